What follows belongs to an exercise in optimizing a design on an open flow for small area, a short achievable clock period and few clock cycles per item; a production flow would make more cautious choices. Only simulation tests tie the RTL to the original design; equivalence was not proved. Order is by start time. A run may have started before the one above it ended, and the first run may already hold edits. The series may have gaps, and a smaller design here may also do less where the tests do not look. No activity file was given, so power comes from the tool's default toggle rates. The flow treats the clock pin as an ideal source, which a real chip does not have.

===== design.v =====
`default_nettype none
package blur_pkg;
    typedef logic [3*4-1:0] pixel_t;
    typedef logic [4-1:0] chan_t;
    typedef logic [8-1:0] col_t;
    typedef logic [8-1:0] row_t;
    typedef struct packed {
        logic   sof;
        pixel_t pixel;
    } in_beat_t;
    typedef struct packed {
        pixel_t pixel;
        row_t   row;
        col_t   col;
    } pos_pixel_t;
    typedef struct packed {
        pixel_t p0, p1, p2;
        pixel_t p3, p4, p5;
        pixel_t p6, p7, p8;
    } window_t;
    typedef struct packed {
        chan_t p0, p1, p2;
        chan_t p3, p4, p5;
        chan_t p6, p7, p8;
    } chan_window_t;
    typedef enum logic [1:0] {
        hs_idle,
        hs_hold,
        hs_release
    } hs_state_t;
endpackage
`default_nettype wire
`default_nettype none
module pixel_in_port (
    input  logic                 clk,
    input  logic                 reset,
    input  logic                 in_req,
    input  blur_pkg::in_beat_t   in_beat,
    input  logic                 space,
    output logic                 in_ack,
    output logic                 accept,
    output blur_pkg::pos_pixel_t accept_beat
);
    localparam blur_pkg::col_t LAST_COL = blur_pkg::col_t'(160 - 1);
    blur_pkg::hs_state_t state;
    blur_pkg::row_t row_cnt;
    blur_pkg::col_t col_cnt;
    blur_pkg::row_t beat_row;
    blur_pkg::col_t beat_col;
    logic take;
    assign beat_row = in_beat.sof ? '0 : row_cnt;
    assign beat_col = in_beat.sof ? '0 : col_cnt;
    assign take = (state == blur_pkg::hs_idle) && in_req && space;
    always_ff @(posedge clk) begin
        if (reset) begin
            state  <= blur_pkg::hs_idle;
            in_ack <= 1'b0;
            accept <= 1'b0;
        end else begin
            accept <= 1'b0;
            case (state)
                blur_pkg::hs_idle: begin
                    if (take) begin
                        in_ack <= 1'b1;
                        accept <= 1'b1;
                        state  <= blur_pkg::hs_hold;
                    end
                end
                blur_pkg::hs_hold: begin
                    if (!in_req) begin
                        in_ack <= 1'b0;
                        state  <= blur_pkg::hs_release;
                    end
                end
                blur_pkg::hs_release: begin
                    state <= blur_pkg::hs_idle;
                end
                default: begin
                    state <= blur_pkg::hs_idle;
                end
            endcase
        end
    end
    always_ff @(posedge clk) begin
        if (reset) begin
            row_cnt <= '0;
            col_cnt <= '0;
        end else if (take) begin
            if (beat_col == LAST_COL) begin
                col_cnt <= '0;
                row_cnt <= beat_row + 1'b1;
            end else begin
                col_cnt <= beat_col + 1'b1;
                row_cnt <= beat_row;
            end
        end
    end
    always_ff @(posedge clk) begin
        if (take) begin
            accept_beat.pixel <= in_beat.pixel;
            accept_beat.row   <= beat_row;
            accept_beat.col   <= beat_col;
        end
    end
endmodule
`default_nettype wire
`default_nettype none
module window_former (
    input  logic                 clk,
    input  logic                 reset,
    input  logic                 accept,
    input  blur_pkg::pos_pixel_t accept_beat,
    output logic                 win_valid,
    output blur_pkg::window_t    window
);
    blur_pkg::pixel_t line_prev [160];
    blur_pkg::pixel_t line_old  [160];
    blur_pkg::pixel_t col_now [3];
    blur_pkg::pixel_t hist [3][2];
    logic fresh;
    logic mask_all;
    logic mask_top;
    logic mask_left;
    blur_pkg::window_t raw_win;
    blur_pkg::window_t masked_win;
    assign col_now[0] = line_old[accept_beat.col];
    assign col_now[1] = line_prev[accept_beat.col];
    assign col_now[2] = accept_beat.pixel;
    assign fresh = (accept_beat.col == '0);
    assign mask_all  = (accept_beat.row == '0) || (accept_beat.col == '0);
    assign mask_top  = (accept_beat.row == blur_pkg::row_t'(1));
    assign mask_left = (accept_beat.col == blur_pkg::col_t'(1));
    always_comb begin
        raw_win.p0 = hist[0][1]; raw_win.p1 = hist[0][0]; raw_win.p2 = col_now[0];
        raw_win.p3 = hist[1][1]; raw_win.p4 = hist[1][0]; raw_win.p5 = col_now[1];
        raw_win.p6 = hist[2][1]; raw_win.p7 = hist[2][0]; raw_win.p8 = col_now[2];
    end
    always_comb begin
        masked_win = raw_win;
        if (mask_top) begin
            masked_win.p0 = '0;
            masked_win.p1 = '0;
            masked_win.p2 = '0;
        end
        if (mask_left) begin
            masked_win.p0 = '0;
            masked_win.p3 = '0;
            masked_win.p6 = '0;
        end
        if (mask_all) begin
            masked_win = '0;
        end
    end
    always_ff @(posedge clk) begin
        if (accept) begin
            line_old[accept_beat.col]  <= col_now[1];
            line_prev[accept_beat.col] <= col_now[2];
            for (int i = 0; i < 3; i++) begin
                hist[i][0] <= col_now[i];
                hist[i][1] <= fresh ? '0 : hist[i][0];
            end
            window <= masked_win;
        end
    end
    always_ff @(posedge clk) begin
        if (reset) begin
            win_valid <= 1'b0;
        end else begin
            win_valid <= accept;
        end
    end
endmodule
`default_nettype wire
`default_nettype none
module gauss_lane (
    input  logic                   clk,
    input  logic                   reset,
    input  logic                   win_valid,
    input  blur_pkg::chan_window_t chan_win,
    output logic                   lane_valid,
    output blur_pkg::chan_t        result
);
    localparam int SUM_W = 4 + 4;
    logic [SUM_W-1:0] corner_sum;
    logic [SUM_W-1:0] edge_sum;
    logic [SUM_W-1:0] centre_tap;
    logic [SUM_W-1:0] total;
    assign corner_sum = SUM_W'(chan_win.p0) + SUM_W'(chan_win.p2)
                      + SUM_W'(chan_win.p6) + SUM_W'(chan_win.p8);
    assign edge_sum = SUM_W'(chan_win.p1) + SUM_W'(chan_win.p3)
                    + SUM_W'(chan_win.p5) + SUM_W'(chan_win.p7);
    assign centre_tap = SUM_W'(chan_win.p4);
    assign total = corner_sum + (edge_sum << 1) + (centre_tap << 2);
    always_ff @(posedge clk) begin
        if (win_valid) begin
            result <= total[SUM_W-1 -: 4];
        end
    end
    always_ff @(posedge clk) begin
        if (reset) begin
            lane_valid <= 1'b0;
        end else begin
            lane_valid <= win_valid;
        end
    end
endmodule
`default_nettype wire
`default_nettype none
module pixel_out_port (
    input  logic             clk,
    input  logic             reset,
    input  logic             accept,
    input  logic             lane_valid,
    input  blur_pkg::pixel_t results,
    input  logic             out_ack,
    output logic             space,
    output logic             out_req,
    output blur_pkg::pixel_t out_pixel
);
    localparam int DEPTH = 4;
    localparam int PTR_W = $clog2(DEPTH);
    localparam int CNT_W = $clog2(DEPTH + 1);
    blur_pkg::pixel_t queue_mem [DEPTH];
    logic [PTR_W-1:0] wr_ptr;
    logic [PTR_W-1:0] rd_ptr;
    logic [CNT_W-1:0] fill;
    logic [CNT_W-1:0] credits;
    blur_pkg::hs_state_t state;
    logic push;
    logic pop;
    logic launch;
    function automatic logic [PTR_W-1:0] next_ptr(input logic [PTR_W-1:0] ptr);
        next_ptr = (ptr == PTR_W'(DEPTH - 1)) ? '0 : ptr + 1'b1;
    endfunction
    assign push   = lane_valid;
    assign pop    = (state == blur_pkg::hs_hold) && out_ack;
    assign launch = (state == blur_pkg::hs_idle) && (fill != '0);
    assign space = (credits < CNT_W'(DEPTH));
    always_ff @(posedge clk) begin
        if (push) begin
            queue_mem[wr_ptr] <= results;
        end
    end
    always_ff @(posedge clk) begin
        if (reset) begin
            wr_ptr <= '0;
            rd_ptr <= '0;
            fill   <= '0;
        end else begin
            if (push) begin
                wr_ptr <= next_ptr(wr_ptr);
            end
            if (pop) begin
                rd_ptr <= next_ptr(rd_ptr);
            end
            case ({push, pop})
                2'b10:   fill <= fill + 1'b1;
                2'b01:   fill <= fill - 1'b1;
                default: fill <= fill;
            endcase
        end
    end
    always_ff @(posedge clk) begin
        if (reset) begin
            credits <= '0;
        end else begin
            case ({accept, pop})
                2'b10:   credits <= credits + 1'b1;
                2'b01:   credits <= credits - 1'b1;
                default: credits <= credits;
            endcase
        end
    end
    always_ff @(posedge clk) begin
        if (reset) begin
            state   <= blur_pkg::hs_idle;
            out_req <= 1'b0;
        end else begin
            case (state)
                blur_pkg::hs_idle: begin
                    if (launch) begin
                        out_req <= 1'b1;
                        state   <= blur_pkg::hs_hold;
                    end
                end
                blur_pkg::hs_hold: begin
                    if (out_ack) begin
                        out_req <= 1'b0;
                        state   <= blur_pkg::hs_release;
                    end
                end
                blur_pkg::hs_release: begin
                    if (!out_ack) begin
                        state <= blur_pkg::hs_idle;
                    end
                end
                default: begin
                    state <= blur_pkg::hs_idle;
                end
            endcase
        end
    end
    always_ff @(posedge clk) begin
        if (launch) begin
            out_pixel <= queue_mem[rd_ptr];
        end
    end
endmodule
`default_nettype wire
`default_nettype none
module blur_top (
    input  logic               clk,
    input  logic               reset,
    input  logic               in_req,
    input  logic [12:0]        in_beat,
    output logic               in_ack,
    output logic               out_req,
    input  logic               out_ack,
    output logic [11:0]        out_pixel
);
    localparam int CB = 4;
    logic       accept;
    blur_pkg::pos_pixel_t accept_beat;
    logic space;
    logic    win_valid;
    blur_pkg::window_t window;
    logic [35:0]              chan_win [3];
    logic [3-1:0] lane_valid;
    blur_pkg::pixel_t                   results;
    pixel_in_port in_port_i (
        .clk         (clk),
        .reset       (reset),
        .in_req      (in_req),
        .in_beat     (in_beat),
        .space       (space),
        .in_ack      (in_ack),
        .accept      (accept),
        .accept_beat (accept_beat)
    );
    window_former window_i (
        .clk         (clk),
        .reset       (reset),
        .accept      (accept),
        .accept_beat (accept_beat),
        .win_valid   (win_valid),
        .window      (window)
    );
    for (genvar ch = 0; ch < 3; ch++) begin : g_lane
        assign chan_win[ch] = {
            window.p0[ch*CB +: CB], window.p1[ch*CB +: CB], window.p2[ch*CB +: CB],
            window.p3[ch*CB +: CB], window.p4[ch*CB +: CB], window.p5[ch*CB +: CB],
            window.p6[ch*CB +: CB], window.p7[ch*CB +: CB], window.p8[ch*CB +: CB]
        };
        gauss_lane lane_i (
            .clk        (clk),
            .reset      (reset),
            .win_valid  (win_valid),
            .chan_win   (chan_win[ch]),
            .lane_valid (lane_valid[ch]),
            .result     (results[ch*CB +: CB])
        );
    end
    pixel_out_port out_port_i (
        .clk        (clk),
        .reset      (reset),
        .accept     (accept),
        .lane_valid (lane_valid[0]),
        .results    (results),
        .out_ack    (out_ack),
        .space      (space),
        .out_req    (out_req),
        .out_pixel  (out_pixel)
    );
endmodule
`default_nettype wire

===== run.sh =====
#!/bin/bash
# synth_recipe.tcl (not shown) runs the flow's synth.tcl, then flattens the netlist and writes it again
# the make line also repeats each setting of config.mk as NAME=value (left out here)
make -C /OpenROAD-flow-scripts/flow DESIGN_CONFIG=/design/flow/config.mk WORK_HOME=/design/flow/orfs CLKGATE_MAP_FILE= SYNTH_SCRIPT=/design/flow/synth_recipe.tcl finish

===== config.mk =====
export PLATFORM = sky130hd
export DESIGN_NAME = blur_top
export DESIGN_NICKNAME = blur_top
export VERILOG_FILES = /design/flow/design.v
export SDC_FILE = /design/flow/constraint.sdc
export NUM_CORES = 4
export LEC_CHECK = 0
export CAP_MARGIN = 20
export CORE_MARGIN = 2
export CORE_UTILIZATION = 45
export SLEW_MARGIN = 20

===== constraint.sdc =====
create_clock -name core_clock -period 10.0 [get_ports {clk}]
set_input_delay 2.0000 -clock core_clock [delete_from_list [all_inputs] [get_ports {clk}]]
set_output_delay 2.0000 -clock core_clock [all_outputs]
set_load 0.01 [all_outputs]

==> flow_metrics.py, run 1 <==
metrics = {
    "routing": {
        "drt_iter0_markers": 11600,
        "dr.pass1.iters": 6,
        "wl_per_cell_um": 34.63,
        "postRouteAntennaNets": 0,
        "wl_um": 445600,
        "routed-via-count": 79920,
        "via_per_inst": 6.211,
        "post-route-drc-count": 0,
    },
    "die": {
        "die-area_um2": 363600,
        "dieHeight_um": 603.0,
        "core_region_area_um2": 356500,
        "start_util_pct": 45.29,
        "die_w_um": 603.0,
        "io_pins": 31,
        "rows": 219,
    },
    "synthesis": {
        "synth-simple-area-share_pct": 2.595,
        "ys.flop_type": "edfxtp_1",
        "ys_types": 73,
        "avgSynthCellArea_um2": 21.92,
        "syn_area_um2": 161500,
        "yosysTopAreaCellShare_pct": 76.62,
        "synthXorXnorAreaFrac_pct": 0.1953,
        "synth_nets": 7510,
        "synth_comb_area_leader": "multiplexers",
        "synthArstFlopShare_pct": 0,
        "ys_seq_area_share_pct": 77.16,
        "yosysWarnings": 9,
        "yosys-top-cells-area": "edfxtp_1 77%, mux4_2 14%, mux2i_1 0.98%",
        "muxShareOfSynthArea_pct": 14.93,
        "netlist_instances": 7365,
        "synth_compound_area_share_pct": 2.367,
        "ys_ff_latch": 4163,
        "synth_fa_ha_area_share_pct": 1.224,
        "synth_top_area_cell": "edfxtp_1",
        "synth_edf_count": 4120,
    },
    "job": {
        "cap_viol_max_count": 0,
    },
    "sta": {
        "finalCritPeriodShare_pct": 61.47,
        "setup_viol": 0,
        "relSlewSlack_pct": 22.31,
        "fmax_ghz": 0.1627,
        "worstMarginPinSlew_ns": 1.153,
        "fin_skew_ns": 0.07105,
        "slew_violations": 0,
        "period_minus_slack_ns": 6.147,
        "fin_ws_ns": 3.853,
        "finalSetupTns_ns": 0,
        "hold_violations": 0,
        "rsz0062_at_grt": "no",
    },
    "layout": {
        "utilization_pct": 51.34,
        "final_cell_mix": "4120 x edfxtp_1, 988 x mux4_2, 430 x clkbuf_16",
        "area_delta_synth_final_pct": 13.35,
        "mostFrequentLayoutCell": "edfxtp_1",
        "final_area_um2": 183000,
        "drive_gt1_share_pct": 26.66,
        "fin_nets": 7917,
    },
    "global_route": {
        "grt_usage_pct": 24.32,
        "grt_pass1_vias": 79410,
        "grt_max_degree": 171,
        "antenna_found_initial": 19,
        "overflow": 0,
        "grt_pass1_wl_um": 622600,
    },
    "clock_tree": {
        "cts_tree": "done",
        "postCtsResizedCells": 0,
        "cts_buffers": 425,
        "root_buffer": "clkbuf_16",
        "post-cts-setup-buffer-count": 0,
        "cts.sinks": 4163,
        "ctsHoldBuffers": 0,
        "clk_pin_slew_ns": 0.06,
        "cts_buffer_depth": 4,
        "cts-htree-levels": 5,
        "clk_latency_ns": 1.00,
    },
    "power": {
        "clock_power_share_pct": 39.6,
        "p_switching_w": 0.009169,
        "powerDensity_nw_per_um2": 213.8,
        "p_comb_share_pct": 9.4,
        "p_seq_share_pct": 51.0,
        "irDropWorstVdd_v": 0.0001600,
        "swShare_pct": 23.43,
        "cell_internal_pwr_w": 0.02997,
        "p_leak_nw": 57.03,
    },
    "hold_path": {
        "hold_start": "in_port_i.state[1]$_SDFFE_PP0P_",
        "hold-path-cell-count": 1,
        "holdPathEnd": "in_port_i.state[1]$_SDFFE_PP0P_",
        "hold_path.class": "flip-flop to flip-flop",
    },
    "place": {
        "port_buffers": 30,
        "dp_slack_ns": 3.475,
        "postPlaceCellArea_um2": 169300,
        "gp_congestion": 0.8371,
        "dp_hpwl_um": 249600,
    },
    "worst_setup_path": {
        "crit_path_end_kind": "flip-flop",
        "reg2reg_to": "window_i.line_old[40][1]$_DFFE_PP_",
        "worst_r2r_path_depth": 11,
        "critPathMaxFanout": 77,
        "crit_type": "flip-flop to flip-flop",
        "critical_path_arrival_ns": 6.89,
        "cp.required_ns": 10.74,
        "cp-start-kind": "flip-flop",
        "r2r_slack_ns": 3.85,
    },
    "outcome": {
        "run_status": "complete, no violations",
    },
}
layer usage:
layer	GRT usage (%)	up-vias	part of all wire [%]
met5	0	-	0.015
met4	7.131	10	3.2
met3	5.027	692	10
met2	38.30	4269	47
met1	34.50	43300	39
li1	-	31650	-
stage by stage:
stage	instances	hold WS [ns]	total power [W]
final	12870	0.4388	0.03914
after floorplan	7365	0.4063	0.02279
after global placement	12080	0.4193	0.02395
after CTS	12850	0.4408	0.03940
after global routing	12860	0.4692	0.04031
after detailed placement	12090	0.4307	0.02404
logic make-up (layout without fill, tap and decap cells):
group	Yosys count	after routing
AOI/OAI and AO/OA	542	542
xor gates and xnor gates	36	36
adders and majority gates	128	128
buffers and inverters	466	1211
DFF	4163	4163
muxes	1168	1168
other	0	7
and+or+nand+nor	862	862
layout make-up:
cell class	instances	area, µm²
fillers	27610	173500
inverters	77	297.8
well taps	4751	5944
diodes	7	17.52
clock buffers	509	11060
clock inverters	256	2452
multi-input cells	2736	35220
flip-flops and latches	4163	124600
repair buffers	369	3420
worst max-delay path, stage by stage (launching register included):
cell,delay [ns]
dfxtp_4,0.91
buf_12,0.40
buf_4,0.67
mux2i_1,0.20
o221ai_1,0.30
o22ai_1,0.14
o21ai_0,0.72
nand3_1,0.47
a21oi_4,0.41
buf_4,0.65
buf_4,0.43
buf_16,0.27
worst max-delay path by stage:
| stage | cells after the start | slack [ns] | start | endpoint |
|---|---|---|---|---|
| after floorplan | 8 | 0.24 | flip-flop | window_i.hist[2][6]$_DFFE_PP_ |
| after global placement | 10 | 3.62 | flip-flop | window_i.line_old[34][1]$_DFFE_PP_ |
| after detailed placement | 10 | 3.48 | flip-flop | window_i.line_old[41][1]$_DFFE_PP_ |
| after CTS | 10 | 3.46 | flip-flop | window_i.line_old[40][1]$_DFFE_PP_ |
| after global routing | 11 | 3.65 | flip-flop | window_i.line_old[59][1]$_DFFE_PP_ |
| final | 11 | 3.85 | flip-flop | window_i.line_old[40][1]$_DFFE_PP_ |
power groups by stage:
stage / combinational, W / clock (W) / sequential (W)
2_1_floorplan: 0.00222 / 0 / 0.0206
3_3_place_gp: 0.00362 / 0 / 0.0203
3_5_place_dp: 0.00370 / 0 / 0.0203
4_1_cts: 0.00372 / 0.0157 / 0.0200
5_1_grt: 0.00397 / 0.0164 / 0.0200
6_report: 0.00369 / 0.0155 / 0.0200
registers in the layout (all words and copies together) (netlist names), 2 cells and up, named ones only:
name,flops
window_i.window,108
out_port_i.fill,3
window_i.line_prev,1920
g_lane.lane_i.result,12
out_port_i.queue_mem,48
out_port_i.credits,3
out_port_i.state,2
in_port_i.state,2
in_port_i.accept_beat,28
in_port_i.row_cnt,8
window_i.hist,72
in_port_i.col_cnt,8
out_port_i.wr_ptr,2
out_port_i.out_pixel,12
out_port_i.rd_ptr,2
window_i.line_old,1920
cell usage after synthesis (all sizes together), types with 28 or more instances:
| cell type | n |
|---|---|
| a21o | 33 |
| nor2 | 219 |
| nor3 | 34 |
| nand3 | 99 |
| a22oi | 145 |
| mux2i | 158 |
| nor2b | 78 |
| o221ai | 31 |
| a21oi | 96 |
| inv | 76 |
| mux4 | 990 |
| fa | 50 |
| o21ai | 41 |
| dfxtp | 43 |
| nand2 | 210 |
| buf | 234 |
| o22ai | 48 |
| edfxtp | 4120 |
| and2 | 118 |
| clkbuf | 155 |
| a211oi | 28 |
| ha | 78 |
Testbench counts, summed over its fixed seeds: cycles 92,176, items 30,720.
==> inputs of run 2 (changes only) <==
==> design.v (replaced) <==
`default_nettype none
package blur_pkg;
    typedef logic [3*4-1:0] pixel_t;
    typedef logic [4-1:0] chan_t;
    typedef logic [8-1:0] col_t;
    typedef logic [8-1:0] row_t;
    typedef struct packed {
        logic   sof;
        pixel_t pixel;
    } in_beat_t;
    typedef struct packed {
        pixel_t pixel;
        row_t   row;
        col_t   col;
    } pos_pixel_t;
    typedef struct packed {
        pixel_t p0, p1, p2;
        pixel_t p3, p4, p5;
        pixel_t p6, p7, p8;
    } window_t;
    typedef struct packed {
        chan_t p0, p1, p2;
        chan_t p3, p4, p5;
        chan_t p6, p7, p8;
    } chan_window_t;
    typedef enum logic [1:0] {
        hs_idle,
        hs_hold,
        hs_release
    } hs_state_t;
endpackage
`default_nettype wire
`default_nettype none
module blur_top (
    input  logic               clk,
    input  logic               reset,
    input  logic               in_req,
    input  logic [12:0]        in_beat,
    output logic               in_ack,
    output logic               out_req,
    input  logic               out_ack,
    output logic [11:0]        out_pixel
);
    localparam int W     = 160;
    localparam int PW    = 3 * 4;
    localparam int CB    = 4;
    localparam int DEPTH = 2 * W + 2;
    logic busy;
    logic acc;
    logic pop;
    logic take;
    logic [12:0] beat_q;
    assign pop  = out_req && out_ack;
    assign take = in_req && !in_ack && (!busy || pop);
    always_ff @(posedge clk) begin
        beat_q <= in_beat;
    end
    always_ff @(posedge clk) begin
        if (reset) begin
            in_ack  <= 1'b0;
            acc     <= 1'b0;
            busy    <= 1'b0;
            out_req <= 1'b0;
        end else begin
            in_ack  <= in_req && (in_ack || !busy || pop);
            acc     <= take;
            busy    <= take || (busy && !pop);
            out_req <= !out_ack && (out_req || busy);
        end
    end
    logic [8-1:0] row_cnt, row;
    logic [8-1:0] col_cnt, col;
    assign row = beat_q[12] ? '0 : row_cnt;
    assign col = beat_q[12] ? '0 : col_cnt;
    always_ff @(posedge clk) begin
        if (reset) begin
            row_cnt <= '0;
            col_cnt <= '0;
        end else if (acc) begin
            if (col == (W - 1)) begin
                col_cnt <= '0;
                row_cnt <= row + 1'b1;
            end else begin
                col_cnt <= col + 1'b1;
                row_cnt <= row;
            end
        end
    end
    logic [DEPTH*PW-1:0] hist;
    always_ff @(posedge clk) begin
        if (acc) begin
            hist <= {hist[(DEPTH-1)*PW-1:0], beat_q[PW-1:0]};
        end
    end
    function automatic logic [PW-1:0] tap(input int k);
        tap = hist[(k-1)*PW +: PW];
    endfunction
    logic mask_all, mask_top, mask_left;
    assign mask_all  = (row == '0) || (col == '0);
    assign mask_top  = (row == 1);
    assign mask_left = (col == 1);
    logic [PW-1:0] p0, p1, p2, p3, p4, p5, p6, p7, p8;
    assign p0 = (mask_top || mask_left) ? '0 : tap(2*W + 2);
    assign p1 = mask_top                ? '0 : tap(2*W + 1);
    assign p2 = mask_top                ? '0 : tap(2*W);
    assign p3 = mask_left               ? '0 : tap(W + 2);
    assign p4 = tap(W + 1);
    assign p5 = tap(W);
    assign p6 = mask_left               ? '0 : tap(2);
    assign p7 = tap(1);
    assign p8 = beat_q[PW-1:0];
    logic [PW-1:0] result;
    for (genvar ch = 0; ch < 3; ch++) begin : g_lane
        logic [CB+3:0] total;
        assign total = (CB+4)'(p0[ch*CB +: CB]) + (CB+4)'(p2[ch*CB +: CB])
                     + (CB+4)'(p6[ch*CB +: CB]) + (CB+4)'(p8[ch*CB +: CB])
                     + (((CB+4)'(p1[ch*CB +: CB]) + (CB+4)'(p3[ch*CB +: CB])
                       + (CB+4)'(p5[ch*CB +: CB]) + (CB+4)'(p7[ch*CB +: CB])) << 1)
                     + ((CB+4)'(p4[ch*CB +: CB]) << 2);
        assign result[ch*CB +: CB] = mask_all ? '0 : total[CB+3 -: CB];
    end
    always_ff @(posedge clk) begin
        if (acc) begin
            out_pixel <= result;
        end
    end
endmodule
`default_nettype wire
==> run 2 against run 1 <==
Count of clock-buffer cells in the layout decreased by 46. Critical path depth increased by 10. Synthesized cell count decreased by 40%. Sequential cell count decreased by 254. Worst hold slack got worse by 0.059 ns. Global-route usage decreased by 14 points. Clock power decreased by 9%. Sequential share of layout area increased by 16 points. Cell count decreased by 32%. Register-to-register slack got worse by 0.80 ns. Via count decreased by 49%.
==> flow_metrics.py, run 2 <==
metrics = {
    "sta": {
        "relSlewSlack_pct": 19.79,
        "period_minus_slack_ns": 6.943,
        "hold_ws_ns": 0.3799,
        "finalCritPeriodShare_pct": 69.43,
        "slew_violations": 0,
        "fmax_ghz": 0.1440,
        "hold_violations": 0,
        "fin_skew_ns": 0.07101,
        "finalSetupTns_ns": 0,
        "setup_viol": 0,
        "worstMarginPinSlew_ns": 1.203,
        "rsz0062_at_grt": "no",
    },
    "synthesis": {
        "ys_types": 57,
        "netlist_instances": 4394,
        "yosysTopAreaCellShare_pct": 96.14,
        "synth_top_area_cell": "edfxtp_1",
        "yosysMostFrequentCell": "edfxtp_1",
        "yosysWarnings": 1,
        "avgSynthCellArea_um2": 27.55,
        "synthArstFlopShare_pct": 0,
        "yosys-top-cells-area": "edfxtp_1 96%, fa_1 1.0%, dfxtp_1 0.55%",
        "ys_ff_latch": 3909,
        "ys.flop_type": "edfxtp_1",
        "synth_edf_count": 3876,
        "ys_seq_area_share_pct": 96.68,
        "synth_commonest_cells": "3876 x edfxtp_1, 94 x inv_1, 63 x fa_1, 51 x ha_1, 46 x nand2_1",
        "syn_area_um2": 121100,
        "synth_nets": 4525,
    },
    "routing": {
        "postRouteAntennaNets": 0,
        "wl_per_cell_um": 17.13,
        "routed-via-count": 40530,
        "post-route-drc-count": 0,
        "drt_iter0_markers": 4193,
        "via_per_inst": 4.656,
        "wl_um": 149100,
        "dr.pass1.iters": 5,
    },
    "global_route": {
        "grt_pass1_vias": 39860,
        "antenna_found_initial": 6,
        "overflow": 0,
        "grt_usage_pct": 10.68,
        "grt_pass1_wl_um": 231500,
        "grt_max_degree": 206,
        "grt_use_met1_pct": 17.82,
        "top_usage_layer": "met1",
        "grtUsageMet3_pct": 2.535,
        "met2_usage_pct": 13.49,
    },
    "worst_setup_path": {
        "cp.buffers_inverters": 5,
        "cp.required_ns": 10.58,
        "critical_path_arrival_ns": 7.53,
        "worst-path-stages": 21,
        "crit_top_cell": "fa_1",
        "worst_r2r_path_depth": 21,
        "r2r-start": "beat_q[12]$_DFF_P_",
        "reg2reg_to": "out_pixel[7]$_SDFFCE_PP0P_",
        "crit_family": "adder cells",
        "slowest_delay_ns": 0.80,
        "crit_slowest_cell": "dfxtp_1",
        "crit_path_end_kind": "flip-flop",
        "cp-start-kind": "flip-flop",
        "r2r_slack_ns": 3.06,
        "critPathMaxFanout": 25,
        "cp-startpoint": "beat_q[12]$_DFF_P_",
        "worstPathCellList": "nand2b_1, inv_1, ha_1, nand2_1, buf_4, nand2_1, fa_1, fa_1, inv_1, ha_1, fa_1, inv_1, fa_1, fa_1, fa_1, inv_1, ha_1, a21o_1, a21o_1, a221oi_1, mux2i_1",
        "crit_type": "flip-flop to flip-flop",
    },
    "layout": {
        "max_flop_register": "hist",
        "largest_reg_flops": 3864,
        "final_cell_mix": "3876 x edfxtp_1, 395 x clkbuf_16, 94 x inv_1",
        "mostFrequentLayoutCell": "edfxtp_1",
        "drive_gt1_share_pct": 11.60,
        "utilization_pct": 51.81,
        "fin_nets": 4963,
        "area_delta_synth_final_pct": 14.54,
        "reg_top3": "hist x3864, beat_q x13, out_pixel x12",
    },
    "clock_tree": {
        "clk_pin_slew_ns": 0.06,
        "cts-htree-levels": 5,
        "clk_latency_ns": 0.89,
        "cts_tree": "done",
        "post-cts-setup-buffer-count": 0,
        "cts_buffer_depth": 4,
        "postCtsResizedCells": 0,
        "root_buffer": "clkbuf_16",
        "ctsHoldBuffers": 0,
        "cts_buffers": 389,
        "cts.sinks": 3909,
    },
    "hold_path": {
        "hold_path.class": "flip-flop to flip-flop",
        "hold_start": "hist[2839]$_DFFE_PP_",
        "holdPathEnd": "hist[2851]$_DFFE_PP_",
        "hold-path-cell-count": 0,
    },
    "place": {
        "dp_hpwl_um": 66230,
        "gp_congestion": 0.7165,
        "port_buffers": 30,
    },
    "die": {
        "rows": 190,
        "io_pins": 31,
        "dieHeight_um": 522.7,
        "die-area_um2": 273200,
        "start_util_pct": 45.23,
        "core_region_area_um2": 267700,
        "die_w_um": 522.7,
    },
    "power": {
        "powerDensity_nw_per_um2": 244.8,
        "irDropWorstVdd_v": 0.0001483,
        "p_leak_nw": 44.47,
    },
    "job": {
        "cap_viol_max_count": 0,
    },
    "outcome": {
        "run_status": "complete, no violations",
    },
}
==> run 2: layout make-up <==
class                   instances  area [µm²]
multi-input cells             374        3575
flip-flops and latches       3909      117100
inverters                      94       352.8
well taps                    3552        4444
repair buffers                 64       755.7
fillers                     20340      129000
clock inverters               244        2340
diodes                          4       10.01
clock buffers                 463       10140
==> run 2: cell families after synthesis <==
family | share of synthesized area (%)
buffers and inverters | 0.3855
and+or+nand+nor | 0.8361
AOI/OAI and AO/OA | 0.3679
adders and majority gates | 1.569
DFF | 96.68
xor gates and xnor gates | 0.04340
muxes | 0.1168
==> run 2: worst reg2reg max path, delay by kind of cell, from the launching register on <==
kind | cells | cell delay [ns]
adders and majority gates | 9 | 3.67
DFF | 1 | 0.80
AOI/OAI and AO/OA | 3 | 0.77
and+or+nand+nor | 3 | 0.77
buffers and inverters | 5 | 0.56
muxes | 1 | 0.13
==> run 2: worst max path at each step <==
stage	end	slack, ns
2_1_floorplan	row_cnt[7]$_SDFFE_PP0P_	-19.92
3_3_place_gp	out_pixel[7]$_SDFFCE_PP0P_	3.06
3_5_place_dp	out_pixel[7]$_SDFFCE_PP0P_	2.98
4_1_cts	out_pixel[7]$_SDFFCE_PP0P_	2.95
5_1_grt	out_pixel[7]$_SDFFCE_PP0P_	2.62
6_report	out_pixel[7]$_SDFFCE_PP0P_	3.06
==> run 2: power by group <==
part	switching [W]	total [W]	leakage [nW]	internal, W
Sequential	0.000189	0.0189	36.0	0.0187
Combinational	0.000648	0.000957	2.34	0.000308
Clock	0.00585	0.0141	6.11	0.00826
Total	0.00669	0.0340	44.5	0.0273
==> run 2: routing by layer <==
metal	up-vias	wire (µm)
met2	622	60080
li1	18530	-
met1	21080	79050
met4	0	3717
met3	299	6286
met5	-	0
==> run 2: metrics by stage <==
| step | setup WS [ns] | total power (W) | instances | cell area (µm²) |
|---|---|---|---|---|
| 6_report | 3.057 | 0.03395 | 8704 | 138700 |
| 3_3_place_gp | 3.056 | 0.02018 | 7993 | 126200 |
| 5_1_grt | 2.621 | 0.03533 | 8702 | 138700 |
| 4_1_cts | 2.947 | 0.03453 | 8700 | 138700 |
| 2_1_floorplan | -19.92 | 0.02075 | 4394 | 121100 |
| 3_5_place_dp | 2.979 | 0.02020 | 7993 | 126200 |
Testbench counts for the RTL of run 2, summed over its fixed seeds: cycles 61,440, items 30,720.
==> inputs of run 3 (changes only) <==
--- a/design.v
+++ b/design.v
@@ -47,9 +47,13 @@
     localparam int DEPTH = 2 * W + 2;
-    logic busy;
+    logic [1:0] cnt;
     logic acc;
+    logic sv;
+    logic ofull;
     logic pop;
     logic take;
+    logic load;
     logic [12:0] beat_q;
     assign pop  = out_req && out_ack;
-    assign take = in_req && !in_ack && (!busy || pop);
+    assign take = in_req && !in_ack && !cnt[1];
+    assign load = sv && (!ofull || pop);
     always_ff @(posedge clk) begin
@@ -61,9 +65,17 @@
             acc     <= 1'b0;
-            busy    <= 1'b0;
+            cnt     <= '0;
+            sv      <= 1'b0;
+            ofull   <= 1'b0;
             out_req <= 1'b0;
         end else begin
-            in_ack  <= in_req && (in_ack || !busy || pop);
+            in_ack  <= in_req && (in_ack || !cnt[1]);
             acc     <= take;
-            busy    <= take || (busy && !pop);
-            out_req <= !out_ack && (out_req || busy);
+            case ({take, pop})
+                2'b10:   cnt <= cnt + 1'b1;
+                2'b01:   cnt <= cnt - 1'b1;
+                default: cnt <= cnt;
+            endcase
+            sv      <= acc || (sv && !load);
+            ofull   <= load || (ofull && !pop);
+            out_req <= !out_ack && (out_req || ofull || sv);
         end
@@ -72,2 +84,3 @@
     logic [8-1:0] col_cnt, col;
+    logic row_z, row_o, col_z, col_o;
     assign row = beat_q[12] ? '0 : row_cnt;
@@ -78,2 +91,6 @@
             col_cnt <= '0;
+            row_z   <= 1'b1;
+            row_o   <= 1'b0;
+            col_z   <= 1'b1;
+            col_o   <= 1'b0;
         end else if (acc) begin
@@ -82,2 +99,6 @@
                 row_cnt <= row + 1'b1;
+                col_z   <= 1'b1;
+                col_o   <= 1'b0;
+                row_z   <= (row == 8'hff);
+                row_o   <= (row == 8'h00);
             end else begin
@@ -85,2 +106,6 @@
                 row_cnt <= row;
+                col_z   <= 1'b0;
+                col_o   <= (col == 8'h00);
+                row_z   <= (row == 8'h00);
+                row_o   <= (row == 8'h01);
             end
@@ -97,6 +122,8 @@
     endfunction
+    logic sof;
     logic mask_all, mask_top, mask_left;
-    assign mask_all  = (row == '0) || (col == '0);
-    assign mask_top  = (row == 1);
-    assign mask_left = (col == 1);
+    assign sof       = beat_q[12];
+    assign mask_all  = sof || row_z || col_z;
+    assign mask_top  = !sof && row_o;
+    assign mask_left = !sof && col_o;
     logic [PW-1:0] p0, p1, p2, p3, p4, p5, p6, p7, p8;
@@ -111,11 +138,20 @@
     assign p8 = beat_q[PW-1:0];
-    logic [PW-1:0] result;
+    logic [3*7-1:0] s_outer;
+    logic [3*6-1:0] s_mid;
+    logic           s_zero;
+    logic [PW-1:0]  result;
     for (genvar ch = 0; ch < 3; ch++) begin : g_lane
-        logic [CB+3:0] total;
-        assign total = (CB+4)'(p0[ch*CB +: CB]) + (CB+4)'(p2[ch*CB +: CB])
-                     + (CB+4)'(p6[ch*CB +: CB]) + (CB+4)'(p8[ch*CB +: CB])
-                     + (((CB+4)'(p1[ch*CB +: CB]) + (CB+4)'(p3[ch*CB +: CB])
-                       + (CB+4)'(p5[ch*CB +: CB]) + (CB+4)'(p7[ch*CB +: CB])) << 1)
-                     + ((CB+4)'(p4[ch*CB +: CB]) << 2);
-        assign result[ch*CB +: CB] = mask_all ? '0 : total[CB+3 -: CB];
+        logic [5:0] top, mid, bot;
+        logic [7:0] total;
+        assign top = 6'(p0[ch*CB +: CB]) + (6'(p1[ch*CB +: CB]) << 1) + 6'(p2[ch*CB +: CB]);
+        assign mid = 6'(p3[ch*CB +: CB]) + (6'(p4[ch*CB +: CB]) << 1) + 6'(p5[ch*CB +: CB]);
+        assign bot = 6'(p6[ch*CB +: CB]) + (6'(p7[ch*CB +: CB]) << 1) + 6'(p8[ch*CB +: CB]);
+        always_ff @(posedge clk) begin
+            if (acc) begin
+                s_outer[ch*7 +: 7] <= 7'(top) + 7'(bot);
+                s_mid[ch*6 +: 6]   <= mid;
+            end
+        end
+        assign total = 8'(s_outer[ch*7 +: 7]) + (8'(s_mid[ch*6 +: 6]) << 1);
+        assign result[ch*CB +: CB] = s_zero ? '0 : total[7:4];
     end
@@ -123,2 +159,7 @@
         if (acc) begin
+            s_zero <= mask_all;
+        end
+    end
+    always_ff @(posedge clk) begin
+        if (load) begin
             out_pixel <= result;
==> run 3 against run 2 <==
Still clean. Clock skew shrank 0.043 ns. Sequential share of layout area grew 0.19 points. Worst hold slack gained 0.012 ns. Critical path type unchanged. First-iteration DRC count shrank 4.6%. Critical path depth shrank 7. Final area grew 0.84%. Cell count grew 0.70%. Sequential power shrank 3%. Total power shrank 2.7%. Non-clock buffer count grew 5.
==> flow_metrics.py, run 3 <==
metrics = {
    "synthesis": {
        "ys_seq_area_share_pct": 96.65,
        "synthXorXnorAreaFrac_pct": 0.1360,
        "ys_ff_latch": 3953,
        "synth_fa_ha_area_share_pct": 1.546,
        "yosysWarnings": 1,
        "muxShareOfSynthArea_pct": 0.03271,
        "synth_edf_count": 3913,
        "synth-simple-area-share_pct": 0.8218,
        "yosysMostFrequentCell": "edfxtp_1",
        "syn_area_um2": 122400,
        "synth_top_area_cell": "edfxtp_1",
        "ys_types": 55,
        "synth_commonest_cells": "3913 x edfxtp_1, 105 x inv_1, 60 x ha_1, 57 x fa_1, 44 x and2_1",
        "netlist_instances": 4462,
        "yosys-top-cells-area": "edfxtp_1 96%, fa_1 0.93%, dfxtp_1 0.65%",
        "synthArstFlopShare_pct": 0,
        "synth_compound_area_share_pct": 0.4211,
        "yosysTopAreaCellShare_pct": 96.00,
        "avgSynthCellArea_um2": 27.43,
        "ys.flop_type": "edfxtp_1",
        "synth_comb_area_leader": "adder cells",
        "synth_nets": 4596,
    },
    "global_route": {
        "overflow": 0,
        "antenna_found_initial": 6,
        "grt_pass1_vias": 40900,
        "grt_pass1_wl_um": 235500,
        "grt_usage_pct": 10.60,
        "grt_max_degree": 212,
    },
    "worst_setup_path": {
        "worst_r2r_path_depth": 14,
        "r2r_slack_ns": 4.85,
        "crit_type": "flip-flop to flip-flop",
        "r2r-start": "beat_q[12]$_DFF_P_",
        "cp-start-kind": "flip-flop",
        "cp.required_ns": 10.60,
        "cp-startpoint": "beat_q[12]$_DFF_P_",
        "endpoint": "s_outer[20]$_DFFE_PP_",
        "critPathMaxFanout": 28,
        "critical_path_arrival_ns": 5.74,
        "crit_path_end_kind": "flip-flop",
        "reg2reg_to": "s_outer[20]$_DFFE_PP_",
    },
    "sta": {
        "rsz0062_at_grt": "no",
        "hold_ws_ns": 0.3921,
        "period_minus_slack_ns": 5.147,
        "setup_viol": 0,
        "slew_violations": 0,
        "hold_violations": 0,
        "worstMarginPinSlew_ns": 1.167,
        "finalCritPeriodShare_pct": 51.47,
        "fin_skew_ns": 0.02768,
        "relSlewSlack_pct": 22.23,
        "finalSetupTns_ns": 0,
        "fmax_ghz": 0.1943,
    },
    "clock_tree": {
        "clk_latency_ns": 0.86,
        "cts_buffer_depth": 4,
        "root_buffer": "clkbuf_16",
        "cts-htree-levels": 5,
        "clk_pin_slew_ns": 0.06,
        "postCtsResizedCells": 0,
        "post-cts-setup-buffer-count": 0,
        "cts_buffers": 375,
        "cts_tree": "done",
        "ctsHoldBuffers": 0,
        "cts.sinks": 3953,
    },
    "layout": {
        "largest_reg_flops": 3864,
        "final_cell_mix": "3913 x edfxtp_1, 382 x clkbuf_16, 105 x inv_1",
        "fin_nets": 5028,
        "max_flop_register": "hist",
        "reg_top3": "hist x3864, s_mid x18, s_outer x18",
        "mostFrequentLayoutCell": "edfxtp_1",
        "area_delta_synth_final_pct": 14.24,
        "drive_gt1_share_pct": 11.36,
    },
    "routing": {
        "dr_wl_met3_um": 6408,
        "wl_um": 149700,
        "dr.pass1.iters": 6,
        "drt_iter0_markers": 4001,
        "routed-via-count": 41090,
        "postRouteAntennaNets": 0,
        "wl_met1_um": 78890,
        "top_layer_used": "met4",
        "via_per_inst": 4.688,
        "wl_per_cell_um": 17.08,
        "post-route-drc-count": 0,
        "met2_length_um": 60680,
    },
    "power": {
        "irDropWorstVdd_v": 0.0001376,
        "p_seq_share_pct": 55.9,
        "p_leak_nw": 34.19,
        "p_comb_share_pct": 1.9,
        "p_switching_w": 0.006332,
        "cell_internal_pwr_w": 0.02669,
        "swShare_pct": 19.18,
        "total_power_w": 0.03302,
        "powerDensity_nw_per_um2": 236.2,
        "clock_power_share_pct": 42.2,
    },
    "place": {
        "dp_hpwl_um": 66700,
        "port_buffers": 30,
        "gp_congestion": 0.7183,
    },
    "die": {
        "die_w_um": 525.5,
        "start_util_pct": 45.21,
        "dieHeight_um": 525.5,
        "io_pins": 31,
        "die-area_um2": 276200,
        "core_region_area_um2": 270800,
        "rows": 191,
    },
    "job": {
        "cap_viol_max_count": 0,
    },
    "hold_path": {
        "hold_path.class": "flip-flop to flip-flop",
    },
    "outcome": {
        "run_status": "complete, no violations",
    },
}
==> run 3: cell type report <==
cell class                 count  area, µm²
antenna                        2      5.005
clock buffer                 457       9911
clock inverter               219       2282
fill                       20380     130900
inverter                     105      394.1
multi-input combinational    390       3626
sequential                  3953     118300
tap                         3570       4467
timing repair buffer          69      840.8
==> run 3: power groups by stage <==
| stage | Clock, W | Sequential [W] | Combinational [W] |
|---|---|---|---|
| finish | 0.0139 | 0.0184 | 0.000632 |
| global route | 0.0151 | 0.0184 | 0.000726 |
| CTS | 0.0145 | 0.0184 | 0.000648 |
| detailed placement | 0 | 0.0188 | 0.000649 |
| global placement | 0 | 0.0188 | 0.000628 |
| floorplan | 0 | 0.0201 | 0.000175 |
==> run 3: per-layer routing <==
layer | vias up | track usage, %
met2 | 640 | 13.58
li1 | 18760 | -
met1 | 21380 | 17.59
met4 | 0 | 3.818
met5 | - | 0
met3 | 306 | 2.312
==> run 3: cells by family after synthesis <==
group,count (synthesis)
mux,4
buf+inv,119
compound gates,79
flops,3953
fa+ha+maj,117
simple gates,171
xor+xnor,19
==> run 3: through the flow <==
stage	setup slack [ns]	utilization, %	std cells	area [µm²]
3_3_place_gp	4.953	47.12	8085	127600
3_5_place_dp	4.796	47.12	8085	127600
6_report	4.853	51.64	8765	139800
4_1_cts	4.798	51.62	8761	139800
2_1_floorplan	-18.30	-	4462	122400
5_1_grt	4.486	51.64	8764	139800
==> run 3: critical path: stages (launching register included) <==
cell	delay [ns]
dfxtp_1	0.70
nand2b_1	0.83
and2_1	0.59
nand2_1	0.15
fa_1	0.51
inv_1	0.06
fa_1	0.50
fa_1	0.55
ha_1	0.16
inv_1	0.06
fa_1	0.40
inv_1	0.08
a21o_1	0.10
a21oi_1	0.07
xnor2_1	0.13
==> run 3: worst min path at each step <==
stage	from	endpoint	slack [ns]	depth (start not counted)
after global placement	hist[587]$_DFFE_PP_	hist[599]$_DFFE_PP_	0.40	0
final	hist[2249]$_DFFE_PP_	hist[2261]$_DFFE_PP_	0.39	0
after floorplan	hist[988]$_DFFE_PP_	hist[1000]$_DFFE_PP_	0.40	0
after global routing	hist[1960]$_DFFE_PP_	hist[1972]$_DFFE_PP_	0.40	0
after detailed placement	hist[988]$_DFFE_PP_	hist[1000]$_DFFE_PP_	0.40	0
after CTS	hist[2249]$_DFFE_PP_	hist[2261]$_DFFE_PP_	0.40	0
Testbench counts for the RTL of run 3, summed over its fixed seeds: cycles 61,448, items 30,720.
==> inputs of run 4 (changes only) <==
--- a/config.mk
+++ b/config.mk
@@ -10,2 +10,3 @@
 export CORE_UTILIZATION = 45
+export CTS_BUF_LIST = sky130_fd_sc_hd__clkbuf_4 sky130_fd_sc_hd__clkbuf_8
 export SLEW_MARGIN = 20
==> run 4 against run 3 <==
Synthesized cell count did not move. Worst hold slack got worse by 0.0081 ns. Sequential cell count unchanged. Total power fell by 3.8%. Via count increased by 2.9%. Routed wire length rose by 2.8%. Clock skew rose by 0.015 ns. Register-to-register slack about the same. Cell count rose by 4.3%. Global-route usage up 0.29 points. Critical path type unchanged. Largest cell class unchanged.
==> flow_metrics.py, run 4 <==
metrics = {
    "layout": {
        "mostFrequentLayoutCell": "edfxtp_1",
        "largest_reg_flops": 3864,
        "reg_top3": "hist x3864, s_mid x18, s_outer x18",
        "area_delta_synth_final_pct": 13.69,
        "fin_nets": 5252,
        "max_flop_register": "hist",
        "final_cell_mix": "3913 x edfxtp_1, 630 x clkbuf_8, 196 x clkbuf_4",
        "drive_gt1_share_pct": 17.55,
    },
    "global_route": {
        "grt_pass1_vias": 43320,
        "grt_usage_pct": 10.90,
        "antenna_found_initial": 7,
        "grt_max_degree": 212,
        "overflow": 0,
        "grt_pass1_wl_um": 242300,
    },
    "power": {
        "p_comb_share_pct": 2.0,
        "cell_internal_pwr_w": 0.02536,
        "p_leak_nw": 34.33,
        "clock_power_share_pct": 39.9,
        "swShare_pct": 20.15,
        "total_power_w": 0.03176,
        "powerDensity_nw_per_um2": 228.2,
        "p_seq_share_pct": 58.1,
        "p_switching_w": 0.006400,
        "irDropWorstVdd_v": 0.0001156,
    },
    "clock_tree": {
        "clk_latency_ns": 0.98,
        "cts_buffer_depth": 4,
        "post-cts-setup-buffer-count": 0,
        "ctsHoldBuffers": 0,
        "clk_pin_slew_ns": 0.07,
        "cts.sinks": 3953,
        "cts_buffers": 599,
        "root_buffer": "clkbuf_8",
        "postCtsResizedCells": 0,
        "cts_tree": "done",
        "cts-htree-levels": 6,
    },
    "synthesis": {
        "yosysMostFrequentCell": "edfxtp_1",
        "ys_types": 55,
        "synth_commonest_cells": "3913 x edfxtp_1, 105 x inv_1, 60 x ha_1, 57 x fa_1, 44 x and2_1",
        "synth_nets": 4596,
        "ys.flop_type": "edfxtp_1",
        "yosysTopAreaCellShare_pct": 96.00,
        "ys_seq_area_share_pct": 96.65,
        "yosysWarnings": 1,
        "ys_ff_latch": 3953,
        "avgSynthCellArea_um2": 27.43,
        "synth_edf_count": 3913,
        "yosys-top-cells-area": "edfxtp_1 96%, fa_1 0.93%, dfxtp_1 0.65%",
        "syn_area_um2": 122400,
        "synth_top_area_cell": "edfxtp_1",
        "synthArstFlopShare_pct": 0,
        "netlist_instances": 4462,
    },
    "routing": {
        "wl_per_cell_um": 16.83,
        "drt_iter0_markers": 3921,
        "wl_met1_um": 79880,
        "wl_um": 153900,
        "dr.pass1.iters": 5,
        "top_layer_used": "met4",
        "routed-via-count": 42290,
        "post-route-drc-count": 0,
        "dr_wl_met3_um": 7045,
        "postRouteAntennaNets": 0,
        "met2_length_um": 62740,
        "via_per_inst": 4.624,
    },
    "sta": {
        "slew_violations": 0,
        "fin_skew_ns": 0.04303,
        "worstMarginPinSlew_ns": 1.210,
        "finalSetupTns_ns": 0,
        "rsz0062_at_grt": "no",
        "fmax_ghz": 0.1947,
        "setup_viol": 0,
        "hold_violations": 0,
        "relSlewSlack_pct": 19.35,
        "finalCritPeriodShare_pct": 51.37,
        "period_minus_slack_ns": 5.137,
    },
    "worst_setup_path": {
        "cp-start-kind": "flip-flop",
        "critical_path_arrival_ns": 5.86,
        "cp.required_ns": 10.72,
        "critPathMaxFanout": 28,
        "crit_type": "flip-flop to flip-flop",
        "crit_path_end_kind": "flip-flop",
        "reg2reg_to": "s_outer[20]$_DFFE_PP_",
        "worst_r2r_path_depth": 14,
        "r2r_slack_ns": 4.86,
        "r2r-start": "beat_q[12]$_DFF_P_",
    },
    "job": {
        "cap_viol_max_count": 0,
    },
    "die": {
        "core_region_area_um2": 270800,
        "io_pins": 31,
        "die-area_um2": 276200,
        "start_util_pct": 45.21,
        "dieHeight_um": 525.5,
        "die_w_um": 525.5,
        "rows": 191,
    },
    "place": {
        "dp_hpwl_um": 66700,
        "gp_congestion": 0.7183,
        "port_buffers": 30,
    },
    "hold_path": {
        "hold_path.class": "flip-flop to flip-flop",
        "hold-path-cell-count": 0,
        "holdPathEnd": "hist[3333]$_DFFE_PP_",
        "hold_start": "hist[3321]$_DFFE_PP_",
    },
    "outcome": {
        "run_status": "complete, no violations",
    },
}
-- run 4: cell count changes in the layout (fill, tap and decap cells not counted), sizes merged --
cell,previous run,this run
clkbuf,457,826
clkinv,149,187
bufinv,43,10
inv,116,120
clkinvlp,16,18
-- run 4: critical path: stages (launching register included) --
cell and delay, ns:
dfxtp_1 0.71, nand2b_1 0.82, and2_1 0.58, nand2_1 0.15, fa_1 0.52, inv_1 0.07, fa_1 0.50, fa_1 0.55
ha_1 0.16, inv_1 0.06, fa_1 0.39, inv_1 0.08, a21o_1 0.10, a21oi_1 0.07, xnor2_1 0.13
-- run 4: area by class of cell --
cell class	count	area, µm²
clock inverter	230	1385
antenna	2	5.005
clock buffer	826	10140
fill	20560	131600
tap	3570	4467
sequential	3953	118300
inverter	105	394.1
timing repair buffer	69	837.1
multi-input combinational	390	3626
-- run 4: routing by layer --
metal	global-route usage [%]	vias up
met5	0	-
met3	2.641	334
met1	17.52	21870
met4	4.833	0
met2	13.94	803
li1	-	19280
-- run 4: power groups by stage --
stage | clock network (W) | logic (W) | registers (W)
6_report | 0.0127 | 0.000631 | 0.0185
5_1_grt | 0.0140 | 0.000723 | 0.0185
3_5_place_dp | 0 | 0.000649 | 0.0188
3_3_place_gp | 0 | 0.000628 | 0.0188
2_1_floorplan | 0 | 0.000175 | 0.0201
4_1_cts | 0.0133 | 0.000646 | 0.0185
-- run 4: per-stage QoR --
stage	hold slack (ns)	util, %	std cells	area (µm²)	setup slack, ns
finish	0.3841	51.40	9145	139200	4.863
global route	0.3834	51.40	9144	139200	4.518
CTS	0.3891	51.37	9141	139100	4.784
detailed placement	0.4045	47.12	8085	127600	4.796
global placement	0.4002	47.12	8085	127600	4.953
floorplan	0.4003	-	4462	122400	-18.30
-- run 4: worst max path at each step --
stage	startpoint	endpoint	slack (ns)
floorplan	acc$_SDFF_PP0_	row_cnt[7]$_SDFFE_PP0P_	-18.30
global placement	beat_q[12]$_DFF_P_	s_outer[6]$_DFFE_PP_	4.95
detailed placement	beat_q[12]$_DFF_P_	s_outer[20]$_DFFE_PP_	4.80
CTS	beat_q[12]$_DFF_P_	s_outer[20]$_DFFE_PP_	4.78
global route	beat_q[12]$_DFF_P_	s_outer[6]$_DFFE_PP_	4.52
finish	beat_q[12]$_DFF_P_	s_outer[20]$_DFFE_PP_	4.86
-- run 4: kinds of logic (layout without fill, tap and decap cells) --
family	Yosys count	after routing	share of synthesized area, %
adder cells (fa/ha/maj)	117	117	1.546
AO/OA/AOI/OAI	79	79	0.4211
flip-flops	3953	3953	96.65
other	0	2	0
buffers and inverters	119	1230	0.3925
AND/OR/NAND/NOR	171	171	0.8218
XOR/XNOR	19	19	0.1360
multiplexers	4	4	0.03271
==> inputs of run 5 (changes only) <==
--- a/design.v
+++ b/design.v
@@ -46,3 +46,3 @@
     localparam int CB    = 4;
-    localparam int DEPTH = 2 * W + 2;
+    localparam int DEPTH = 2 * W;
     logic [1:0] cnt;
@@ -119,38 +119,30 @@
     end
-    function automatic logic [PW-1:0] tap(input int k);
-        tap = hist[(k-1)*PW +: PW];
-    endfunction
-    logic sof;
+    logic [PW-1:0] up2, up1;
+    assign up2 = hist[(2*W-1)*PW +: PW];
+    assign up1 = hist[(W-1)*PW +: PW];
     logic mask_all, mask_top, mask_left;
-    assign sof       = beat_q[12];
-    assign mask_all  = sof || row_z || col_z;
-    assign mask_top  = !sof && row_o;
-    assign mask_left = !sof && col_o;
-    logic [PW-1:0] p0, p1, p2, p3, p4, p5, p6, p7, p8;
-    assign p0 = (mask_top || mask_left) ? '0 : tap(2*W + 2);
-    assign p1 = mask_top                ? '0 : tap(2*W + 1);
-    assign p2 = mask_top                ? '0 : tap(2*W);
-    assign p3 = mask_left               ? '0 : tap(W + 2);
-    assign p4 = tap(W + 1);
-    assign p5 = tap(W);
-    assign p6 = mask_left               ? '0 : tap(2);
-    assign p7 = tap(1);
-    assign p8 = beat_q[PW-1:0];
-    logic [3*7-1:0] s_outer;
-    logic [3*6-1:0] s_mid;
-    logic           s_zero;
+    always_ff @(posedge clk) begin
+        mask_all  <= in_beat[12] || row_z || col_z;
+        mask_top  <= !in_beat[12] && row_o;
+        mask_left <= !in_beat[12] && col_o;
+    end
+    logic [3*6-1:0] v0, v1, v2;
+    logic           s_zero, s_left;
     logic [PW-1:0]  result;
     for (genvar ch = 0; ch < 3; ch++) begin : g_lane
-        logic [5:0] top, mid, bot;
+        logic [5:0] vnew;
+        logic [5:0] v2m;
         logic [7:0] total;
-        assign top = 6'(p0[ch*CB +: CB]) + (6'(p1[ch*CB +: CB]) << 1) + 6'(p2[ch*CB +: CB]);
-        assign mid = 6'(p3[ch*CB +: CB]) + (6'(p4[ch*CB +: CB]) << 1) + 6'(p5[ch*CB +: CB]);
-        assign bot = 6'(p6[ch*CB +: CB]) + (6'(p7[ch*CB +: CB]) << 1) + 6'(p8[ch*CB +: CB]);
+        assign vnew = (mask_top ? 6'd0 : 6'(up2[ch*CB +: CB]))
+                    + (6'(up1[ch*CB +: CB]) << 1)
+                    + 6'(beat_q[ch*CB +: CB]);
         always_ff @(posedge clk) begin
             if (acc) begin
-                s_outer[ch*7 +: 7] <= 7'(top) + 7'(bot);
-                s_mid[ch*6 +: 6]   <= mid;
+                v0[ch*6 +: 6] <= vnew;
+                v1[ch*6 +: 6] <= v0[ch*6 +: 6];
+                v2[ch*6 +: 6] <= v1[ch*6 +: 6];
             end
         end
-        assign total = 8'(s_outer[ch*7 +: 7]) + (8'(s_mid[ch*6 +: 6]) << 1);
+        assign v2m   = s_left ? 6'd0 : v2[ch*6 +: 6];
+        assign total = 8'(v2m) + (8'(v1[ch*6 +: 6]) << 1) + 8'(v0[ch*6 +: 6]);
         assign result[ch*CB +: CB] = s_zero ? '0 : total[7:4];
@@ -160,2 +152,3 @@
             s_zero <= mask_all;
+            s_left <= mask_left;
         end
--- a/config.mk
+++ b/config.mk
@@ -10,3 +10,2 @@
 export CORE_UTILIZATION = 45
-export CTS_BUF_LIST = sky130_fd_sc_hd__clkbuf_4 sky130_fd_sc_hd__clkbuf_8
 export SLEW_MARGIN = 20
==> run 5 against run 4 <==
Global-route usage decreased by 0.51 points. Setup slack improved by 1.0 ns. Still clean on timing, DRC and antenna. First-iteration DRC count increased by 8.2%. Synthesized area decreased by 1.3%. Utilization increased by 0.30 points. Non-clock buffer count decreased by 4. Cell count decreased by 5.9%. Sequential power about the same. Total power increased by 3.5%. Synthesized cell count decreased by 3.5%. Critical path depth decreased by 13. Routed wire length decreased by 5.7%.
==> flow_metrics.py, run 5 <==
metrics = {
    "worst_setup_path": {
        "crit_slowest_cell": "clkdlybuf4s50_1",
        "cp.buffers_inverters": 1,
        "crit_type": "flip-flop to output pin",
        "critical_path_arrival_ns": 2.12,
        "cp-start-kind": "flip-flop",
        "critPathMaxFanout": 1,
        "worstPathCellList": "clkdlybuf4s50_1",
        "crit_family": "buffers and inverters",
        "slowest_delay_ns": 0.63,
        "cp.required_ns": 8.00,
        "r2r_slack_ns": 6.65,
        "crit_path_end_kind": "output pin",
    },
    "synthesis": {
        "ys_types": 47,
        "yosys-top-cells-area": "edfxtp_1 97%, dfxtp_1 0.71%, fa_1 0.45%",
        "synthArstFlopShare_pct": 0,
        "synth_nets": 4387,
        "yosysTopAreaCellShare_pct": 97.09,
        "ys.flop_type": "edfxtp_1",
        "synth_top_area_cell": "edfxtp_1",
        "ys_seq_area_share_pct": 97.80,
        "netlist_instances": 4307,
        "yosysMostFrequentCell": "edfxtp_1",
        "synth_edf_count": 3908,
        "synth_commonest_cells": "3908 x edfxtp_1, 45 x inv_1, 43 x dfxtp_1, 36 x ha_1, 34 x nor2_1",
        "yosysWarnings": 1,
        "avgSynthCellArea_um2": 28.06,
        "syn_area_um2": 120900,
        "ys_ff_latch": 3951,
    },
    "global_route": {
        "grt_usage_pct": 10.39,
        "antenna_found_initial": 14,
        "grt_max_degree": 223,
        "grt_pass1_vias": 39090,
        "grt_pass1_wl_um": 226100,
        "overflow": 0,
    },
    "sta": {
        "finalSetupTns_ns": 0,
        "finalCritPeriodShare_pct": 41.23,
        "slew_violations": 0,
        "fmax_ghz": 0.2426,
        "rsz0062_at_grt": "no",
        "hold_violations": 0,
        "fin_skew_ns": 0.04629,
        "period_minus_slack_ns": 4.123,
        "relSlewSlack_pct": 24.44,
        "setup_viol": 0,
        "worstMarginPinSlew_ns": 1.133,
    },
    "die": {
        "die_w_um": 522.3,
        "dieHeight_um": 522.3,
        "io_pins": 31,
        "die-area_um2": 272800,
        "rows": 190,
        "start_util_pct": 45.15,
        "core_region_area_um2": 267700,
    },
    "power": {
        "cell_internal_pwr_w": 0.02658,
        "p_comb_share_pct": 1.5,
        "irDropWorstVdd_v": 0.0001377,
        "p_switching_w": 0.006281,
        "swShare_pct": 19.11,
        "powerDensity_nw_per_um2": 237.5,
        "clock_power_share_pct": 42.4,
        "p_seq_share_pct": 56.1,
        "p_leak_nw": 33.39,
        "total_power_w": 0.03286,
    },
    "routing": {
        "drt_iter0_markers": 4244,
        "wl_per_cell_um": 16.87,
        "post-route-drc-count": 0,
        "postRouteAntennaNets": 0,
        "via_per_inst": 4.665,
        "wl_um": 145200,
        "routed-via-count": 40160,
        "dr.pass1.iters": 5,
    },
    "outcome": {
        "run_status": "complete, no violations",
    },
    "layout": {
        "fin_nets": 4821,
        "final_area_um2": 138400,
        "max_flop_register": "hist",
        "final_cell_mix": "3908 x edfxtp_1, 386 x clkbuf_16, 76 x clkinv_1",
        "largest_reg_flops": 3840,
        "drive_gt1_share_pct": 11.84,
        "final_cells": 8608,
        "area_delta_synth_final_pct": 14.49,
        "mostFrequentLayoutCell": "edfxtp_1",
    },
    "clock_tree": {
        "ctsHoldBuffers": 0,
        "cts_buffer_depth": 4,
        "postCtsResizedCells": 0,
        "post-cts-setup-buffer-count": 0,
        "root_buffer": "clkbuf_16",
        "cts_tree": "done",
        "cts-htree-levels": 5,
        "cts_buffers": 380,
        "clk_pin_slew_ns": 0.06,
        "cts.sinks": 3951,
        "clk_latency_ns": 0.89,
    },
    "place": {
        "port_buffers": 30,
        "postPlaceCellArea_um2": 126000,
        "dp.cells": 7909,
        "dp_hpwl_um": 64010,
        "gp_congestion": 0.7008,
    },
    "job": {
        "cap_viol_max_count": 0,
    },
    "hold_path": {
        "hold_path.class": "flip-flop to flip-flop",
    },
}
[run 5: stage by stage]
stage	hold WS (ns)	setup WS, ns	utilization, %
after floorplan	0.3855	-20.65	-
after global placement	0.4003	6.139	47.08
after detailed placement	0.4045	6.097	47.08
after CTS	0.3813	5.696	51.67
after global routing	0.3909	5.812	51.69
final	0.3872	5.877	51.70
[run 5: logic make-up after synthesis]
family | Yosys count | synth area share (%)
flip-flops | 3951 | 97.80
AND/OR/NAND/NOR | 148 | 0.6884
AO/OA/AOI/OAI | 67 | 0.3323
adder cells (fa/ha/maj) | 63 | 0.8199
buffers and inverters | 58 | 0.1956
XOR/XNOR | 11 | 0.07971
multiplexers | 9 | 0.08074
[run 5: area by class of cell]
class	instances	area [µm²]
diodes	6	15.01
clock buffers	465	10060
clock inverters	226	2225
fillers	20290	129300
inverters	45	168.9
multi-input cells	298	2450
flip-flops and latches	3951	118200
well taps	3552	4444
repair buffers	65	803.3
[run 5: path summary, 6_finish.rpt]
path | from | end | cells past startpoint
setup reg to reg | acc$_SDFF_PP0_ | hist[3119]$_DFFE_PP_ | 3
hold / removal | hist[119]$_DFFE_PP_ | hist[131]$_DFFE_PP_ | 0
setup / recovery | out_pixel[10]$_SDFFCE_PP0P_ | out_pixel[10] | 1
hold reg to reg | hist[119]$_DFFE_PP_ | hist[131]$_DFFE_PP_ | 0
[run 5: metal layers]
layer | GRT usage (%) | vias up | part of all wire (%)
met3 | 2.337 | 296 | 4.5
met1 | 17.39 | 20910 | 53
met2 | 13.02 | 634 | 40
met5 | 0 | - | 0.0090
met4 | 3.952 | 2 | 2.6
li1 | - | 18310 | -
[run 5: power by group through the flow]
stage | sequential [W] | clock, W | combinational (W)
CTS | 0.0184 | 0.0145 | 0.000511
finish | 0.0184 | 0.0139 | 0.000499
global placement | 0.0188 | 0 | 0.000494
floorplan | 0.0201 | 0 | 0.0000705
global route | 0.0184 | 0.0151 | 0.000565
detailed placement | 0.0188 | 0 | 0.000516
Testbench counts for the RTL of run 5, summed over its fixed seeds: cycles 61,448, items 30,720.
==> inputs of run 6 (changes only) <==
==> flow/run.sh (new file) <==
#!/bin/bash
# Standard layout with faster port buffers, a tighter setup repair target,
# and a clock tree with larger sink clusters and no dummy loads.
set -euo pipefail
export BUFFER_PORTS_ARGS="-buffer_cell sky130_fd_sc_hd__buf_4"
export SETUP_SLACK_MARGIN=6.5
export ABC_CLOCK_PERIOD_IN_PS=3000
export CTS_ARGS="-sink_clustering_enable -repair_clock_nets -dont_use_dummy_load -sink_clustering_size 20 -sink_clustering_max_diameter 60"
bash standard.sh > standard.log 2>&1
==> standard.sh (new file) <==
#!/bin/bash
# synth_recipe.tcl (not shown) runs the flow's synth.tcl, then flattens the netlist and writes it again
# the make line also repeats each setting of config.mk as NAME=value (left out here)
make -C /OpenROAD-flow-scripts/flow DESIGN_CONFIG=/design/flow/config.mk WORK_HOME=/design/flow/orfs CLKGATE_MAP_FILE= SYNTH_SCRIPT=/design/flow/synth_recipe.tcl "${@:-finish}"
removed: run.sh
==> run 6 against run 5 <==
Register-to-register slack improved by 0.10 ns. First-iteration DRC count decreased by 7.0%. Final area decreased by 4.6%.
==> flow_metrics.py, run 6 <==
metrics = {
    "die": {
        "dieHeight_um": 522.3,
        "die-area_um2": 272800,
        "start_util_pct": 45.15,
        "io_pins": 31,
        "rows": 190,
        "core_region_area_um2": 267700,
        "die_w_um": 522.3,
    },
    "clock_tree": {
        "clk_latency_ns": 0.87,
        "cts-htree-levels": 4,
        "post-cts-setup-buffer-count": 0,
        "ctsHoldBuffers": 0,
        "root_buffer": "clkbuf_16",
        "cts_buffers": 234,
        "cts.sinks": 3951,
        "clk_pin_slew_ns": 0.08,
        "cts_buffer_depth": 4,
        "cts_tree": "done",
    },
    "worst_setup_path": {
        "cp.buffers_inverters": 1,
        "worstPathCellList": "buf_6",
        "critical_path_arrival_ns": 1.52,
        "slowest_delay_ns": 0.50,
        "crit_slowest_cell": "edfxtp_1",
        "cp.required_ns": 8.00,
        "crit_family": "flip-flops",
        "crit_path_end_kind": "output pin",
        "crit_type": "flip-flop to output pin",
        "critPathMaxFanout": 1,
        "cp-start-kind": "flip-flop",
    },
    "sta": {
        "setup_viol": 0,
        "rsz0062_at_grt": "yes",
        "worstMarginPinSlew_ns": 1.105,
        "finalSetupTns_ns": 0,
        "relSlewSlack_pct": 26.33,
        "fmax_ghz": 0.2843,
        "hold_violations": 0,
        "fin_skew_ns": 0.09424,
        "finalCritPeriodShare_pct": 35.17,
        "slew_violations": 0,
        "period_minus_slack_ns": 3.517,
    },
    "layout": {
        "fin_nets": 4680,
        "max_flop_register": "hist",
        "drive_gt1_share_pct": 6.981,
        "utilization_pct": 49.30,
        "largest_reg_flops": 3840,
        "final_cells": 8152,
        "area_delta_synth_final_pct": 9.180,
        "final_cell_mix": "3908 x edfxtp_1, 234 x clkbuf_16, 45 x inv_1",
        "mostFrequentLayoutCell": "edfxtp_1",
    },
    "synthesis": {
        "synth-simple-area-share_pct": 0.6884,
        "synth_edf_count": 3908,
        "synthArstFlopShare_pct": 0,
        "ys.flop_type": "edfxtp_1",
        "synthXorXnorAreaFrac_pct": 0.07971,
        "yosysMostFrequentCell": "edfxtp_1",
        "yosysTopAreaCellShare_pct": 97.09,
        "netlist_instances": 4307,
        "synth_top_area_cell": "edfxtp_1",
        "synth_commonest_cells": "3908 x edfxtp_1, 45 x inv_1, 43 x dfxtp_1, 36 x ha_1, 34 x nor2_1",
        "yosys-top-cells-area": "edfxtp_1 97%, dfxtp_1 0.71%, fa_1 0.45%",
        "synth_nets": 4387,
        "synth_compound_area_share_pct": 0.3323,
        "synth_fa_ha_area_share_pct": 0.8199,
        "ys_types": 47,
        "muxShareOfSynthArea_pct": 0.08074,
        "ys_ff_latch": 3951,
        "ys_seq_area_share_pct": 97.80,
        "synth_comb_area_leader": "adder cells",
        "yosysWarnings": 1,
        "syn_area_um2": 120900,
        "avgSynthCellArea_um2": 28.06,
    },
    "hold_path": {
        "hold_path.class": "flip-flop to flip-flop",
    },
    "power": {
        "irDropWorstVdd_v": 0.0001514,
        "powerDensity_nw_per_um2": 209.8,
        "p_leak_nw": 30.35,
    },
    "place": {
        "port_buffers": 30,
        "gp_congestion": 0.7029,
        "dp_hpwl_um": 64910,
        "dp.cells": 7913,
    },
    "global_route": {
        "grt_usage_pct": 10.07,
        "overflow": 0,
        "grt_pass1_wl_um": 218400,
        "grt_pass1_vias": 37360,
        "grt_max_degree": 211,
        "antenna_found_initial": 13,
    },
    "routing": {
        "via_per_inst": 4.762,
        "routed-via-count": 38820,
        "postRouteAntennaNets": 0,
        "drt_iter0_markers": 3947,
        "wl_per_cell_um": 17.36,
        "post-route-drc-count": 0,
        "dr_wl_met3_um": 6467,
        "wl_met1_um": 74960,
        "met2_length_um": 56660,
        "wl_um": 141500,
        "dr.pass1.iters": 6,
        "top_layer_used": "met5",
    },
    "job": {
        "cap_viol_max_count": 0,
    },
    "outcome": {
        "run_status": "complete, no violations",
    },
}
run 6: cell families (layout without fill, tap and decap cells):
group	Yosys count	in the layout
AO/OA/AOI/OAI	67	67
XOR/XNOR	11	11
adder cells (fa/ha/maj)	63	63
other	0	2
buffers and inverters	58	349
flip-flops	3951	3951
multiplexers	9	9
AND/OR/NAND/NOR	148	148
run 6: path summary, 6_finish.rpt:
path	start	end	slack [ns]	cells after the start
min	hist[199]$_DFFE_PP_	hist[211]$_DFFE_PP_	0.36	0
max	out_pixel[8]$_SDFFCE_PP0P_	out_pixel[8]	6.48	1
min reg2reg	hist[199]$_DFFE_PP_	hist[211]$_DFFE_PP_	0.36	0
max reg2reg	acc$_SDFF_PP0_	hist[615]$_DFFE_PP_	6.75	3
run 6: layer usage:
metal / GRT usage [%] / up-vias
li1: - / 17680
met1: 17.12 / 20330
met2: 12.81 / 538
met3: 2.108 / 264
met4: 3.092 / 4
met5: 0 / -
run 6: layout make-up:
cell class              instances  area, µm²
fillers                     20750     135700
multi-input cells             298       2450
flip-flops and latches       3951     118200
clock buffers                 234       5856
inverters                      45      168.9
diodes                          2      5.005
repair buffers                 70      823.3
well taps                    3552       4444
run 6: what timing repair did:
| item | in CTS | in global routing |
|---|---|---|
| resized for setup | 12 | 5 |
| endpoints found under the setup margin | 216 | 214 |
| gates cloned | 1 | 0 |
run 6: power breakdown:
part / switching [W] / total (W) / internal (W)
registers: 0.0000532 / 0.0184 / 0.0183
clock network: 0.00467 / 0.00880 / 0.00413
logic: 0.000432 / 0.000503 / 0.0000713
run 6: metrics by stage:
step	cell area (µm²)	hold slack, ns	power [W]	worst slack (ns)
after CTS	131900	0.3537	0.02819	6.336
final	132000	0.3562	0.02769	6.483
after global placement	125900	0.4004	0.01926	6.314
after detailed placement	125900	0.4045	0.01928	6.167
after global routing	132000	0.3543	0.02877	6.386
after floorplan	120900	0.3855	0.02017	-20.65
==> inputs of run 7 (changes only) <==
==> flow/run.sh (replaced) <==
#!/bin/bash
# Standard layout with faster port buffers, a tighter setup repair target,
# and a shallower clock tree with larger sink clusters and no dummy loads.
set -euo pipefail
export BUFFER_PORTS_ARGS="-buffer_cell sky130_fd_sc_hd__buf_4"
export SETUP_SLACK_MARGIN=7.0
export ABC_CLOCK_PERIOD_IN_PS=3000
export CTS_ARGS="-sink_clustering_enable -repair_clock_nets -dont_use_dummy_load -sink_clustering_size 30 -sink_clustering_max_diameter 100 -buf_list sky130_fd_sc_hd__clkbuf_16"
bash standard.sh > standard.log 2>&1
--- a/config.mk
+++ b/config.mk
@@ -9,3 +9,3 @@
 export CORE_MARGIN = 2
-export CORE_UTILIZATION = 45
+export CORE_UTILIZATION = 65
 export SLEW_MARGIN = 20
==> run 7 against run 6 <==
Synthesized area unchanged. Count of clock-buffer cells in the layout fell by 85. Worst hold slack better by 0.043 ns. Die area decreased by 31%. Total power down 6.8%. Routed wire length down 4.9%. Utilization up 20 points. Register-to-register slack improved by 0.58 ns.
==> flow_metrics.py, run 7 <==
metrics = {
    "power": {
        "p_seq_share_pct": 71.2,
        "irDropWorstVdd_v": 0.0001871,
        "p_switching_w": 0.004718,
        "p_leak_nw": 29.34,
        "powerDensity_nw_per_um2": 200.8,
        "swShare_pct": 18.27,
        "p_comb_share_pct": 2.0,
        "cell_internal_pwr_w": 0.02110,
        "clock_power_share_pct": 26.8,
    },
    "clock_tree": {
        "ctsHoldBuffers": 0,
        "cts_buffers": 149,
        "cts_buffer_depth": 3,
        "cts-htree-levels": 4,
        "clk_pin_slew_ns": 0.11,
        "cts.sinks": 3951,
        "clk_latency_ns": 0.81,
        "cts_tree": "done",
        "root_buffer": "clkbuf_16",
    },
    "worst_setup_path": {
        "crit_slowest_cell": "edfxtp_1",
        "cp.required_ns": 8.00,
        "critical_path_arrival_ns": 1.35,
        "critPathMaxFanout": 1,
        "r2r-start": "acc$_SDFF_PP0_",
        "slowest_delay_ns": 0.43,
        "crit_type": "flip-flop to output pin",
        "crit_family": "flip-flops",
        "crit_path_end_kind": "output pin",
        "cp.buffers_inverters": 1,
        "worstPathCellList": "buf_6",
        "cp-startpoint": "out_pixel[1]$_SDFFCE_PP0P_",
        "cp-start-kind": "flip-flop",
    },
    "layout": {
        "area_delta_synth_final_pct": 6.407,
        "drive_gt1_share_pct": 5.272,
        "max_flop_register": "hist",
        "utilization_pct": 69.51,
        "fillers": 10870,
        "final_cell_mix": "3908 x edfxtp_1, 153 x clkbuf_16, 45 x inv_1",
        "largest_reg_flops": 3840,
        "multi_input_area_um2": 2447,
        "layout.area.seq_um2": 118200,
        "mostFrequentLayoutCell": "edfxtp_1",
        "final_cells": 6998,
        "fin_nets": 4596,
    },
    "place": {
        "dp.cells": 6835,
        "port_buffers": 30,
        "gp_congestion": 0.7125,
        "dp_hpwl_um": 64050,
    },
    "global_route": {
        "grt_max_degree": 214,
        "grt_pass1_vias": 35280,
        "antenna_found_initial": 13,
        "overflow": 0,
        "grt_usage_pct": 13.94,
        "grt_pass1_wl_um": 204200,
    },
    "routing": {
        "post-route-drc-count": 0,
        "dr.pass1.iters": 5,
        "wl_um": 134600,
        "via_per_inst": 5.442,
        "drt_iter0_markers": 3822,
        "postRouteAntennaNets": 0,
        "wl_per_cell_um": 19.24,
        "routed-via-count": 38080,
    },
    "synthesis": {
        "synthArstFlopShare_pct": 0,
        "netlist_instances": 4307,
        "yosys-top-cells-area": "edfxtp_1 97%, dfxtp_1 0.71%, fa_1 0.45%",
        "yosysTopAreaCellShare_pct": 97.09,
        "yosysWarnings": 1,
        "avgSynthCellArea_um2": 28.06,
        "yosysMostFrequentCell": "edfxtp_1",
        "ys.flop_type": "edfxtp_1",
        "ys_seq_area_share_pct": 97.80,
        "ys_ff_latch": 3951,
        "synth_top_area_cell": "edfxtp_1",
        "synth_edf_count": 3908,
        "synth_commonest_cells": "3908 x edfxtp_1, 45 x inv_1, 43 x dfxtp_1, 36 x ha_1, 34 x nor2_1",
        "syn_area_um2": 120900,
        "ys_types": 47,
        "synth_nets": 4387,
    },
    "sta": {
        "worstMarginPinSlew_ns": 1.118,
        "hold_violations": 0,
        "slew_violations": 0,
        "finalSetupTns_ns": 0,
        "fmax_ghz": 0.2984,
        "rsz0062_at_grt": "yes",
        "period_minus_slack_ns": 3.351,
        "finalCritPeriodShare_pct": 33.51,
        "setup_viol": 0,
        "relSlewSlack_pct": 25.45,
        "fin_skew_ns": 0.03360,
    },
    "die": {
        "dieHeight_um": 435.2,
        "start_util_pct": 65.32,
        "io_pins": 31,
        "rows": 158,
        "die-area_um2": 189400,
        "die_w_um": 435.2,
        "core_region_area_um2": 185000,
    },
    "outcome": {
        "run_status": "complete, no violations",
    },
    "job": {
        "cap_viol_max_count": 0,
    },
    "hold_path": {
        "hold_start": "hist[383]$_DFFE_PP_",
        "hold_path.class": "flip-flop to flip-flop",
    },
}
[run 7: cell counts after synthesis]
No cell type changed its count.
[run 7: cell type report]
cell class	count	area share (%)
sequential	3951	91.92
clock buffer	149	2.899
tap	2480	2.413
multi-input combinational	298	1.903
timing repair buffer	71	0.7277
inverter	45	0.1313
antenna	4	0.007783
[run 7: power by group through the flow]
stage | sequential, W | combinational, W | clock [W]
final | 0.0184 | 0.000510 | 0.00693
after global routing | 0.0184 | 0.000575 | 0.00780
after CTS | 0.0184 | 0.000509 | 0.00730
after detailed placement | 0.0188 | 0.000510 | 0
after global placement | 0.0188 | 0.000494 | 0
after floorplan | 0.0201 | 0.0000705 | 0
[run 7: final timing paths]
| path | to | slack (ns) | cells after the start |
|---|---|---|---|
| setup / recovery | out_pixel[1] | 6.65 | 1 |
| hold / removal | hist[395]$_DFFE_PP_ | 0.40 | 0 |
| setup reg to reg | hist[1893]$_DFFE_PP_ | 7.33 | 2 |
| hold reg to reg | hist[395]$_DFFE_PP_ | 0.40 | 0 |
[run 7: timing repair]
| item | CTS | global route |
|---|---|---|
| pin swaps | 0 | 0 |
| gates cloned | 0 | 4 |
| setup buffers | 2 | 4 |
| endpoints found under the setup margin | 644 | 1826 |
| resized for setup | 21 | 8 |
[run 7: layer usage]
metal / up-vias / track usage [%] / share of wire (%)
met5: - / 0 / 0
met3: 176 / 2.283 / 3.5
met4: 0 / 3.780 / 2.1
met2: 466 / 17.50 / 40
met1: 19950 / 25.53 / 54
li1: 17490 / - / -
[run 7: per-stage QoR]
step | setup slack [ns] | area [µm²] | hold WS (ns) | power (W)
floorplan | -20.65 | 120900 | 0.3855 | 0.02017
CTS | 6.542 | 128400 | 0.3911 | 0.02620
finish | 6.649 | 128600 | 0.3995 | 0.02582
detailed placement | 6.495 | 124600 | 0.4045 | 0.01928
global route | 6.556 | 128600 | 0.3970 | 0.02677
global placement | 6.500 | 124600 | 0.4002 | 0.01926
[run 7: logic make-up (layout without fill, tap and decap cells)]
| logic type | after synthesis | after routing | share of synthesized area [%] |
|---|---|---|---|
| xor+xnor | 11 | 11 | 0.07971 |
| buf+inv | 58 | 265 | 0.1956 |
| fa+ha+maj | 63 | 63 | 0.8199 |
| mux | 9 | 9 | 0.08074 |
| simple gates | 148 | 148 | 0.6884 |
| compound gates | 67 | 67 | 0.3323 |
| other cells | 0 | 4 | 0 |
| flops | 3951 | 3951 | 97.80 |
[run 7: worst reg2reg max path: cells and delay by family, from the launching register on]
| family | cells | cell delay (ns) |
|---|---|---|
| buffers and inverters | 2 | 1.42 |
| DFF | 1 | 0.70 |
==> inputs of run 8 (changes only) <==
--- a/design.v
+++ b/design.v
@@ -50,3 +50,3 @@
     logic sv;
-    logic ofull;
+    logic hv;
     logic pop;
@@ -56,4 +56,4 @@
     assign pop  = out_req && out_ack;
-    assign take = in_req && !in_ack && !cnt[1];
-    assign load = sv && (!ofull || pop);
+    assign take = in_req && !in_ack && (!cnt[1] || pop);
+    assign load = sv && (!hv || pop);
     always_ff @(posedge clk) begin
@@ -67,6 +67,6 @@
             sv      <= 1'b0;
-            ofull   <= 1'b0;
+            hv      <= 1'b0;
             out_req <= 1'b0;
         end else begin
-            in_ack  <= in_req && (in_ack || !cnt[1]);
+            in_ack  <= in_req && (in_ack || !cnt[1] || pop);
             acc     <= take;
@@ -78,4 +78,4 @@
             sv      <= acc || (sv && !load);
-            ofull   <= load || (ofull && !pop);
-            out_req <= !out_ack && (out_req || ofull || sv);
+            hv      <= load || (hv && !pop);
+            out_req <= !out_ack && (out_req || hv);
         end
@@ -155,6 +155,10 @@
     end
+    logic [PW-1:0] h;
     always_ff @(posedge clk) begin
         if (load) begin
-            out_pixel <= result;
+            h <= result;
         end
+    end
+    always_ff @(posedge clk) begin
+        out_pixel <= h;
     end
==> run 8 against run 7 <==
Worst hold slack got worse by 0.041 ns. Synthesized cell count rose by 0.26%. Clock power barely moved. Count of clock-buffer cells in the layout rose by 1. Critical path type unchanged. Critical endpoint is now in_ack. Largest cell class unchanged.
==> flow_metrics.py, run 8 <==
metrics = {
    "worst_setup_path": {
        "worst-path-stages": 1,
        "critical_path_arrival_ns": 1.27,
        "cp-startpoint": "in_ack$_SDFF_PP0_",
        "endpoint": "in_ack",
        "cp.buffers_inverters": 1,
        "critPathMaxFanout": 2,
        "cp-start-kind": "flip-flop",
        "crit_family": "flip-flops",
        "slowest_delay_ns": 0.36,
        "crit_type": "flip-flop to output pin",
        "worstPathCellList": "buf_6",
        "cp.required_ns": 8.00,
        "reg2reg_to": "hist[2196]$_DFFE_PP_",
        "r2r-start": "acc$_SDFF_PP0_",
        "crit_path_end_kind": "output pin",
        "crit_slowest_cell": "dfxtp_2",
        "r2r_slack_ns": 7.15,
        "worst_r2r_path_depth": 3,
    },
    "synthesis": {
        "syn_area_um2": 121100,
        "yosysMostFrequentCell": "edfxtp_1",
        "synth_edf_count": 3908,
        "yosys-top-cells-area": "edfxtp_1 97%, dfxtp_1 0.91%, fa_1 0.45%",
        "ys_seq_area_share_pct": 97.81,
        "synth_commonest_cells": "3908 x edfxtp_1, 55 x dfxtp_1, 44 x inv_1, 36 x ha_1, 33 x nor2_1",
        "synthArstFlopShare_pct": 0,
        "synth_nets": 4398,
        "ys.flop_type": "edfxtp_1",
        "yosysTopAreaCellShare_pct": 96.91,
        "netlist_instances": 4318,
        "ys_types": 51,
        "avgSynthCellArea_um2": 28.05,
        "synth_top_area_cell": "edfxtp_1",
        "ys_ff_latch": 3963,
        "yosysWarnings": 1,
    },
    "sta": {
        "period_minus_slack_ns": 3.271,
        "worstMarginPinSlew_ns": 1.115,
        "finalSetupTns_ns": 0,
        "hold_violations": 0,
        "rsz0062_at_grt": "yes",
        "relSlewSlack_pct": 25.67,
        "hold_ws_ns": 0.3585,
        "slew_violations": 0,
        "fmax_ghz": 0.3057,
        "finalCritPeriodShare_pct": 32.71,
        "setup_viol": 0,
        "fin_skew_ns": 0.05226,
    },
    "layout": {
        "max_flop_register": "hist",
        "fillers": 10820,
        "largest_reg_flops": 3840,
        "drive_gt1_share_pct": 5.493,
        "fin_nets": 4615,
        "final_cell_mix": "3908 x edfxtp_1, 153 x clkbuf_16, 44 x inv_1",
        "final_area_um2": 129100,
        "area_delta_synth_final_pct": 6.572,
        "mostFrequentLayoutCell": "edfxtp_1",
        "final_cells": 7018,
    },
    "clock_tree": {
        "cts_tree": "done",
        "cts.sinks": 3963,
        "cts_buffer_depth": 3,
        "clk_pin_slew_ns": 0.10,
        "root_buffer": "clkbuf_16",
        "clk_latency_ns": 0.80,
        "cts_buffers": 150,
        "cts-htree-levels": 4,
    },
    "die": {
        "rows": 158,
        "die_w_um": 435.6,
        "core_region_area_um2": 185200,
        "io_pins": 31,
        "die-area_um2": 189800,
        "dieHeight_um": 435.6,
        "start_util_pct": 65.38,
    },
    "routing": {
        "wl_per_cell_um": 19.22,
        "dr.pass1.iters": 5,
        "post-route-drc-count": 0,
        "via_per_inst": 5.403,
        "routed-via-count": 37920,
        "wl_um": 134900,
        "drt_iter0_markers": 4289,
        "postRouteAntennaNets": 0,
    },
    "global_route": {
        "overflow": 0,
        "antenna_found_initial": 7,
        "grt_usage_pct": 14.02,
        "grt_pass1_wl_um": 205100,
        "grt_pass1_vias": 35090,
        "grt_max_degree": 213,
    },
    "power": {
        "irDropWorstVdd_v": 0.0001790,
        "total_power_w": 0.02684,
        "p_leak_nw": 40.33,
        "powerDensity_nw_per_um2": 208.0,
    },
    "place": {
        "gp_congestion": 0.7124,
        "dp_hpwl_um": 63520,
        "dp.cells": 6849,
        "port_buffers": 30,
        "postPlaceCellArea_um2": 124800,
    },
    "hold_path": {
        "hold_path.class": "flip-flop to flip-flop",
        "hold_start": "hist[863]$_DFFE_PP_",
    },
    "outcome": {
        "run_status": "complete, no violations",
    },
    "job": {
        "cap_viol_max_count": 0,
    },
}
## run 8: cell count changes in the layout (fill, tap and decap cells not counted), sizes merged, moves of 4 or more
cell | previous run | this run
a21oi | 30 | 26
bufbuf | 0 | 5
dfxtp | 43 | 55
nand2 | 19 | 23
nand2b | 13 | 17
nor2b | 32 | 27
o21ai | 15 | 10
## run 8: per-layer routing
layer  vias to the layer above  GRT usage, %  part of all wire (%)
met5                         -             0                     0
met3                       173         2.317                   3.1
met1                     19780         25.92                    55
li1                      17570             -                     -
met4                         0         3.836                   2.0
met2                       399         17.30                    40
## run 8: cell type report
| class | count | area, µm² | share of cell area, % |
|---|---|---|---|
| flip-flops and latches | 3963 | 118500 | 91.80 |
| inverters | 45 | 168.9 | 0.1309 |
| clock buffers | 150 | 3754 | 2.908 |
| diodes | 5 | 12.51 | 0.009695 |
| well taps | 2480 | 3103 | 2.404 |
| repair buffers | 76 | 1112 | 0.8619 |
| multi-input cells | 299 | 2436 | 1.888 |
## run 8: kinds of logic (layout without fill, tap and decap cells)
logic type | after synthesis | after routing | synth area share (%)
fa+ha+maj | 63 | 63 | 0.8183
xor+xnor | 11 | 11 | 0.07956
compound gates | 67 | 67 | 0.3523
buf+inv | 56 | 271 | 0.1798
other cells | 0 | 5 | 0
flops | 3963 | 3963 | 97.81
simple gates | 151 | 151 | 0.6891
mux | 7 | 7 | 0.06612
## run 8: repair_timing
| action | 4_1_cts | 5_1_grt |
|---|---|---|
| endpoints found under the setup margin | 2845 | 1419 |
| gates resized for setup | 38 | 10 |
| setup buffers | 3 | 3 |
| hold buffers | 0 | 0 |
| gates cloned | 5 | 3 |
| pin swaps | 0 | 0 |
## run 8: metrics by stage
| stage | worst slack [ns] | utilization (%) |
|---|---|---|
| after floorplan | -21.26 | - |
| after global placement | 6.269 | 67.38 |
| after detailed placement | 6.203 | 67.38 |
| after CTS | 6.627 | 69.59 |
| after global routing | 6.628 | 69.67 |
| final | 6.729 | 69.67 |
## run 8: where the power goes
part	switching [W]	internal, W	leakage (nW)
sequential	0.000230	0.0191	36.7
clock	0.00424	0.00271	1.85
combinational	0.000442	0.000106	1.80
## run 8: worst min-delay path by stage
stage | slack [ns] | end | depth (start not counted)
after floorplan | 0.32 | out_pixel[0]$_DFF_P_ | 0
after global placement | 0.40 | hist[944]$_DFFE_PP_ | 0
after detailed placement | 0.40 | hist[1016]$_DFFE_PP_ | 0
after CTS | 0.36 | hist[875]$_DFFE_PP_ | 0
after global routing | 0.35 | hist[851]$_DFFE_PP_ | 0
final | 0.36 | hist[875]$_DFFE_PP_ | 0
Testbench counts for the RTL of run 8, summed over its fixed seeds: cycles 61,456, items 30,720.
==> inputs of run 9 (changes only) <==
--- a/config.mk
+++ b/config.mk
@@ -9,3 +9,3 @@
 export CORE_MARGIN = 2
-export CORE_UTILIZATION = 65
+export CORE_UTILIZATION = 75
 export SLEW_MARGIN = 20
==> run 9 against run 8 <==
Register-to-register slack better by 0.02 ns. Cell count fell by 4.6%. Worst hold slack better by 0.0044 ns. Still clean. Via count grew 0.33%. Largest cell class unchanged.
==> flow_metrics.py, run 9 <==
metrics = {
    "place": {
        "dp.cells": 6529,
        "port_buffers": 30,
        "dp_hpwl_um": 64660,
        "gp_congestion": 0.7262,
        "dp_slack_ns": 6.426,
    },
    "sta": {
        "rsz0062_at_grt": "yes",
        "hold_violations": 0,
        "fin_skew_ns": 0.06198,
        "fmax_ghz": 0.3115,
        "period_minus_slack_ns": 3.210,
        "relSlewSlack_pct": 28.20,
        "finalSetupTns_ns": 0,
        "setup_viol": 0,
        "fin_ws_ns": 6.790,
        "slew_violations": 0,
        "finalCritPeriodShare_pct": 32.10,
        "hold_ws_ns": 0.3629,
        "worstMarginPinSlew_ns": 1.071,
    },
    "global_route": {
        "grt_max_degree": 231,
        "grt_usage_pct": 17.28,
        "grt_pass1_wl_um": 211300,
        "grt_pass1_vias": 35870,
        "overflow": 0,
        "antenna_found_initial": 14,
    },
    "worst_setup_path": {
        "crit_family": "flip-flops",
        "crit_type": "flip-flop to output pin",
        "critPathMaxFanout": 1,
        "endpoint": "out_pixel[7]",
        "worst_r2r_path_depth": 3,
        "cp.buffers_inverters": 1,
        "worst-path-stages": 1,
        "critical_path_arrival_ns": 1.21,
        "reg2reg_to": "hist[2026]$_DFFE_PP_",
        "crit_slowest_cell": "dfxtp_2",
        "worstPathCellList": "buf_6",
        "r2r-start": "acc$_SDFF_PP0_",
        "crit_path_end_kind": "output pin",
        "slowest_delay_ns": 0.34,
        "r2r_slack_ns": 7.17,
        "cp-start-kind": "flip-flop",
        "cp.required_ns": 8.00,
        "cp-startpoint": "out_pixel[7]$_DFF_P_",
    },
    "synthesis": {
        "ys_types": 51,
        "avgSynthCellArea_um2": 28.05,
        "yosysTopAreaCellShare_pct": 96.91,
        "yosysWarnings": 1,
        "ys_seq_area_share_pct": 97.81,
        "synth_nets": 4398,
        "ys_ff_latch": 3963,
        "yosys-top-cells-area": "edfxtp_1 97%, dfxtp_1 0.91%, fa_1 0.45%",
        "syn_area_um2": 121100,
        "synth-simple-area-share_pct": 0.6891,
        "ys.flop_type": "edfxtp_1",
        "muxShareOfSynthArea_pct": 0.06612,
        "synth_commonest_cells": "3908 x edfxtp_1, 55 x dfxtp_1, 44 x inv_1, 36 x ha_1, 33 x nor2_1",
        "yosysMostFrequentCell": "edfxtp_1",
        "synthArstFlopShare_pct": 0,
        "synthXorXnorAreaFrac_pct": 0.07956,
        "netlist_instances": 4318,
        "synth_edf_count": 3908,
        "synth_comb_area_leader": "adder cells",
        "synth_compound_area_share_pct": 0.3523,
        "synth_fa_ha_area_share_pct": 0.8183,
        "synth_top_area_cell": "edfxtp_1",
    },
    "routing": {
        "drt_iter0_markers": 4063,
        "via_per_inst": 5.683,
        "post-route-drc-count": 0,
        "routed-via-count": 38040,
        "wl_per_cell_um": 21.27,
        "postRouteAntennaNets": 0,
        "dr.pass1.iters": 7,
        "wl_um": 142400,
    },
    "clock_tree": {
        "cts_buffers": 150,
        "cts_buffer_depth": 3,
        "clk_pin_slew_ns": 0.10,
        "root_buffer": "clkbuf_16",
        "ctsHoldBuffers": 0,
        "cts-htree-levels": 4,
        "clk_latency_ns": 0.79,
        "cts_tree": "done",
        "cts.sinks": 3963,
    },
    "die": {
        "die_w_um": 405.8,
        "io_pins": 31,
        "die-area_um2": 164700,
        "rows": 147,
        "dieHeight_um": 405.8,
        "core_region_area_um2": 160400,
        "start_util_pct": 75.51,
    },
    "power": {
        "irDropWorstVdd_v": 0.0002228,
        "p_leak_nw": 40.32,
        "powerDensity_nw_per_um2": 208.7,
    },
    "layout": {
        "mostFrequentLayoutCell": "edfxtp_1",
        "final_cells": 6694,
        "drive_gt1_share_pct": 5.516,
        "area_delta_synth_final_pct": 6.211,
        "fin_nets": 4614,
        "max_flop_register": "hist",
        "largest_reg_flops": 3840,
        "final_cell_mix": "3908 x edfxtp_1, 150 x clkbuf_16, 44 x inv_1",
    },
    "outcome": {
        "run_status": "complete, no violations",
    },
    "job": {
        "cap_viol_max_count": 0,
    },
    "hold_path": {
        "hold_path.class": "flip-flop to flip-flop",
    },
}
run 9: cell counts after synthesis:
No cell type changed its count.
run 9: worst min-delay path by stage:
stage | cells past startpoint | startpoint | to | slack (ns)
2_1_floorplan | 0 | h[0]$_SDFFCE_PP0P_ | out_pixel[0]$_DFF_P_ | 0.32
3_3_place_gp | 0 | hist[753]$_DFFE_PP_ | hist[765]$_DFFE_PP_ | 0.40
3_5_place_dp | 0 | hist[1001]$_DFFE_PP_ | hist[1013]$_DFFE_PP_ | 0.40
4_1_cts | 0 | hist[2324]$_DFFE_PP_ | hist[2336]$_DFFE_PP_ | 0.37
5_1_grt | 0 | hist[2192]$_DFFE_PP_ | hist[2204]$_DFFE_PP_ | 0.36
6_report | 0 | hist[2192]$_DFFE_PP_ | hist[2204]$_DFFE_PP_ | 0.36
run 9: timing repair:
action	4_1_cts	5_1_grt
resized for setup	37	14
endpoints found under the setup margin	792	466
setup buffers	3	3
cloned	5	0
run 9: cells by family after synthesis:
logic type	count (synthesis)
adder cells (fa/ha/maj)	63
multiplexers	7
buffers and inverters	56
XOR/XNOR	11
flip-flops	3963
AND/OR/NAND/NOR	151
AO/OA/AOI/OAI	67
run 9: through the flow:
step | instance area [µm²] | power (W) | util [%]
finish | 128600 | 0.02685 | 80.20
global route | 128600 | 0.02772 | 80.19
CTS | 128500 | 0.02714 | 80.12
detailed placement | 124400 | 0.02026 | 77.57
global placement | 124400 | 0.02022 | 77.57
floorplan | 121100 | 0.02103 | -
run 9: final cells by class:
class | count | area [µm²]
antenna | 2 | 5.005
clock buffer | 150 | 3754
fill | 7383 | 31760
inverter | 45 | 168.9
multi-input combinational | 299 | 2436
sequential | 3963 | 118500
tap | 2160 | 2703
timing repair buffer | 75 | 1080
run 9: metal layers:
layer  track usage, %  vias to the layer above  wire (µm)
met5                0                        -          0
met4            3.776                        0       2419
met3            2.456                      147       5940
met2            23.69                      664      61060
met1            30.75                    19690      72970
li1                 -                    17540          -
run 9: power by group:
part / total, W / leakage (nW) / switching [W] / internal (W)
logic: 0.000552 / 1.78 / 0.000445 / 0.000106
clock network: 0.00693 / 1.85 / 0.00422 / 0.00271
registers: 0.0194 / 36.7 / 0.000249 / 0.0191
total: 0.0268 / 40.3 / 0.00491 / 0.0219
==> inputs of run 10 (changes only) <==
==> flow/run.sh (replaced) <==
#!/bin/bash
# Standard layout with faster port buffers, a tighter setup repair target,
# and a shallower clock tree with larger sink clusters and no dummy loads.
set -euo pipefail
export BUFFER_PORTS_ARGS="-buffer_cell sky130_fd_sc_hd__buf_4"
export SETUP_SLACK_MARGIN=6.9
export ABC_CLOCK_PERIOD_IN_PS=3000
export CTS_ARGS="-sink_clustering_enable -repair_clock_nets -dont_use_dummy_load -sink_clustering_size 28 -sink_clustering_max_diameter 70 -buf_list sky130_fd_sc_hd__clkbuf_16"
bash standard.sh > standard.log 2>&1
--- a/config.mk
+++ b/config.mk
@@ -9,3 +9,3 @@
 export CORE_MARGIN = 2
-export CORE_UTILIZATION = 75
+export CORE_UTILIZATION = 80
 export SLEW_MARGIN = 20
==> run 10 against run 9 <==
The run now fails in detailed placement (3_5_place_dp). Synthesized cell count stayed put. Synthesized area did not move.
==> flow_metrics.py, run 10 <==
metrics = {
    "outcome": {
        "run_status": "aborted with a tool error",
        "stop_stage": "detailed placement (3_5_place_dp)",
        "firstError": "[ERROR DPL-0033] detailed placement checks failed during check placement.",
    },
    "die": {
        "rows": 142,
        "io_pins": 31,
        "dieHeight_um": 393.1,
        "die_w_um": 393.1,
        "start_util_pct": 80.66,
    },
    "synthesis": {
        "yosys-top-cells-area": "edfxtp_1 97%, dfxtp_1 0.91%, fa_1 0.45%",
        "ys_seq_area_share_pct": 97.81,
        "synth_nets": 4398,
        "synth_fa_ha_area_share_pct": 0.8183,
        "synth_comb_area_leader": "adder cells",
        "netlist_instances": 4318,
        "avgSynthCellArea_um2": 28.05,
        "yosysWarnings": 1,
        "muxShareOfSynthArea_pct": 0.06612,
        "synthArstFlopShare_pct": 0,
        "ys_types": 51,
        "synth_top_area_cell": "edfxtp_1",
        "yosysMostFrequentCell": "edfxtp_1",
        "yosysTopAreaCellShare_pct": 96.91,
        "synth_compound_area_share_pct": 0.3523,
        "ys_ff_latch": 3963,
        "synth_edf_count": 3908,
        "ys.flop_type": "edfxtp_1",
        "syn_area_um2": 121100,
        "synthXorXnorAreaFrac_pct": 0.07956,
        "synth-simple-area-share_pct": 0.6891,
        "synth_commonest_cells": "3908 x edfxtp_1, 55 x dfxtp_1, 44 x inv_1, 36 x ha_1, 33 x nor2_1",
    },
    "place": {
        "gp_congestion": 0.7402,
        "port_buffers": 30,
        "dp_hpwl_um": 86760,
    },
}
run 10: stage by stage:
stage	hold WS, ns	instances
2_1_floorplan	0.3233	4318
3_3_place_gp	0.4001	6388
run 10: logic make-up after synthesis:
group,Yosys count
fa+ha+maj,63
xor+xnor,11
buf+inv,56
flops,3963
mux,7
simple gates,151
compound gates,67
run 10: power groups by stage:
stage             Clock (W)  Combinational (W)  Sequential, W
floorplan                 0           0.000105         0.0209
global placement          0           0.000511         0.0197
run 10: worst max path at each step:
stage             depth (start not counted)                       to           start  slack [ns]
floorplan                                 3  row_cnt[5]$_SDFFE_PP0P_  acc$_SDFF_PP0_      -21.26
global placement                          3     hist[2506]$_DFFE_PP_  acc$_SDFF_PP0_        6.16
==> inputs of run 11 (changes only) <==
--- a/flow/run.sh
+++ b/flow/run.sh
@@ -7,3 +7,3 @@
 export ABC_CLOCK_PERIOD_IN_PS=3000
-export CTS_ARGS="-sink_clustering_enable -repair_clock_nets -dont_use_dummy_load -sink_clustering_size 28 -sink_clustering_max_diameter 70 -buf_list sky130_fd_sc_hd__clkbuf_16"
+export CTS_ARGS="-sink_clustering_enable -repair_clock_nets -dont_use_dummy_load -sink_clustering_size 30 -sink_clustering_max_diameter 50 -buf_list sky130_fd_sc_hd__clkbuf_16"
 bash standard.sh > standard.log 2>&1
--- a/config.mk
+++ b/config.mk
@@ -9,3 +9,3 @@
 export CORE_MARGIN = 2
-export CORE_UTILIZATION = 80
+export CORE_UTILIZATION = 75
 export SLEW_MARGIN = 20
==> run 11 against run 10 <==
The run fails in global routing (5_1_grt). Synthesized cell count stayed put. Synthesized area stayed put.
==> flow_metrics.py, run 11 <==
metrics = {
    "outcome": {
        "run_status": "aborted with a tool error",
        "stop_stage": "global routing (5_1_grt)",
        "firstError": "[ERROR DPL-0033] detailed placement checks failed during check placement.",
    },
    "synthesis": {
        "yosysWarnings": 1,
        "yosysMostFrequentCell": "edfxtp_1",
        "yosys-top-cells-area": "edfxtp_1 97%, dfxtp_1 0.91%, fa_1 0.45%",
        "synth_top_area_cell": "edfxtp_1",
        "netlist_instances": 4318,
        "synth_commonest_cells": "3908 x edfxtp_1, 55 x dfxtp_1, 44 x inv_1, 36 x ha_1, 33 x nor2_1",
        "yosysTopAreaCellShare_pct": 96.91,
        "ys.flop_type": "edfxtp_1",
        "ys_ff_latch": 3963,
        "ys_seq_area_share_pct": 97.81,
        "synth_nets": 4398,
        "syn_area_um2": 121100,
        "synthArstFlopShare_pct": 0,
        "avgSynthCellArea_um2": 28.05,
        "synth_edf_count": 3908,
        "ys_types": 51,
    },
    "die": {
        "die_w_um": 405.8,
        "rows": 147,
        "start_util_pct": 75.51,
        "dieHeight_um": 405.8,
        "io_pins": 31,
    },
    "clock_tree": {
        "cts_buffer_depth": 3,
        "cts-htree-levels": 4,
        "cts_buffers": 199,
        "root_buffer": "clkbuf_16",
        "cts.sinks": 3963,
    },
    "sta": {
        "grt-worst-endpoint": "out_pixel[7]",
        "endpoint_type": "top-level output",
    },
    "global_route": {
        "antenna_found_initial": 16,
        "grt_max_degree": 231,
    },
    "place": {
        "port_buffers": 30,
        "dp.cells": 6529,
        "gp_congestion": 0.7262,
        "dp_hpwl_um": 64660,
    },
}
run 11: worst max path at each step:
stage / depth (start not counted) / end / slack (ns) / start
after floorplan: 3 / row_cnt[5]$_SDFFE_PP0P_ / -21.26 / acc$_SDFF_PP0_
after global placement: 3 / hist[3072]$_DFFE_PP_ / 6.55 / acc$_SDFF_PP0_
after detailed placement: 3 / hist[2240]$_DFFE_PP_ / 6.43 / acc$_SDFF_PP0_
after CTS: 1 / out_pixel[7] / 6.65 / out_pixel[7]$_DFF_P_
run 11: stage by stage:
step	hold slack [ns]	setup slack, ns	instance area, µm²	power [W]
floorplan	0.3233	-21.26	121100	0.02103
detailed placement	0.4045	6.426	124400	0.02026
global placement	0.4002	6.552	124400	0.02022
CTS	0.3649	6.647	129700	0.02830
run 11: power groups by stage:
stage | logic (W) | registers (W) | clock network (W)
after detailed placement | 0.000536 | 0.0197 | 0
after CTS | 0.000557 | 0.0194 | 0.00833
after floorplan | 0.000105 | 0.0209 | 0
after global placement | 0.000514 | 0.0197 | 0
run 11: kinds of logic after synthesis:
family	synth area share, %
flops	97.81
simple gates	0.6891
compound gates	0.3523
fa+ha+maj	0.8183
buf+inv	0.1798
xor+xnor	0.07956
mux	0.06612
run 11: what timing repair did:
| item | in CTS |
|---|---|
| setup buffers | 2 |
| hold buffers | 0 |
| resized for setup | 43 |
| cloned | 5 |
| endpoints found under the setup margin | 789 |

## what the ideal ports hide
How much do the figures lean on ideal ports? The routed layouts below were timed once more, with nothing changed but the port constraints. Step 1: set_driving_cell puts a clkbuf_16 on clk and a buf_2 on each other input, an assumption about the parent block. Step 2, shift: input delay + t, output delay - t, t = (earliest + latest rising clock arrival at the registers) / 2. This alone moves slack from input paths to output paths. Three values: no drivers, after step 1, after step 2; two values: the first two.
run	t, ns	slack for setup (ns)	clock arrival spread, ns	worst data-port slew with drivers (ns)	pins driven straight from the clock port
run 1	1.062	3.853 / 3.853 / 3.853	0.071 / 0.071	0.06	1
run 2	0.946	3.057 / 3.057 / 3.057	0.078 / 0.078	0.11	1
run 3	0.925	4.853 / 4.853 / 4.853	0.046 / 0.046	0.13	1
run 4	1.046	4.863 / 4.863 / 4.863	0.056 / 0.056	0.13	1
run 5	0.944	5.877 / 5.793 / 6.157	0.055 / 0.054	0.15	1
run 6	0.918	6.483 / 6.399 / 6.626	0.116 / 0.116	0.16	1
run 7	0.873	6.649 / 6.566 / 6.514	0.043 / 0.043	0.06	1
run 8	0.873	6.729 / 6.645 / 6.523	0.072 / 0.072	0.21	1
run 9	0.835	6.790 / 6.711 / 6.479	0.075 / 0.076	0.15	1
After both steps setup and hold are still met in every run listed. The setup slack of run 9, which loses most, moves by -0.079 ns with the drivers and by -0.311 ns with both steps.
